What follows belongs to an exercise in optimizing a design on an open flow for small area; a production flow would make more cautious choices.
Function was checked by simulation only, so behaviour that the tests miss may differ from the original.
Runs are listed by start time; runs that overlapped did not see each other's results, and the first one shown may already differ from the original design.
The series may have gaps, and a smaller design here may also do less where the tests do not look.

`flow/config.mk`:
```
export PLATFORM = sky130hd
export DESIGN_NAME = merge_frontend_top
export DESIGN_NICKNAME = merge_frontend_top
export VERILOG_FILES = /design/flow/design.v
export SDC_FILE = /design/flow/constraint.sdc
export NUM_CORES = 4
export LEC_CHECK = 0
export CAP_MARGIN = 20
export CORE_MARGIN = 2
export CORE_UTILIZATION = 40
export SLEW_MARGIN = 20
```
`flow/constraint.sdc`:
```
create_clock -name core_clock -period 6.0 [get_ports {aclk}]
set_input_delay 1.2000 -clock core_clock [delete_from_list [all_inputs] [get_ports {aclk}]]
set_output_delay 1.2000 -clock core_clock [all_outputs]
set_load 0.01 [all_outputs]
```
`flow/design.v`:
```
`timescale 1ns/100ps
package merge_pkg;
  localparam int NUM_CH = 4;              
  localparam int LANES  = 4;              
  localparam int KEY_W  = 16;
  localparam int BEAT_W = LANES * KEY_W;  
  localparam int ID_W   = 2;
  localparam int RUN_W  = 8;
  localparam int OWN_DEPTH = 11;
  localparam int CNT_W     = 4;          
  localparam int ENT_W     = BEAT_W + 1;  
  typedef logic [KEY_W-1:0]  key_t;
  typedef logic [BEAT_W-1:0] beat_t;
  typedef logic [ID_W-1:0]   ch_id_t;
  typedef logic [RUN_W-1:0]  run_cnt_t;
  typedef logic [CNT_W-1:0]  fifo_cnt_t;
  typedef logic [ENT_W-1:0]  ent_t;
endpackage
`timescale 1ns/100ps
module run_tagger (
  input  logic                aclk,
  input  logic                arst_n,
  input  logic                start,
  input  merge_pkg::run_cnt_t run_beats,
  input  logic                accept,
  input  merge_pkg::ch_id_t   rid,
  input  logic                rlast,
  output logic                tag_last
);
  logic                run_end;
  merge_pkg::run_cnt_t cur_cnt;
  merge_pkg::run_cnt_t run_cnt [merge_pkg::NUM_CH];
  assign cur_cnt = start ? '0 : run_cnt[rid];
  assign run_end = (run_beats != '0) &&
                   (cur_cnt == merge_pkg::run_cnt_t'(run_beats - 1'b1));
  assign tag_last = rlast | run_end;   
  always_ff @(posedge aclk or negedge arst_n) begin
    if (!arst_n) begin
      for (int i = 0; i < merge_pkg::NUM_CH; i++) begin
        run_cnt[i] <= '0;
      end
    end else begin
      for (int i = 0; i < merge_pkg::NUM_CH; i++) begin
        if (accept && (rid == merge_pkg::ch_id_t'(i))) begin
          run_cnt[i] <= run_end ? '0 : cur_cnt + 1'b1;   
        end else if (start) begin
          run_cnt[i] <= '0;
        end
      end
    end
  end
endmodule
`timescale 1ns/100ps
module beat_presort (
  input  merge_pkg::beat_t in_data,
  output merge_pkg::beat_t out_data
);
  merge_pkg::key_t k [merge_pkg::LANES];
  merge_pkg::key_t l1 [merge_pkg::LANES];
  merge_pkg::key_t l2 [merge_pkg::LANES];
  function automatic merge_pkg::key_t key_min(merge_pkg::key_t a, merge_pkg::key_t b);
    key_min = (a < b) ? a : b;
  endfunction
  function automatic merge_pkg::key_t key_max(merge_pkg::key_t a, merge_pkg::key_t b);
    key_max = (a < b) ? b : a;
  endfunction
  always_comb begin
    for (int i = 0; i < merge_pkg::LANES; i++) begin
      k[i] = in_data[i*merge_pkg::KEY_W +: merge_pkg::KEY_W];
    end
    l1[0] = key_min(k[0], k[1]);
    l1[1] = key_max(k[0], k[1]);
    l1[2] = key_min(k[2], k[3]);
    l1[3] = key_max(k[2], k[3]);
    l2[0] = key_min(l1[0], l1[2]);
    l2[2] = key_max(l1[0], l1[2]);
    l2[1] = key_min(l1[1], l1[3]);
    l2[3] = key_max(l1[1], l1[3]);
    out_data[0*merge_pkg::KEY_W +: merge_pkg::KEY_W] = l2[0];
    out_data[1*merge_pkg::KEY_W +: merge_pkg::KEY_W] = key_min(l2[1], l2[2]);
    out_data[2*merge_pkg::KEY_W +: merge_pkg::KEY_W] = key_max(l2[1], l2[2]);
    out_data[3*merge_pkg::KEY_W +: merge_pkg::KEY_W] = l2[3];
  end
endmodule
`timescale 1ns/100ps
module stream_fifo (
  input  logic                 aclk,
  input  logic                 arst_n,
  input  logic                 wr_en,
  input  merge_pkg::ent_t      wr_ent,
  input  logic                 rd_ready,
  input  logic                 spare_mine,    
  input  merge_pkg::ent_t      spare_ent,
  output logic                 rd_valid,
  output merge_pkg::ent_t      rd_ent,
  output logic                 spill,         
  output merge_pkg::ent_t      spill_ent,
  output logic                 spare_taken    
);
  localparam int D = merge_pkg::OWN_DEPTH;
  merge_pkg::ent_t     mem [D];
  merge_pkg::fifo_cnt_t count_q;
  logic                do_rd;
  assign rd_valid    = (count_q != '0);
  assign do_rd       = rd_valid & rd_ready;
  assign spill       = wr_en & ~do_rd & (count_q == merge_pkg::fifo_cnt_t'(D));
  assign spill_ent   = mem[D-1];
  assign spare_taken = do_rd & spare_mine;
  always_ff @(posedge aclk) begin
    if (wr_en) begin
      mem[0] <= wr_ent;
      for (int i = 1; i < D; i++) mem[i] <= mem[i-1];
    end
  end
  always_ff @(posedge aclk or negedge arst_n) begin
    if (!arst_n) begin
      count_q <= '0;
    end else begin
      if (wr_en & ~do_rd & ~spill) count_q <= count_q + 1'b1;
      else if (do_rd & ~wr_en & ~spare_mine) count_q <= count_q - 1'b1;
    end
  end
  always_comb begin
    rd_ent = spare_mine ? spare_ent : '0;
    for (int i = 0; i < D; i++) begin
      if (!spare_mine && count_q == merge_pkg::fifo_cnt_t'(i + 1)) rd_ent = rd_ent | mem[i];
    end
  end
endmodule
`timescale 1ns/100ps
module channel_fifo_bank (
  input  logic                                     aclk,
  input  logic                                     arst_n,
  input  logic                                     in_valid,
  input  merge_pkg::beat_t                         in_data,
  input  merge_pkg::ch_id_t                        in_id,
  input  logic                                     in_last,
  output logic [merge_pkg::NUM_CH-1:0]             out_tvalid,
  input  logic [merge_pkg::NUM_CH-1:0]             out_tready,
  output merge_pkg::beat_t [merge_pkg::NUM_CH-1:0] out_tdata,
  output logic [merge_pkg::NUM_CH-1:0]             out_tlast,
  output logic                                     space_ok
);
  logic [merge_pkg::NUM_CH-1:0] ch_wr;
  logic [merge_pkg::NUM_CH-1:0] ch_spill;
  logic [merge_pkg::NUM_CH-1:0] ch_spare_taken;
  logic [merge_pkg::NUM_CH-1:0] ch_spare_mine;
  merge_pkg::ent_t              ch_spill_ent [merge_pkg::NUM_CH];
  merge_pkg::ent_t              ch_rd_ent    [merge_pkg::NUM_CH];
  merge_pkg::ent_t   spare_q;
  logic              spare_vld_q;
  merge_pkg::ch_id_t spare_own_q;
  for (genvar ch = 0; ch < merge_pkg::NUM_CH; ch++) begin : g_ch
    assign ch_wr[ch]         = in_valid && (in_id == merge_pkg::ch_id_t'(ch));
    assign ch_spare_mine[ch] = spare_vld_q && (spare_own_q == merge_pkg::ch_id_t'(ch));
    stream_fifo u_stream_fifo (
      .aclk        (aclk),
      .arst_n      (arst_n),
      .wr_en       (ch_wr[ch]),
      .wr_ent      ({in_last, in_data}),
      .rd_ready    (out_tready[ch]),
      .spare_mine  (ch_spare_mine[ch]),
      .spare_ent   (spare_q),
      .rd_valid    (out_tvalid[ch]),
      .rd_ent      (ch_rd_ent[ch]),
      .spill       (ch_spill[ch]),
      .spill_ent   (ch_spill_ent[ch]),
      .spare_taken (ch_spare_taken[ch])
    );
    assign out_tdata[ch] = ch_rd_ent[ch][merge_pkg::BEAT_W-1:0];
    assign out_tlast[ch] = ch_rd_ent[ch][merge_pkg::BEAT_W];
  end
  always_ff @(posedge aclk) begin
    if (|ch_spill) spare_q <= ch_spill_ent[in_id];
  end
  always_ff @(posedge aclk or negedge arst_n) begin
    if (!arst_n) begin
      spare_vld_q <= 1'b0;
      spare_own_q <= '0;
    end else begin
      if (|ch_spill) begin
        spare_vld_q <= 1'b1;
        spare_own_q <= in_id;
      end else if (|ch_spare_taken) begin
        spare_vld_q <= 1'b0;
      end
    end
  end
  assign space_ok = ~spare_vld_q;
endmodule
`timescale 1ns/100ps
module merge_frontend_top (
  input  logic                                     aclk,
  input  logic                                     arst_n,
  input  logic                                     start,
  input  merge_pkg::run_cnt_t                      run_beats,
  input  logic                                     rvalid,
  output logic                                     rready,
  input  merge_pkg::beat_t                         rdata,
  input  merge_pkg::ch_id_t                        rid,
  input  logic                                     rlast,
  output logic [merge_pkg::NUM_CH-1:0]             out_tvalid,
  input  logic [merge_pkg::NUM_CH-1:0]             out_tready,
  output merge_pkg::beat_t [merge_pkg::NUM_CH-1:0] out_tdata,
  output logic [merge_pkg::NUM_CH-1:0]             out_tlast
);
  logic             accept;
  logic             tag_last;
  merge_pkg::beat_t sort_data;
  assign accept = rvalid & rready;
  run_tagger u_run_tagger (
    .aclk      (aclk),
    .arst_n    (arst_n),
    .start     (start),
    .run_beats (run_beats),
    .accept    (accept),
    .rid       (rid),
    .rlast     (rlast),
    .tag_last  (tag_last)
  );
  beat_presort u_beat_presort (
    .in_data  (rdata),
    .out_data (sort_data)
  );
  channel_fifo_bank u_channel_fifo_bank (
    .aclk       (aclk),
    .arst_n     (arst_n),
    .in_valid   (accept),
    .in_data    (sort_data),
    .in_id      (rid),
    .in_last    (tag_last),
    .out_tvalid (out_tvalid),
    .out_tready (out_tready),
    .out_tdata  (out_tdata),
    .out_tlast  (out_tlast),
    .space_ok   (rready)
  );
endmodule
```
`flow/run.sh`:
```
#!/bin/bash
# synth_recipe.tcl (not shown) runs the flow's synth.tcl, then flattens the netlist and writes it again
# the make line also repeats each setting of config.mk as NAME=value (left out here)
make -C /OpenROAD-flow-scripts/flow DESIGN_CONFIG=/design/flow/config.mk WORK_HOME=/design/flow/orfs CLKGATE_MAP_FILE= SYNTH_SCRIPT=/design/flow/synth_recipe.tcl finish
```
==> results of run 1 <==
registers in the layout, summed over array words and instances (netlist names):
name and cells:
u_channel_fifo_bank.g_ch.u_stream_fifo.count_q 16, u_channel_fifo_bank.g_ch.u_stream_fifo.mem 2860, u_run_tagger.run_cnt 32, u_channel_fifo_bank.spare_vld_q 1
u_channel_fifo_bank.spare_q 65, u_channel_fifo_bank.spare_own_q 2
cell type report:
class                           count  area share [%]
Sequential cell                  2976            65.8
Clock buffer                      366            5.87
Clock inverter                    166            1.41
Inverter                          147           0.422
Multi-Input combinational cell   2580            16.3
Tap cell                         3724            3.44
Timing Repair Buffer              957            6.73
Antenna cell                       32          0.0591
logic make-up (layout without fill, tap and decap cells):
logic type                 after synthesis  after routing  share of synthesized area, %
DFF                                   2976           2976                          79.5
AOI/OAI and AO/OA                     1515           1515                          11.3
and+or+nand+nor                        778            780                          3.76
buffers and inverters                  542           1636                          1.86
muxes                                  170            170                          2.37
adders and majority gates               91             91                          1.02
xor gates and xnor gates                24             24                         0.188
other                                    0             32                             0
critical path, delay by kind of cell:
family | cells | cell delay (ns)
simple gates | 5 | 0.37
compound gates | 16 | 2.99
fa+ha+maj | 3 | 0.69
mux | 2 | 0.49
buf+inv | 10 | 1.29
how the worst max path moves through the flow:
stage,startpoint,endpoint,cells after the start
after floorplan,rid[0],register,9
after global placement,rdata[59],register,36
after detailed placement,rdata[17],register,33
after CTS,rdata[17],register,33
after global routing,rdata[21],register,37
final,rdata[17],register,36
through the flow:
step,setup slack (ns),utilization (%),setup TNS (ns),std cells,area [um^2]
finish,-0.457,48.6,-53.12,10900,136000
global route,-0.637,48.5,-75.64,10900,135000
CTS,-0.355,48.3,-38.33,10900,135000
detailed placement,-2.26,44.4,-311.79,10300,124000
global placement,-2.20,44.4,-297.14,10300,124000
floorplan,-7.54,-,-,6096,112000
metal layers:
layer  wire (um)  part of all wire, %  up-vias
met5         167                0.041        -
met4       23700                  5.8       24
met3       60600                   15      691
met2      170000                   41     5950
met1      156000                   38    36800
li1            -                    -    27900
cell usage in the layout, fill, tap and decap left out, types with 117 or more instances in the layout:
master / Yosys / final
a22oi_1: 486 / 485
nand2_1: 181 / 177
clkbuf_16: 0 / 308
a22o_1: 123 / 123
buf_4: 4 / 512
edfxtp_1: 2925 / 2925
inv_1: 147 / 117
a221oi_1: 235 / 233
clkdlybuf4s50_1: 0 / 278
a222oi_1: 460 / 460
nand3_1: 184 / 178
what timing repair did:
| item | in CTS | in global routing |
|---|---|---|
| cloned | 3 | 2 |
| endpoints found under the hold margin | 0 | 0 |
| setup buffers | 48 | 16 |
| gates resized for setup | 295 | 106 |
| pin swaps | 60 | 52 |
| setup endpoints to repair | 129 | 146 |
==> impl.org, run 1 <==
** Worst setup path
- The critical path is of the in2reg type.
- In this run the critical register-to-register path is launched from u_channel_fifo_bank.spare_vld_q$_DFFE_PN0P_.
- CP max FO :: 7
- Depth of the worst register-to-register path :: 6
- Startpoint kind of the worst setup timing path :: primary input
- Cell with the largest stage delay on the worst path :: a2111o_1
- STA puts the critical path data arrival time at 7.05 ns.
- Data required time of the worst path :: 6.59 ns
- The worst setup path is captured at a register.
- By instance count, the cell type seen most on the critical path is buf_12.
- Slowest cell delay on critical path :: 0.46 ns
- Slack of the worst reg-to-reg path :: approximately 2.1 ns

** Floorplan
- Measured along the x axis, the die boundary spans 533 um.
- For this configuration, the core starts out at a cell density of 40.2%.
- Placeable Area :: 279,000 um^2
- In this run the count of I/O pins placed on the die edge is approximately 350.
- Number of placement rows :: 194
- The floorplan step defined a die boundary enclosing roughly 280,000 um^2.
- Overall die height :: 533 um

** Logic synthesis
- Share of Yosys cell area claimed by the top area cell type :: between 70% and 80%
- Cells after synthesis :: 6,096
- Among all cell types in the netlist, the one instantiated most often is edfxtp_1.
- Part of the Yosys area used for sequential elements :: between 70 and 80%
- Yosys mapped the design onto slightly below 70 distinct sky130hd cell types.
- Primary flip-flop cell chosen by synthesis mapping :: edfxtp_1
- Ranking of synthesized cells by area :: edfxtp_1 78%, a222oi_1 4.1%, a22oi_1 3.3%, a221oi_1 1.8%, mux4_2 1.5%
- Synthesis inferred 2,976 register bits.
- Area of the mapped netlist :: around 110,000 um^2
- Net count after synthesis :: 6,270
- Number of enable flip-flop cells after synthesis :: a little under 3k
- Cell accounting for the most synthesized area :: edfxtp_1
- Of all flip-flops after synthesis, the portion carrying an async set or reset was 1.71%.
- Top post-synthesis cells by count :: 2,925 x edfxtp_1, 486 x a22oi_1, 460 x a222oi_1
- A synthesized cell averages 18.4 um^2.
- Yosys printed 11 warnings.

** Layout
- The final layout contains 7,140 nets.
- Growth of design area from synthesis to finish :: 20.9%
- In the final layout, the share of cells above drive strength 1 is 19.4%.
- Counting the fill cells in the layout gives ~23k.
- Across the whole layout, storage elements account for about 89,000 um^2.
- In the final layout, the multi-input gates occupy about 22,000 um^2.

** STA
- Setup repair after global routing could not meet its margin everywhere.
- Count of final max-slew check failures :: 0
- Setup violations remaining at the end of the flow were counted as 131.
- Timing-limited maximum frequency :: 0.155 GHz
- Worst Hold Margin :: 0.427 ns
- Worst slew margin relative to its limit :: roughly a quarter
- At the pin with the least slew margin, the transition time is 1.12 ns.
- The worst path uses 108% of the clock period.
- Final setup slack of the worst path :: -0.457 ns
- The total count of hold-check failures in the final report is 0.
- Worst clock skew :: 0.0468 ns
- Counting I/O delays and the setup requirement, the final critical path takes 6.46 ns.

** Detailed routing
- For this block, the via count after detailed routing is roughly 71k.
- In this run, the number of DRC markers left after iteration 0 of detailed routing was 15.4k.
- Detailed-router iteration count before antenna repair :: 10
- Wire length after detailed routing :: around 410,000 um
- Final routed wire length divided by cell count :: around 38 um
- Once detail routing completed, the nets flagged for antenna violations numbered 0.
- Residual DRC count :: 0
- Vias/cell :: 6.52

** Clocking
- The number of clock buffers added by TritonCTS is about 300.
- After clock tree synthesis, the clock-pin slew on the worst setup and hold paths is 0.07 ns.
- CTS placed an instance of clkbuf_16 at the clock tree root.
- Counting every sink on the clock net gives 2,976.
- Clk Latency, worst-skew pair :: ~0.9 ns
- Number of levels the H-tree was split into :: 5
- Max Buffers Root-to-Sink :: 4
- In this run, post-CTS hold repair placed 0 buffers.
- TritonCTS built the clock tree.

** Outcome
- SO Viols :: setup timing
- Outcome :: complete, but fails checks

** Worst hold path
- Instance count along the most critical hold path :: 0
- Class of the most critical hold timing path :: reg2reg

** Job
- Count of maximum capacitance violations :: 0

** Global routing
- Global-route wire length before repair :: approximately 550,000 um
- The via count of the first global-routing pass was 66.6k.
- After global routing, the most crowded layer is met1.
- The initial antenna violation count was 69.
- After global routing the overflow that remains totals 0.
- Met3 usage in global routing :: roughly 8.4%
- In the global route stage, overall resource usage came out at 27.7%.
- Met2 Usage GRT :: between 30% and 40%
- Maximum number of pins on one net before global-route repair :: ~200
- Global routing used 39.7% of the available met1 tracks.

** Place
- At the end of routability-driven placement, the weighted congestion stood at 0.926.
- Port buffering added ~350 buffers.
- The wire-length estimate of the detail-placed layout is 274,000 um.
Power of run 1 is not shown: the default activity estimate is doubtful for this run.
==> run 2: changes to the inputs <==
==> flow/design.v (replaced) <==
`timescale 1ns/100ps
package merge_pkg;
  localparam int NUM_CH = 4;              
  localparam int LANES  = 4;              
  localparam int KEY_W  = 16;
  localparam int BEAT_W = LANES * KEY_W;  
  localparam int ID_W   = 2;
  localparam int RUN_W  = 8;
  localparam int OWN_DEPTH = 11;
  localparam int ENT_W     = BEAT_W + 1;  
  typedef logic [KEY_W-1:0]  key_t;
  typedef logic [BEAT_W-1:0] beat_t;
  typedef logic [ID_W-1:0]   ch_id_t;
  typedef logic [RUN_W-1:0]  run_cnt_t;
  typedef logic [ENT_W-1:0]  ent_t;
endpackage
`timescale 1ns/100ps
module run_tagger (
  input  logic                aclk,
  input  logic                arst_n,
  input  logic                start,
  input  merge_pkg::run_cnt_t run_beats,
  input  logic                rvalid,
  output logic                rready,
  input  merge_pkg::beat_t    rdata,
  input  merge_pkg::ch_id_t   rid,
  input  logic                rlast,
  input  logic [merge_pkg::NUM_CH-1:0] ch_full,
  output logic                tag_valid,    
  output merge_pkg::beat_t    tag_data,
  output merge_pkg::ch_id_t   tag_id,
  output logic                tag_last
);
  logic                accept;
  logic                run_end;
  logic                held_q;
  merge_pkg::run_cnt_t cur_cnt;
  merge_pkg::run_cnt_t run_cnt [merge_pkg::NUM_CH];
  assign tag_valid = held_q & ~ch_full[tag_id];
  assign rready    = ~(held_q & ch_full[tag_id]);
  assign accept    = rvalid & rready;
  assign cur_cnt = start ? '0 : run_cnt[rid];
  assign run_end = (run_beats != '0) &&
                   (cur_cnt == merge_pkg::run_cnt_t'(run_beats - 1'b1));
  always_ff @(posedge aclk or negedge arst_n) begin
    if (!arst_n) begin
      for (int i = 0; i < merge_pkg::NUM_CH; i++) begin
        run_cnt[i] <= '0;
      end
    end else begin
      for (int i = 0; i < merge_pkg::NUM_CH; i++) begin
        if (accept && (rid == merge_pkg::ch_id_t'(i))) begin
          run_cnt[i] <= run_end ? '0 : cur_cnt + 1'b1;   
        end else if (start) begin
          run_cnt[i] <= '0;
        end
      end
    end
  end
  always_ff @(posedge aclk or negedge arst_n) begin
    if (!arst_n) begin
      held_q <= 1'b0;
    end else begin
      held_q <= accept | (held_q & ~rready);
    end
  end
  always_ff @(posedge aclk) begin
    if (accept) begin
      tag_data <= rdata;
      tag_id   <= rid;
      tag_last <= rlast | run_end;   
    end
  end
endmodule
`timescale 1ns/100ps
module beat_presort (
  input  merge_pkg::beat_t in_data,
  output merge_pkg::beat_t out_data
);
  localparam int L = merge_pkg::LANES;
  localparam int W = merge_pkg::KEY_W;
  merge_pkg::key_t k [L];
  logic [L-1:0]    ahead [L];   
  logic [1:0]      rank [L];
  function automatic logic key_le(merge_pkg::key_t a, merge_pkg::key_t b);
    logic le;
    le = 1'b1;
    for (int n = 0; n < W; n++) begin
      le = (~a[n] & b[n]) | (~(a[n] ^ b[n]) & le);
    end
    key_le = le;
  endfunction
  always_comb begin
    for (int i = 0; i < L; i++) begin
      k[i] = in_data[i*W +: W];
    end
    for (int i = 0; i < L; i++) begin
      for (int j = 0; j < L; j++) begin
        if (j < i)      ahead[i][j] = key_le(k[j], k[i]);
        else if (j > i) ahead[i][j] = ~key_le(k[i], k[j]);   
        else            ahead[i][j] = 1'b0;
      end
    end
    for (int i = 0; i < L; i++) begin
      rank[i] = 2'(ahead[i][0]) + 2'(ahead[i][1]) + 2'(ahead[i][2]) + 2'(ahead[i][3]);
    end
    out_data = '0;
    for (int r = 0; r < L; r++) begin
      for (int i = 0; i < L; i++) begin
        if (rank[i] == 2'(r)) out_data[r*W +: W] = out_data[r*W +: W] | k[i];
      end
    end
  end
endmodule
`timescale 1ns/100ps
module stream_fifo (
  input  logic                 aclk,
  input  logic                 arst_n,
  input  logic                 wr_en,
  input  merge_pkg::ent_t      wr_ent,
  output logic                 rd_valid,
  input  logic                 rd_ready,
  output merge_pkg::ent_t      rd_ent,
  output logic                 full
);
  localparam int D = merge_pkg::OWN_DEPTH;
  merge_pkg::ent_t mem [D];
  logic [D-1:0]    head_q;
  logic            do_rd;
  assign rd_valid = |head_q;
  assign full     = head_q[D-1];
  assign do_rd    = rd_valid & rd_ready;
  always_ff @(posedge aclk) begin
    if (wr_en) begin
      mem[0] <= wr_ent;
      for (int i = 1; i < D; i++) mem[i] <= mem[i-1];
    end
  end
  always_ff @(posedge aclk or negedge arst_n) begin
    if (!arst_n) begin
      head_q <= '0;
    end else if (wr_en & ~do_rd) begin
      head_q <= {head_q[D-2:0], ~rd_valid};
    end else if (do_rd & ~wr_en) begin
      head_q <= {1'b0, head_q[D-1:1]};
    end
  end
  always_comb begin
    rd_ent = '0;
    for (int i = 0; i < D; i++) begin
      rd_ent = rd_ent | ({merge_pkg::ENT_W{head_q[i]}} & mem[i]);
    end
  end
endmodule
`timescale 1ns/100ps
module channel_fifo_bank (
  input  logic                                     aclk,
  input  logic                                     arst_n,
  input  logic                                     in_valid,
  input  merge_pkg::beat_t                         in_data,
  input  merge_pkg::ch_id_t                        in_id,
  input  logic                                     in_last,
  output logic [merge_pkg::NUM_CH-1:0]             out_tvalid,
  input  logic [merge_pkg::NUM_CH-1:0]             out_tready,
  output merge_pkg::beat_t [merge_pkg::NUM_CH-1:0] out_tdata,
  output logic [merge_pkg::NUM_CH-1:0]             out_tlast,
  output logic [merge_pkg::NUM_CH-1:0]             ch_full
);
  merge_pkg::ent_t ch_rd_ent [merge_pkg::NUM_CH];
  for (genvar ch = 0; ch < merge_pkg::NUM_CH; ch++) begin : g_ch
    stream_fifo u_stream_fifo (
      .aclk     (aclk),
      .arst_n   (arst_n),
      .wr_en    (in_valid && (in_id == merge_pkg::ch_id_t'(ch))),
      .wr_ent   ({in_last, in_data}),
      .rd_valid (out_tvalid[ch]),
      .rd_ready (out_tready[ch]),
      .rd_ent   (ch_rd_ent[ch]),
      .full     (ch_full[ch])
    );
    assign out_tdata[ch] = ch_rd_ent[ch][merge_pkg::BEAT_W-1:0];
    assign out_tlast[ch] = ch_rd_ent[ch][merge_pkg::BEAT_W];
  end
endmodule
`timescale 1ns/100ps
module merge_frontend_top (
  input  logic                                     aclk,
  input  logic                                     arst_n,
  input  logic                                     start,
  input  merge_pkg::run_cnt_t                      run_beats,
  input  logic                                     rvalid,
  output logic                                     rready,
  input  merge_pkg::beat_t                         rdata,
  input  merge_pkg::ch_id_t                        rid,
  input  logic                                     rlast,
  output logic [merge_pkg::NUM_CH-1:0]             out_tvalid,
  input  logic [merge_pkg::NUM_CH-1:0]             out_tready,
  output merge_pkg::beat_t [merge_pkg::NUM_CH-1:0] out_tdata,
  output logic [merge_pkg::NUM_CH-1:0]             out_tlast
);
  logic                         tag_valid;
  merge_pkg::beat_t             tag_data;
  merge_pkg::ch_id_t            tag_id;
  logic                         tag_last;
  merge_pkg::beat_t             sort_data;
  logic [merge_pkg::NUM_CH-1:0] ch_full;
  run_tagger u_run_tagger (
    .aclk      (aclk),
    .arst_n    (arst_n),
    .start     (start),
    .run_beats (run_beats),
    .rvalid    (rvalid),
    .rready    (rready),
    .rdata     (rdata),
    .rid       (rid),
    .rlast     (rlast),
    .ch_full   (ch_full),
    .tag_valid (tag_valid),
    .tag_data  (tag_data),
    .tag_id    (tag_id),
    .tag_last  (tag_last)
  );
  beat_presort u_beat_presort (
    .in_data  (tag_data),
    .out_data (sort_data)
  );
  channel_fifo_bank u_channel_fifo_bank (
    .aclk       (aclk),
    .arst_n     (arst_n),
    .in_valid   (tag_valid),
    .in_data    (sort_data),
    .in_id      (tag_id),
    .in_last    (tag_last),
    .out_tvalid (out_tvalid),
    .out_tready (out_tready),
    .out_tdata  (out_tdata),
    .out_tlast  (out_tlast),
    .ch_full    (ch_full)
  );
endmodule
--- a/flow/config.mk
+++ b/flow/config.mk
@@ -8,4 +8,7 @@
 export CAP_MARGIN = 20
 export CORE_MARGIN = 2
-export CORE_UTILIZATION = 40
+export CORE_UTILIZATION = 70
+export CTS_CLUSTER_DIAMETER = 100
+export CTS_CLUSTER_SIZE = 25
+export PLACE_DENSITY = 0.8
 export SLEW_MARGIN = 20
==> run 2 against run 1 <==
Clock skew fell by 0.016 ns; via count fell by 12%; now clean on timing, DRC and antenna; global-route usage rose by 7.8 points; die area fell by 44%; highest routed layer unchanged; synthesized area fell by 1.8%; critical path depth fell by 31; first-iteration DRC count fell by 15%.
==> impl.org, run 2 <==
** Outcome
- Outcome :: no timing/DRC/antenna violations

** Logic synthesis
- Share of Yosys cell area claimed by the top area cell type :: 79.9% (+1.5 points)
- The post-synthesis instance total came to 5,763 (-5.5%).
- The number of warnings printed during yosys synthesis is 10 (-1).
- The netlist area before placement came to 110,000 um^2 (-1.8%).
- Ranking of synthesized cells by area :: edfxtp_1 80%, a221oi_1 4.2%, a22o_1 4.1%, a222oi_1 2.4%, dfrtp_1 1.8%
- Primary flip-flop cell chosen by synthesis mapping :: edfxtp_1
- The proportion of synthesized flip-flops having asynchronous set or reset was 2.56% (+0.85 points).
- The proportion of synthesized chip area in sequential cells was 81.6% (+2.1 points).
- Syn Area/Cell :: 19.1 um^2 (+3.8%)
- Cell accounting for the most synthesized area :: edfxtp_1
- Net count after synthesis :: 5,946 (-5.2%)
- Top post-synthesis cells by count :: 2,927 x edfxtp_1, 526 x a221oi_1, 520 x a22o_1
- The flip-flop and latch count after synthesis came to 3,004 (+0.94%).
- edfxtp_1 is the most common cell in the netlist.
- The number of library cell types mapped by synthesis is 55 (-20%).
- Number of enable flip-flop cells after synthesis :: 2,927 (+0.068%)

** Detailed routing
- Total vias in the final route :: 63.0k (-12%)
- The number of design-rule violations left by the first detailed-router iteration is 13.1k (-15%).
- Detailed-router iteration count before antenna repair :: 9 (-1)
- The number of nets with antenna violations after routing was 0 (unchanged).
- Residual DRC count :: 0 (unchanged)
- The detailed-route wire length per cell came to 36.0 um (-3.9%).
- Wire length after detailed routing :: 291,000 um (-29%)
- The via count normalized by instance count is 7.80 (+20%).

** STA
- The final worst hold slack came to 0.433 ns (+0.00605 ns).
- The slew at the pin closest to its max-slew limit came to 1.21 ns (+0.0833 ns).
- The total count of hold-check failures in the final report came to 0 (unchanged).
- The headroom to the max-slew limit came to 19.6% (-5.6 points).
- Setup repair after global routing left no endpoint under its margin.
- Final TNS setup :: 0 ns (+53.12 ns)
- The ratio of final minimum period to clock period came to 81.2% (-26 points).
- Count of final max-slew check failures :: 0 (unchanged)
- Timing-limited maximum frequency :: 0.205 GHz (+33%)
- The number of failing setup endpoints in the final timing report was 0 (-100%).
- The smallest setup slack after layout was 1.13 ns (+1.59 ns).
- Worst clock skew :: 0.0308 ns (-0.0160 ns)
- The minimum clock period is 4.87 ns (-1.59 ns).

** Floorplan
- The count of standard-cell rows came to 145 (-25%).
- Placeable Area :: 156,000 um^2 (-44%)
- Area enclosed by the die boundary :: 160,000 um^2 (-44%)
- Number of ports placed on the die boundary :: 348 (unchanged)
- The chip height was 400 um (-25%).
- Initial Util :: 70.4% (+30 points)
- Die outline width :: 400 um (-25%)

** Clocking
- The tree is rooted in a clkbuf_16.
- The clock latency at the later pin of the worst-skew pair was 0.84 ns (-0.06 ns).
- The count of H-tree levels built during CTS came to 4 (-1).
- Total setup buffers inserted after CTS :: 0 (-100%)
- Number of buffers added to fix hold violations after cts :: 0 (unchanged)
- The number of clock sinks came to 3,004 (+0.94%).
- Reg clk slew, reported paths :: 0.09 ns (+0.02 ns)
- Number of gates resized after cts :: 0 (-100%)
- TritonCTS built the clock tree.
- The total clock buffers created by CTS is 138 (-55%).
- The maximum count of clock buffers along a single path was 3 (-1).

** Place
- The worst-case setup slack after placement was 1.35 ns (+3.61 ns).
- The number of I/O port buffers was 347 (unchanged).
- Last weighted congestion value of the routability-driven placer :: 0.982 (+6.1%)
- Half-perimeter wire length of the detailed placement result :: 183,000 um (-33%)
- The cell count after placement was 7,851 (-24%).

** Worst hold path
- Class of the most critical hold timing path :: in2async

** Layout
- The number of nets in the layout is 6,118 (-14%).
- The final standard cell count with taps included and fillers excluded came to 8,074 (-26%).
- The largest registers in the layout are u_channel_fifo_bank.g_ch.u_stream_fifo.mem (2860), u_run_tagger.tag_data (64), u_channel_fifo_bank.g_ch.u_stream_fifo.head_q (44).
- From synthesis to final layout, the design area changed by 8.69%.
- The fill cell instance count of the final layout came to 8,231 (-64%).
- Highest-count cells in the layout ignoring fill and taps :: 2,927 x edfxtp_1, 526 x a221oi_1, 520 x a22o_1
- Counting flops per register, the top entry is u_channel_fifo_bank.g_ch.u_stream_fifo.mem.
- The share of post-route cells with drive strength above 1 came to 5.67% (-14 points).
- Flip-flop count of the largest register, all copies and words added :: 2,860 (unchanged)
- The library cell used most frequently in the layout, excluding fill and tap cells, is edfxtp_1.

** Global routing
- Global-route usage over all layers :: 35.5% (+7.8 points)
- The largest net degree at the start of global routing came to 216 (+7.5%).
- The via count of the first global-routing pass is 57.9k (-13%).
- The total congestion overflow after global routing came to 0 (unchanged).
- The initial antenna violation count came to 40 (-42%).
- The first-pass GRT wire length came to 411,000 um (-26%).

** Job
- Count of maximum capacitance violations :: 0 (unchanged)

** Worst setup path
- CP max FO :: 42 (+35)
- The number of cell instances on the worst register-to-register path is 10 (+4).
- The worst endpoint data arrival time came to 3.67 ns (-3.38 ns).
- Startpoint of the worst-slack reg-to-reg timing path :: u_run_tagger.tag_data[37]$_DFFE_PP_
- Startpoint kind of the worst setup timing path :: register
- Kind of end point of the critical path :: output pin
- Data required time of the worst path :: 4.80 ns (-1.79 ns)
- WS Path Type :: reg2out
- Slack of the worst reg-to-reg path :: 1.31 ns (-0.76 ns)
[run 2: cell types whose count changed in the layout (fill, tap and decap cells not counted), sizes merged, moves of 79 or more]
cell,change
clkbuf,-184
a22oi,-357
buf,-532
nand3,+126
nand4,-83
nor2,-83
clkinv,-97
inv,-94
a221oi,+290
a21oi,-79
a222oi,-200
a22o,+397
[run 2: layout make-up]
type,count,area [um^2],share of cell area (%)
Tap cell,2058,2570,2.15
Timing Repair Buffer,446,4450,3.72
Inverter,58,218,0.182
Multi-Input combinational cell,2287,18500,15.5
Sequential cell,3004,89900,75.2
Antenna cell,21,52.6,0.0439
Clock buffer,190,3800,3.18
Clock inverter,10,131,0.110
[run 2: logic make-up (layout without fill, tap and decap cells)]
logic type | after synthesis | after routing | synth area share (%)
DFF | 3004 | 3004 | 81.6
AOI/OAI and AO/OA | 1607 | 1607 | 12.6
and+or+nand+nor | 522 | 522 | 2.33
buffers and inverters | 472 | 704 | 1.65
adders and majority gates | 100 | 100 | 1.16
muxes | 45 | 45 | 0.512
xor gates and xnor gates | 13 | 13 | 0.110
other | 0 | 21 | 0
[run 2: metal layers]
| metal | global-route usage (%) | share of wire [%] | wire [um] | vias up |
|---|---|---|---|---|
| met5 | 0 | 0.10 | 294 | - |
| met4 | 16.5 | 5.3 | 15500 | 38 |
| met3 | 11.0 | 16 | 45600 | 586 |
| met2 | 49.6 | 43 | 126000 | 5590 |
| met1 | 52.3 | 36 | 104000 | 31700 |
| li1 | - | - | - | 25000 |
[run 2: how the worst max path moves through the flow]
stage,from,to,slack (ns)
2_1_floorplan,register,register,-19.81
3_3_place_gp,rid[0],u_run_tagger.run_cnt[1][5]$_DFFE_PN0P_,1.43
6_report,register,out_tdata[224],1.13
5_1_grt,register,out_tdata[221],1.07
3_5_place_dp,rid[0],u_run_tagger.run_cnt[2][7]$_DFFE_PN0P_,1.35
4_1_cts,register,out_tdata[221],1.11
[run 2: worst max-delay path: stages (launching register included)]
cell and delay, ns:
dfrtp_2 1.16, buf_4 0.55, a22o_1 0.22, a221oi_1 0.06, nand3_1 0.16, clkdlybuf4s50_1 0.68
[run 2: per-stage QoR]
step | utilization (%) | cell area [um^2]
after floorplan | - | 110000
after global placement | 74.0 | 116000
after detailed placement | 74.0 | 116000
after CTS | 76.5 | 119000
after global routing | 76.5 | 120000
final | 76.6 | 120000
Power of run 2 is not shown: the default activity estimate is doubtful for this run.
==> run 3: changes to the inputs <==
--- a/flow/design.v
+++ b/flow/design.v
@@ -126,8 +126,8 @@
   localparam int D = merge_pkg::OWN_DEPTH;
   merge_pkg::ent_t mem [D];
-  logic [D-1:0]    head_q;
+  logic [3:0]      count_q;
   logic            do_rd;
-  assign rd_valid = |head_q;
-  assign full     = head_q[D-1];
+  assign rd_valid = (count_q != '0);
+  assign full     = (count_q == 4'(D));
   assign do_rd    = rd_valid & rd_ready;
   always_ff @(posedge aclk) begin
@@ -139,9 +139,9 @@
   always_ff @(posedge aclk or negedge arst_n) begin
     if (!arst_n) begin
-      head_q <= '0;
+      count_q <= '0;
     end else if (wr_en & ~do_rd) begin
-      head_q <= {head_q[D-2:0], ~rd_valid};
+      count_q <= count_q + 1'b1;
     end else if (do_rd & ~wr_en) begin
-      head_q <= {1'b0, head_q[D-1:1]};
+      count_q <= count_q - 1'b1;
     end
   end
@@ -149,5 +149,5 @@
     rd_ent = '0;
     for (int i = 0; i < D; i++) begin
-      rd_ent = rd_ent | ({merge_pkg::ENT_W{head_q[i]}} & mem[i]);
+      if (count_q == 4'(i + 1)) rd_ent = rd_ent | mem[i];
     end
   end
==> flow/flow/run.sh (new file) <==
#!/bin/bash
# Own layout flow: the standard ORFS flow (standard.sh, standard
# synthesis included) with two changes to how the layout is made:
#  1. port buffers are sky130_fd_sc_hd__buf_1 (every port still gets one)
#  2. CTS inserts no dummy loads
# ORFS writes each step's log under orfs/logs; make's output is in layout.log.
set -euo pipefail
W=$(pwd)
export BUFFER_PORTS_ARGS="-buffer_cell sky130_fd_sc_hd__buf_1"
export CTS_ARGS="-sink_clustering_enable -repair_clock_nets -sink_clustering_size 25 -sink_clustering_max_diameter 100 -dont_use_dummy_load"
bash $W/standard.sh finish > $W/layout.log 2>&1
test -f $W/out/final.def
==> flow/standard.sh (new file) <==
#!/bin/bash
# synth_recipe.tcl (not shown) runs the flow's synth.tcl, then flattens the netlist and writes it again
# the make line also repeats each setting of config.mk as NAME=value (left out here)
make -C /OpenROAD-flow-scripts/flow DESIGN_CONFIG=/design/flow/config.mk WORK_HOME=/design/flow/orfs CLKGATE_MAP_FILE= SYNTH_SCRIPT=/design/flow/synth_recipe.tcl "${@:-finish}"
removed: flow/run.sh
==> run 3 against run 2 <==
Critical path depth grew 2; maximum frequency shrank 8.7%; non-clock buffer count grew 22; global-route usage shrank 0.28 points; cell area shrank 2.0%; hold slack lost 0.012 ns; synthesized cell count grew 1.6%; clock skew grew 0.015 ns; first-iteration DRC count shrank 4.6%; core utilization shrank 1.5 points; via count grew 0.31%; die area shrank 0.25%; highest routed layer unchanged.
==> impl.org, run 3 <==
** Place
- The placed wire-length estimate is 179,000 um (-2.3%).
- The final RePlAce weighted congestion is 0.952 (-3.0%).
- The number of I/O port buffers was 347 (unchanged).

** Logic synthesis
- The top cell type's share of synthesized area is 80.1% (+0.20 points).
- Net count after synthesis :: 6,056 (+1.8%)
- The proportion of synthesized chip area in sequential cells is 81.2% (-0.43 points).
- The post-synthesis instance total came to 5,856 (+1.6%).
- Number of synthesized register bits :: 2,976 (-0.93%)
- Primary flip-flop cell chosen by synthesis mapping :: edfxtp_1
- Cell accounting for the most synthesized area :: edfxtp_1
- Yosys synthesis warning count :: 10 (unchanged)
- The number of enable-type register cells in the synthesized netlist was 2,927 (unchanged).
- Ranking of synthesized cells by area :: edfxtp_1 80%, a221oi_1 3.3%, a22o_1 3.2%, a22oi_1 2.5%, a222oi_1 2.0%
- Syn Area/Cell :: 18.7 um^2 (-1.8%)
- The proportion of synthesized flip-flops having asynchronous set or reset is 1.65% (-0.92 points).
- The netlist area before placement is 110,000 um^2 (-0.25%).
- Top post-synthesis cells by count :: 2,927 x edfxtp_1, 413 x a221oi_1, 406 x a22o_1
- Most common cell in the synthesized netlist :: edfxtp_1
- The number of library cell types mapped by synthesis came to 57 (+3.6%).

** Floorplan
- Die outline width :: 400 um (-0.12%)
- The standard cell core area is 156,000 um^2 (-0.12%).
- Area enclosed by the die boundary :: 160,000 um^2 (-0.25%)
- The chip height was 400 um (-0.12%).
- Number of ports placed on the die boundary :: 348 (unchanged)
- Initial Util :: 70.3% (-0.097 points)
- The count of standard-cell rows was 145 (unchanged).

** STA
- Setup repair after global routing missed its margin :: no
- Worst slew margin relative to its limit :: 21.8% (+2.3 points)
- Final critical path time including I/O delays and setup :: 5.33 ns (+0.462 ns)
- The summed negative setup slack over all endpoints was 0 ns (unchanged).
- Tightest Pin Transition :: 1.17 ns (-0.0338 ns)
- Fraction of the cycle the final worst path needs :: 88.9% (+7.7 points)
- Number of failing hold endpoints at the final stage :: 0 (unchanged)
- Endpoints failing setup :: 0 (unchanged)
- The post-route clock skew is 0.0460 ns (+0.0152 ns).
- Timing-limited maximum frequency :: 0.188 GHz (-8.7%)
- Count of final max-slew check failures :: 0 (unchanged)

** Worst hold path
- The path class of the tightest hold or removal check is reg2reg.
- Along the worst hold path, the cell count comes to 0.

** Worst setup path
- Data required time of the worst path :: 4.80 ns (about the same)
- The number of cell instances on the worst register-to-register path was 11 (+1).
- Among all stages on the critical path, the largest delay is contributed by dfrtp_1.
- The worst setup path is captured at an output pin.
- Slack of the worst reg-to-reg path :: 1.21 ns (-0.10 ns)
- In this design, the critical path's most frequently occurring cell is buf_4.
- The worst register-to-register path begins at u_run_tagger.tag_data[42]$_DFFE_PP_.
- WS Path Type :: reg2out
- The worst setup path is launched from a register.
- CP max FO :: 22 (-48%)
- Broken down by cell family, the worst path's largest delay share belongs to simple AND/OR/NAND/NOR gates.
- The worst endpoint data arrival time was 4.13 ns (+0.46 ns).
- Slowest cell delay on critical path :: 0.70 ns (-0.46 ns)
- The sum of buffers and inverters on the critical path was 3 (+1).
- Walking the worst path, the cells encountered are nor2b_1, buf_4, and2_2, buf_4, a222oi_1, nand3_1, buf_1.

** Clocking
- The total clock buffers created by CTS was 137 (-0.72%).
- Root buffer selected by CTS :: clkbuf_16
- TritonCTS built the clock tree.
- Number of levels the H-tree was split into :: 4 (unchanged)
- The number of clock sinks came to 2,976 (-0.93%).
- Reg clk slew, reported paths :: 0.10 ns (about the same)
- The post-cts sizing count came to 0 (unchanged).
- The number of buffers inserted for hold repair after clock tree synthesis came to 0 (unchanged).
- The clock latency at the later pin of the worst-skew pair came to 0.82 ns (-0.02 ns).
- Max Buffers Root-to-Sink :: 3 (unchanged)
- The post-CTS setup buffer count is 0 (unchanged).

** Global routing
- Met2 Usage GRT :: 50.3% (+0.73 points)
- Global-route wire length before repair :: 404,000 um (-1.7%)
- Initial antenna violation count :: 27 (-33%)
- The met1 layer usage reported by global route came to 53.0% (+0.69 points).
- Vias in the first global route :: 57.9k (+0.014%)
- The largest net degree at the start of global routing is 221 (+2.3%).
- The total congestion overflow after global routing is 0 (unchanged).
- Met3 usage in global routing :: 9.41% (-1.6 points)
- Most used routing layer :: met1
- Global-route usage over all layers :: 35.3% (-0.28 points)

** Layout
- The share of post-route cells with drive strength above 1 is 5.48% (-0.19 points).
- The number of flip-flops in the largest register was 2,860 (unchanged).
- Most frequent standard cell in the layout excluding fill and tap cells :: edfxtp_1
- Register with the highest flop count :: u_channel_fifo_bank.g_ch.u_stream_fifo.mem
- Highest-count cells in the layout ignoring fill and taps :: 2,927 x edfxtp_1, 413 x a221oi_1, 406 x a22o_1
- From synthesis to final layout, the design area changed by 6.78%.
- Layout Nets :: 6,295 (+2.9%)
- The largest registers in the layout are u_channel_fifo_bank.g_ch.u_stream_fifo.mem (2860), u_run_tagger.tag_data (64), u_run_tagger.run_cnt (32).

** Detailed routing
- Total vias in the final route :: 63.2k (+0.31%)
- Vias/cell :: 7.74 (-0.80%)
- The number of nets with antenna violations after routing was 0 (unchanged).
- DRC violation total after the first TritonRoute iteration :: 12.5k (-4.6%)
- The DRC violation count after routing came to 0 (unchanged).
- Detailed-router iteration count before antenna repair :: 10 (+1)
- The detailed-route wire length per cell came to 35.2 um (-2.3%).
- Wire length after detailed routing :: 288,000 um (-1.2%)

** Job
- Count of maximum capacitance violations :: 0 (unchanged)

** Outcome
- The flow ran to the end and the layout has no timing, DRC or antenna violations.
==> run 3: cell families (layout without fill, tap and decap cells) <==
kind of cell             after synthesis  count (layout)  share of synthesized area, %
AO/OA/AOI/OAI                       1581            1581                          12.1
XOR/XNOR                              25              25                         0.225
adder cells (fa/ha/maj)              117             117                          1.36
buffers and inverters                435             672                          1.52
flip-flops                          2976            2976                          81.2
multiplexers                          50              50                         0.559
other                                  0              13                             0
AND/OR/NAND/NOR                      672             672                          3.07
==> run 3: worst reg2reg max path: stages, from the launching register on <==
cell       delay (ns)
edfxtp_1         0.65
inv_1            0.10
ha_1             0.33
a21o_1           0.19
a2111oi_0        0.42
o21ai_0          0.15
a221oi_1         0.54
fa_1             0.55
nor2_1           0.70
buf_4            0.32
a22oi_1          0.11
nand2_1          0.45
==> run 3: how the worst max path moves through the flow <==
stage | cells past startpoint | slack (ns) | startpoint | to
global placement | 11 | 1.45 | u_run_tagger.tag_data[42]$_DFFE_PP_ | register
finish | 7 | 0.67 | register | out_tdata[32]
CTS | 7 | 0.72 | register | out_tdata[32]
detailed placement | 12 | 1.40 | u_run_tagger.tag_data[37]$_DFFE_PP_ | register
floorplan | 10 | -19.98 | register | register
global route | 7 | 0.57 | register | out_tdata[32]
==> run 3: per-stage QoR <==
stage	utilization, %	setup WS, ns	instance area [um^2]	hold WS (ns)	std cells
finish	75.1	0.668	117000	0.421	8164
global route	75.1	0.566	117000	0.439	8151
CTS	75.1	0.722	117000	0.425	8150
detailed placement	72.9	1.40	114000	0.432	8013
global placement	72.9	1.45	114000	0.427	8013
floorplan	-	-19.98	110000	0.425	5856
==> run 3: metal layers <==
metal | share of wire, % | vias to the layer above
met3 | 15 | 525
li1 | - | 25200
met4 | 4.2 | 16
met5 | 0.037 | -
met2 | 44 | 5378
met1 | 36 | 32000
==> run 3: cell type report <==
type,count,area (um^2)
Antenna cell,13,32.5
Clock buffer,137,3430
Fill cell,8455,38800
Inverter,67,251
Multi-Input combinational cell,2445,19100
Sequential cell,2976,89100
Tap cell,2058,2570
Timing Repair Buffer,468,2650
Power of run 3 is not shown: the default activity estimate is doubtful for this run.
==> run 4: changes to the inputs <==
--- a/flow/design.v
+++ b/flow/design.v
@@ -8,5 +8,8 @@
   localparam int RUN_W  = 8;
   localparam int OWN_DEPTH = 11;
-  localparam int ENT_W     = BEAT_W + 1;  
+  localparam int HEAD_DEPTH = 3;
+  localparam int LOW_W     = KEY_W - 1;
+  localparam int MSBC_W    = 3;           
+  localparam int ENT_W     = LANES * LOW_W + MSBC_W + 1;
   typedef logic [KEY_W-1:0]  key_t;
   typedef logic [BEAT_W-1:0] beat_t;
@@ -36,4 +39,5 @@
   logic                held_q;
   merge_pkg::run_cnt_t cur_cnt;
+  merge_pkg::run_cnt_t nxt_cnt;
   merge_pkg::run_cnt_t run_cnt [merge_pkg::NUM_CH];
   assign tag_valid = held_q & ~ch_full[tag_id];
@@ -41,6 +45,6 @@
   assign accept    = rvalid & rready;
   assign cur_cnt = start ? '0 : run_cnt[rid];
-  assign run_end = (run_beats != '0) &&
-                   (cur_cnt == merge_pkg::run_cnt_t'(run_beats - 1'b1));
+  assign nxt_cnt = cur_cnt + 1'b1;
+  assign run_end = (run_beats != '0) && (nxt_cnt == run_beats);
   always_ff @(posedge aclk or negedge arst_n) begin
     if (!arst_n) begin
@@ -51,5 +55,5 @@
       for (int i = 0; i < merge_pkg::NUM_CH; i++) begin
         if (accept && (rid == merge_pkg::ch_id_t'(i))) begin
-          run_cnt[i] <= run_end ? '0 : cur_cnt + 1'b1;   
+          run_cnt[i] <= run_end ? '0 : nxt_cnt;   
         end else if (start) begin
           run_cnt[i] <= '0;
@@ -62,5 +66,5 @@
       held_q <= 1'b0;
     end else begin
-      held_q <= accept | (held_q & ~rready);
+      if (rready) held_q <= rvalid;
     end
   end
@@ -75,40 +79,36 @@
 `timescale 1ns/100ps
 module beat_presort (
-  input  merge_pkg::beat_t in_data,
-  output merge_pkg::beat_t out_data
-);
-  localparam int L = merge_pkg::LANES;
+  input  merge_pkg::beat_t in_data,      
+  output merge_pkg::beat_t pair_data,    
+  input  merge_pkg::beat_t pair_q,       
+  output merge_pkg::beat_t out_data      
+);
   localparam int W = merge_pkg::KEY_W;
-  merge_pkg::key_t k [L];
-  logic [L-1:0]    ahead [L];   
-  logic [1:0]      rank [L];
-  function automatic logic key_le(merge_pkg::key_t a, merge_pkg::key_t b);
-    logic le;
-    le = 1'b1;
-    for (int n = 0; n < W; n++) begin
-      le = (~a[n] & b[n]) | (~(a[n] ^ b[n]) & le);
-    end
-    key_le = le;
+  merge_pkg::key_t k  [merge_pkg::LANES];
+  merge_pkg::key_t l1 [merge_pkg::LANES];
+  merge_pkg::key_t l2 [merge_pkg::LANES];
+  function automatic merge_pkg::key_t key_min(merge_pkg::key_t a, merge_pkg::key_t b);
+    key_min = (a < b) ? a : b;
+  endfunction
+  function automatic merge_pkg::key_t key_max(merge_pkg::key_t a, merge_pkg::key_t b);
+    key_max = (a < b) ? b : a;
   endfunction
   always_comb begin
-    for (int i = 0; i < L; i++) begin
-      k[i] = in_data[i*W +: W];
-    end
-    for (int i = 0; i < L; i++) begin
-      for (int j = 0; j < L; j++) begin
-        if (j < i)      ahead[i][j] = key_le(k[j], k[i]);
-        else if (j > i) ahead[i][j] = ~key_le(k[i], k[j]);   
-        else            ahead[i][j] = 1'b0;
-      end
-    end
-    for (int i = 0; i < L; i++) begin
-      rank[i] = 2'(ahead[i][0]) + 2'(ahead[i][1]) + 2'(ahead[i][2]) + 2'(ahead[i][3]);
-    end
-    out_data = '0;
-    for (int r = 0; r < L; r++) begin
-      for (int i = 0; i < L; i++) begin
-        if (rank[i] == 2'(r)) out_data[r*W +: W] = out_data[r*W +: W] | k[i];
-      end
-    end
+    for (int i = 0; i < merge_pkg::LANES; i++) begin
+      k[i]  = in_data[i*W +: W];
+      l2[i] = pair_q[i*W +: W];
+    end
+    l1[0] = key_min(k[0], k[1]);
+    l1[1] = key_max(k[0], k[1]);
+    l1[2] = key_min(k[2], k[3]);
+    l1[3] = key_max(k[2], k[3]);
+    pair_data[0*W +: W] = key_min(l1[0], l1[2]);
+    pair_data[2*W +: W] = key_max(l1[0], l1[2]);
+    pair_data[1*W +: W] = key_min(l1[1], l1[3]);
+    pair_data[3*W +: W] = key_max(l1[1], l1[3]);
+    out_data[0*W +: W] = l2[0];
+    out_data[1*W +: W] = key_min(l2[1], l2[2]);
+    out_data[2*W +: W] = key_max(l2[1], l2[2]);
+    out_data[3*W +: W] = l2[3];
   end
 endmodule
@@ -124,15 +124,29 @@
   output logic                 full
 );
-  localparam int D = merge_pkg::OWN_DEPTH;
-  merge_pkg::ent_t mem [D];
+  localparam int H = merge_pkg::HEAD_DEPTH;
+  localparam int B = merge_pkg::OWN_DEPTH - merge_pkg::HEAD_DEPTH;
+  merge_pkg::ent_t mem [B];
   logic [3:0]      count_q;
-  logic            do_rd;
-  assign rd_valid = (count_q != '0);
-  assign full     = (count_q == 4'(D));
-  assign do_rd    = rd_valid & rd_ready;
+  merge_pkg::ent_t stage_q [H];
+  logic [H-1:0]    stage_vld_q;
+  logic [H-1:0]    stage_load;     
+  logic            buf_vld;
+  logic            pop;
+  merge_pkg::ent_t buf_head;
+  assign rd_valid = stage_vld_q[0];
+  assign rd_ent   = stage_q[0];
+  assign buf_vld  = (count_q != '0);
+  always_comb begin
+    stage_load[0] = ~stage_vld_q[0] | rd_ready;
+    for (int i = 1; i < H; i++) begin
+      stage_load[i] = ~stage_vld_q[i] | stage_load[i-1];
+    end
+  end
+  assign pop  = stage_load[H-1] & buf_vld;
+  assign full = (&stage_vld_q) & (count_q == 4'(B));
   always_ff @(posedge aclk) begin
     if (wr_en) begin
       mem[0] <= wr_ent;
-      for (int i = 1; i < D; i++) mem[i] <= mem[i-1];
+      for (int i = 1; i < B; i++) mem[i] <= mem[i-1];
     end
   end
@@ -140,14 +154,30 @@
     if (!arst_n) begin
       count_q <= '0;
-    end else if (wr_en & ~do_rd) begin
+    end else if (wr_en & ~pop) begin
       count_q <= count_q + 1'b1;
-    end else if (do_rd & ~wr_en) begin
+    end else if (pop & ~wr_en) begin
       count_q <= count_q - 1'b1;
     end
   end
   always_comb begin
-    rd_ent = '0;
-    for (int i = 0; i < D; i++) begin
-      if (count_q == 4'(i + 1)) rd_ent = rd_ent | mem[i];
+    buf_head = '0;
+    for (int i = 0; i < B; i++) begin
+      if (count_q == 4'(i + 1)) buf_head = buf_head | mem[i];
+    end
+  end
+  always_ff @(posedge aclk) begin
+    for (int i = 0; i < H - 1; i++) begin
+      if (stage_load[i]) stage_q[i] <= stage_q[i+1];
+    end
+    if (stage_load[H-1]) stage_q[H-1] <= buf_head;
+  end
+  always_ff @(posedge aclk or negedge arst_n) begin
+    if (!arst_n) begin
+      stage_vld_q <= '0;
+    end else begin
+      for (int i = 0; i < H - 1; i++) begin
+        if (stage_load[i]) stage_vld_q[i] <= stage_vld_q[i+1];
+      end
+      if (stage_load[H-1]) stage_vld_q[H-1] <= buf_vld;
     end
   end
@@ -168,4 +198,32 @@
 );
   merge_pkg::ent_t ch_rd_ent [merge_pkg::NUM_CH];
+  merge_pkg::ent_t wr_ent;
+  function automatic merge_pkg::ent_t pack_ent(merge_pkg::beat_t d, logic last);
+    logic [merge_pkg::LANES-1:0] m;
+    logic [merge_pkg::MSBC_W-1:0] c;
+    for (int i = 0; i < merge_pkg::LANES; i++) begin
+      m[i] = d[i*merge_pkg::KEY_W + merge_pkg::LOW_W];
+      pack_ent[i*merge_pkg::LOW_W +: merge_pkg::LOW_W] = d[i*merge_pkg::KEY_W +: merge_pkg::LOW_W];
+    end
+    c[2] = m[0];                               
+    c[1] = m[2] & ~m[0];                       
+    c[0] = (m[3] & ~m[2]) | (m[1] & ~m[0]);    
+    pack_ent[merge_pkg::LANES*merge_pkg::LOW_W +: merge_pkg::MSBC_W] = c;
+    pack_ent[merge_pkg::ENT_W-1] = last;
+  endfunction
+  function automatic merge_pkg::beat_t unpack_data(merge_pkg::ent_t e);
+    logic [merge_pkg::MSBC_W-1:0] c;
+    logic [merge_pkg::LANES-1:0]  m;
+    c    = e[merge_pkg::LANES*merge_pkg::LOW_W +: merge_pkg::MSBC_W];
+    m[3] = c[2] | c[1] | c[0];                 
+    m[2] = c[2] | c[1];                        
+    m[1] = c[2] | (c[1] & c[0]);               
+    m[0] = c[2];                               
+    for (int i = 0; i < merge_pkg::LANES; i++) begin
+      unpack_data[i*merge_pkg::KEY_W +: merge_pkg::KEY_W] =
+        {m[i], e[i*merge_pkg::LOW_W +: merge_pkg::LOW_W]};
+    end
+  endfunction
+  assign wr_ent = pack_ent(in_data, in_last);
   for (genvar ch = 0; ch < merge_pkg::NUM_CH; ch++) begin : g_ch
     stream_fifo u_stream_fifo (
@@ -173,5 +231,5 @@
       .arst_n   (arst_n),
       .wr_en    (in_valid && (in_id == merge_pkg::ch_id_t'(ch))),
-      .wr_ent   ({in_last, in_data}),
+      .wr_ent   (wr_ent),
       .rd_valid (out_tvalid[ch]),
       .rd_ready (out_tready[ch]),
@@ -179,6 +237,6 @@
       .full     (ch_full[ch])
     );
-    assign out_tdata[ch] = ch_rd_ent[ch][merge_pkg::BEAT_W-1:0];
-    assign out_tlast[ch] = ch_rd_ent[ch][merge_pkg::BEAT_W];
+    assign out_tdata[ch] = unpack_data(ch_rd_ent[ch]);
+    assign out_tlast[ch] = ch_rd_ent[ch][merge_pkg::ENT_W-1];
   end
 endmodule
@@ -203,4 +261,5 @@
   merge_pkg::ch_id_t            tag_id;
   logic                         tag_last;
+  merge_pkg::beat_t             pair_data;
   merge_pkg::beat_t             sort_data;
   logic [merge_pkg::NUM_CH-1:0] ch_full;
@@ -212,5 +271,5 @@
     .rvalid    (rvalid),
     .rready    (rready),
-    .rdata     (rdata),
+    .rdata     (pair_data),
     .rid       (rid),
     .rlast     (rlast),
@@ -222,6 +281,8 @@
   );
   beat_presort u_beat_presort (
-    .in_data  (tag_data),
-    .out_data (sort_data)
+    .in_data   (rdata),
+    .pair_data (pair_data),
+    .pair_q    (tag_data),
+    .out_data  (sort_data)
   );
   channel_fifo_bank u_channel_fifo_bank (
==> flow/flow/run.sh (replaced) <==
#!/bin/bash
# Own layout flow: the standard ORFS flow (standard.sh) with these changes
#  1. synthesis is synth_recipe.tcl unchanged except that ABC maps the
#     combinational logic with three rounds of its area mapper (abc_amap.script) instead of
#     ORFS's delay script; flip-flop mapping and all names are untouched
#  2. port buffers are sky130_fd_sc_hd__buf_1 (every port still gets one)
#  3. CTS builds its tree from clkbuf_8 (clkbuf_16 at the root), clusters
#     of at most 16 sinks, and inserts no dummy loads
# Each tool's output goes to the ORFS logs under orfs/logs and to *.log here.
set -euo pipefail
W=$(pwd)
F=$W/flow
S=$W/myscripts
mkdir -p $S

sed "s#source \$::env(SCRIPTS_DIR)/synth_preamble.tcl#source $S/synth_preamble.tcl#" \
  $FLOW_HOME/scripts/synth.tcl > $S/synth.tcl
sed "s#set abc_script \$::env(SCRIPTS_DIR)/abc_speed.script#set abc_script $F/abc_amap.script#" \
  $FLOW_HOME/scripts/synth_preamble.tcl > $S/synth_preamble.tcl
sed "s#source \$::env(SCRIPTS_DIR)/synth.tcl#source $S/synth.tcl#" \
  $W/synth_recipe.tcl > $S/synth_recipe.tcl
grep -q "$F/abc_amap.script" $S/synth_preamble.tcl
grep -q "$S/synth.tcl" $S/synth_recipe.tcl
grep -q "$S/synth_preamble.tcl" $S/synth.tcl

make -C $FLOW_HOME DESIGN_CONFIG=$W/config.mk WORK_HOME=$W/orfs CLKGATE_MAP_FILE= \
  SYNTH_SCRIPT=$S/synth_recipe.tcl synth > $W/synth.log 2>&1

export BUFFER_PORTS_ARGS="-buffer_cell sky130_fd_sc_hd__buf_1"
export CTS_ARGS="-sink_clustering_enable -repair_clock_nets -buf_list sky130_fd_sc_hd__clkbuf_8 -root_buf sky130_fd_sc_hd__clkbuf_16 -sink_clustering_size 16 -sink_clustering_max_diameter 80 -dont_use_dummy_load"
bash $W/standard.sh finish > $W/layout.log 2>&1
test -f $W/out/final.def
==> flow/flow/abc_amap.script (new file) <==
strash
dch
amap
strash
dch
amap
strash
dch
amap
--- a/flow/config.mk
+++ b/flow/config.mk
@@ -9,6 +9,8 @@
 export CORE_MARGIN = 2
 export CORE_UTILIZATION = 70
-export CTS_CLUSTER_DIAMETER = 100
-export CTS_CLUSTER_SIZE = 25
+export CTS_BUF_LIST = sky130_fd_sc_hd__clkbuf_8
+export CTS_CLUSTER_DIAMETER = 80
+export CTS_CLUSTER_SIZE = 16
 export PLACE_DENSITY = 0.8
+export SETUP_SLACK_MARGIN = 0.1
 export SLEW_MARGIN = 20
==> run 4 against run 3 <==
Still clean on timing, DRC and antenna; clock skew up 0.021 ns; first-iteration DRC count down 13%; core utilization fell by 0.24 points; count of clock-buffer cells in the layout grew 65; global-route usage decreased by 4.7 points; worst setup slack lost 0.24 ns; register-to-register slack better by 0.05 ns; maximum frequency shrank 4.3%.
==> impl.org, run 4 <==
** Outcome
- Outcome :: no timing/DRC/antenna violations

** Logic synthesis
- The post-synthesis instance total is 5,211 (-11%).
- Net count after synthesis :: 5,390 (-11%)
- The number of library cell types mapped by synthesis came to 37 (-35%).
- Number of enable flip-flop cells after synthesis :: 2,883 (-1.5%)
- The flip-flop and latch count after synthesis came to 2,944 (-1.1%).
- The top cell type's share of synthesized area is 83.5% (+3.4 points).
- The proportion of synthesized flip-flops having asynchronous set or reset is 2.07% (+0.43 points).
- Area of the mapped netlist :: 104,000 um^2 (-5.5%)
- Yosys synthesis warning count :: 11 (+1)
- After synthesis, the cell types taking the most area are edfxtp_1 83%, a222oi_1 4.2%, buf_4 1.8%, dfrtp_1 1.5%, a22oi_1 1.4%.
- Part of the Yosys area used for sequential elements :: 85.0% (+3.8 points)
- Cell accounting for the most synthesized area :: edfxtp_1
- Primary flip-flop cell chosen by synthesis mapping :: edfxtp_1
- Most common cell in the synthesized netlist :: edfxtp_1
- Syn Area/Cell :: 19.9 um^2 (+6.2%)
- Top post-synthesis cells by count :: 2,883 x edfxtp_1, 430 x a222oi_1, 270 x nand2_1

** Floorplan
- The chip height was 389 um (-2.8%).
- Initial Util :: 70.3% (about the same)
- The die area was 151,000 um^2 (-5.5%).
- Number of ports placed on the die boundary :: 348 (unchanged)
- Placeable Area :: 147,000 um^2 (-5.5%)
- Die outline width :: 389 um (-2.8%)
- The count of standard-cell rows came to 141 (-2.8%).

** Layout
- More flip-flops sit in one register than any other, and that register is u_channel_fifo_bank.g_ch.u_stream_fifo.mem.
- The library cell used most frequently in the layout, excluding fill and tap cells, is edfxtp_1.
- The largest registers in the layout are u_channel_fifo_bank.g_ch.u_stream_fifo.mem (2048), u_channel_fifo_bank.g_ch.u_stream_fifo.stage_q (768), u_run_tagger.tag_data (64).
- The share of post-route cells with drive strength above 1 is 8.14% (+2.7 points).
- Filler Cells Inserted :: 7,971 (-5.7%)
- From synthesis to final layout, the design area changed by 6.50%.
- Layout Nets :: 5,846 (-7.1%)
- Non-Filler Cell Area, Final :: 110,000 um^2 (-5.8%)
- Flip-flop count of the largest register, all copies and words added :: 2,048 (-28%)
- Highest-count cells in the layout ignoring fill and taps :: 2,883 x edfxtp_1, 430 x a222oi_1, 346 x buf_1

** STA
- The minimum clock period is 5.57 ns (+0.241 ns).
- The post-route clock skew is 0.0674 ns (+0.0214 ns).
- Tightest Pin Transition :: 1.27 ns (+0.101 ns)
- Final setup slack of the worst path :: 0.427 ns (-0.241 ns)
- Setup repair after global routing left no endpoint under its margin.
- The number of failing setup endpoints in the final timing report is 0 (unchanged).
- Worst slew margin relative to its limit :: 15.1% (-6.7 points)
- The summed negative setup slack over all endpoints came to 0 ns (unchanged).
- The number of max-slew violations in the final report is 0 (unchanged).
- The final worst hold slack is 0.384 ns (-0.0369 ns).
- Timing-limited maximum frequency :: 0.179 GHz (-4.3%)
- Number of failing hold endpoints at the final stage :: 0 (unchanged)
- Fraction of the cycle the final worst path needs :: 92.9% (+4.0 points)

** Clocking
- Total setup buffers inserted after CTS :: 0 (unchanged)
- TritonCTS clock tree :: built
- Number of gates resized after cts :: 0 (unchanged)
- The clock latency at the later pin of the worst-skew pair was 0.83 ns (about the same).
- The total clock buffers created by CTS was 202 (+47%).
- The clock-pin slew on the worst setup and hold paths is 0.10 ns (about the same).
- Number of levels the H-tree was split into :: 4 (unchanged)
- The cell sitting at the root of the clock tree is a clkbuf_16.
- The number of clock sinks was 2,944 (-1.1%).
- The number of buffers inserted for hold repair after clock tree synthesis was 0 (unchanged).
- Max Buffers Root-to-Sink :: 3 (unchanged)

** Worst setup path
- The worst endpoint data arrival time was 6.18 ns (+2.05 ns).
- WS Path Type :: in2reg
- The worst endpoint required time is 6.61 ns (+1.81 ns).
- The worst setup path is launched from a primary input.
- The largest fanout on the critical path came to 29 (+32%).
- STA classifies the critical path endpoint as a register.

** Global routing
- Overflow left after global routing :: 0 (unchanged)
- Global-route usage over all layers :: 30.5% (-4.7 points)
- Vias in the first global route :: 51.6k (-11%)
- The initial antenna violation count was 52 (+93%).
- Maximum number of pins on one net before global-route repair :: 158 (-29%)
- The first-pass GRT wire length came to 336,000 um (-17%).

** Place
- Last weighted congestion value of the routability-driven placer :: 0.856 (-10%)
- The number of I/O port buffers is 347 (unchanged).
- The total cell area at the placement stage came to 107,000 um^2 (-5.5%).
- Dpl ws :: -0.381 ns (-1.78 ns)
- Half-perimeter wire length of the detailed placement result :: 136,000 um (-24%)

** Detailed routing
- Vias/cell :: 7.10 (-8.3%)
- DRC violation total after the first TritonRoute iteration :: 10.9k (-13%)
- The DRC violation count after routing is 0 (unchanged).
- Wire length after detailed routing :: 234,000 um (-19%)
- Detailed-router iteration count before antenna repair :: 9 (-1)
- The via total after detailed routing is 54.5k (-14%).
- Final routed wire length divided by cell count :: 30.5 um (-13%)
- Antenna Violating Nets Remaining :: 0 (unchanged)

** Job
- Count of maximum capacitance violations :: 0 (unchanged)

** Worst hold path
- The path class of the tightest hold or removal check is reg2reg.
==> run 4: per-layer routing <==
metal / global-route usage [%] / share of wire, % / routed length [um]
met1: 44.3 / 37 / 86800
met2: 45.9 / 46 / 108000
met3: 7.84 / 13 / 31600
met4: 11.6 / 3.3 / 7640
met5: 0 / 0.038 / 90
==> run 4: kinds of logic after synthesis <==
logic type                 after synthesis  synth area share, %
adders and majority gates               96                 1.16
DFF                                   2944                 85.0
buffers and inverters                  464                 2.59
AOI/OAI and AO/OA                     1026                 8.22
and+or+nand+nor                        681                 3.06
==> run 4: critical path, stage by stage <==
cell and delay, ns:
buf_1 0.07, clkinv_1 0.09, ha_1 0.29, o21a_1 0.11
o21a_1 0.17, a221o_1 0.33, nand3_1 0.09, nand2_1 0.06
a31oi_1 0.17, buf_4 0.16, nor4_1 0.08, a2111oi_4 0.29
clkinv_1 0.26, buf_4 0.26, o22ai_1 0.19, clkinv_1 0.11
ha_1 0.18, a21o_1 0.17, a31oi_1 0.18, nor3_1 0.07
a2111oi_1 0.33, buf_4 0.18, or4_1 0.10, o221ai_1 0.16
a211oi_4 0.29, clkinv_1 0.19, buf_12 0.20, o22ai_1 0.17
==> run 4: final timing paths <==
kind,start,to,slack (ns),cells past startpoint
setup / recovery,rdata[17],u_run_tagger.tag_data[34]$_DFFE_PP_,0.43,28
hold / removal,register,register,0.38,0
setup reg to reg,u_run_tagger.tag_data[33]$_DFFE_PP_,register,1.26,14
hold reg to reg,register,register,0.38,0
max in group asynchronous,arst_n,async pin,4.77,2
min in group asynchronous,arst_n,async pin,0.61,2
==> run 4: through the flow <==
| stage | cells | util (%) |
|---|---|---|
| finish | 7676 | 74.9 |
| global route | 7603 | 74.7 |
| CTS | 7594 | 74.7 |
| detailed placement | 7392 | 72.8 |
| global placement | 7391 | 72.8 |
| floorplan | 5211 | - |
==> run 4: final cells by class <==
cell class | instances | area (um^2) | area share [%]
diodes | 81 | 203 | 0.184
clock buffers | 202 | 2790 | 2.53
inverters | 212 | 820 | 0.742
multi-input cells | 1803 | 13400 | 12.1
flip-flops and latches | 2944 | 88100 | 79.8
well taps | 1930 | 2410 | 2.19
repair buffers | 504 | 2740 | 2.48
Power of run 4 is not shown: the default activity estimate is doubtful for this run.
==> run 5: changes to the inputs <==
==> flow/flow/run.sh (replaced) <==
#!/bin/bash
# Own layout flow: the standard ORFS flow (standard.sh, standard
# synthesis included) with these changes to how the layout is made:
#  1. port buffers are sky130_fd_sc_hd__buf_1 (every port still gets one)
#  2. CTS builds its tree from clkbuf_8 (clkbuf_16 at the root), clusters
#     of at most 16 sinks, and inserts no dummy loads
# ORFS writes each step's log under orfs/logs; make's output is in layout.log.
set -euo pipefail
W=$(pwd)
export BUFFER_PORTS_ARGS="-buffer_cell sky130_fd_sc_hd__buf_1"
export CTS_ARGS="-sink_clustering_enable -repair_clock_nets -buf_list sky130_fd_sc_hd__clkbuf_8 -root_buf sky130_fd_sc_hd__clkbuf_16 -sink_clustering_size 16 -sink_clustering_max_diameter 80 -dont_use_dummy_load"
bash $W/standard.sh finish > $W/layout.log 2>&1
test -f $W/out/final.def
removed: flow/flow/abc_amap.script
==> run 5 against run 4 <==
Synthesized cell count is 13% higher; count of clock-buffer cells in the layout rose by 1; sequential share of layout area fell by 2.2 points; final cell count rose by 6.0%; die area increased by 4.1%; worst setup slack better by 0.55 ns; core utilization down 0.93 points; synthesized area rose by 4.1%; still clean on timing, DRC and antenna; global-route usage increased by 0.11 points; critical path type unchanged.
==> impl.org, run 5 <==
** Layout
- Leading registers by flop count :: u_channel_fifo_bank.g_ch.u_stream_fifo.mem (2048), u_channel_fifo_bank.g_ch.u_stream_fifo.stage_q (768), u_run_tagger.tag_data (64)
- The area growth from synthesis to layout is 5.16%.
- The number of nets in the layout was 6,217 (+6.3%).
- Most frequent standard cell in the layout excluding fill and tap cells :: edfxtp_1
- The number of flip-flops in the largest register was 2,048 (unchanged).
- More flip-flops sit in one register than any other, and that register is u_channel_fifo_bank.g_ch.u_stream_fifo.mem.
- Proportion of layout cells with a drive suffix above 1 :: 8.10% (-0.036 points)
- In the layout the commonest cells are 2,883 x edfxtp_1, 1,024 x a22oi_1, 346 x buf_1.

** Clocking
- Number of gates resized after cts :: 0 (unchanged)
- The maximum count of clock buffers along a single path was 3 (unchanged).
- The number of buffers inserted for hold repair after clock tree synthesis was 0 (unchanged).
- Reg clk slew, reported paths :: 0.11 ns (about the same)
- In this run the clock root is driven by a clkbuf_16.
- The clock latency at the later pin of the worst-skew pair was 0.86 ns (+0.03 ns).
- TritonCTS clock tree :: built
- Total setup buffers inserted after CTS :: 0 (unchanged)
- CTS buffer count :: 203 (+0.50%)
- Number of levels the H-tree was split into :: 4 (unchanged)
- The number of clock sinks came to 2,944 (unchanged).

** Place
- Number of I/O port buffers :: 347 (unchanged)
- The placed wire-length estimate is 143,000 um (+4.7%).
- Last weighted congestion value of the routability-driven placer :: 0.923 (+7.8%)

** STA
- The total count of hold-check failures in the final report came to 0 (unchanged).
- The minimum clock period was 5.02 ns (-0.550 ns).
- Count of final max-slew check failures :: 0 (unchanged)
- Worst slew margin relative to its limit :: 17.4% (+2.2 points)
- The ratio of final minimum period to clock period was 83.7% (-9.2 points).
- Worst clock skew :: 0.114 ns (+0.0470 ns)
- Setup repair after global routing missed its margin :: no
- Endpoints failing setup :: 0 (unchanged)
- Timing-limited maximum frequency :: 0.199 GHz (+11%)
- Tightest Pin Transition :: 1.24 ns (-0.0337 ns)
- Final TNS setup :: 0 ns (unchanged)

** Logic synthesis
- Fraction of the mapped netlist area in simple logic gates :: 3.94% (+0.88 points)
- Number of enable flip-flop cells after synthesis :: 2,883 (unchanged)
- The xor-xnor portion of the synthesized cell area was 0.235% (+0.24 points).
- The area fraction in compound gates after synthesis is 8.94% (+0.72 points).
- Cell accounting for the most synthesized area :: edfxtp_1
- The number of warnings printed during yosys synthesis came to 11 (unchanged).
- The post-synthesis instance total was 5,872 (+13%).
- By area the synthesized netlist is led by edfxtp_1 80%, a22oi_1 7.1%, buf_4 1.8%, nand4_1 1.6%, dfrtp_1 1.4%.
- Fraction of synthesized area in multiplexers :: 1.06% (+1.1 points)
- By count the netlist is led by 2,883 x edfxtp_1, 1,024 x a22oi_1, 268 x nand4_1.
- Share of Yosys cell area claimed by the top area cell type :: 80.2% (-3.3 points)
- Yosys cell types :: 67 (+81%)
- Most common cell in the synthesized netlist :: edfxtp_1
- Syn Area/Cell :: 18.4 um^2 (-7.6%)
- The proportion of synthesized flip-flops having asynchronous set or reset was 2.07% (unchanged).
- Largest family of logic cells by synthesized area :: compound AO/OA/AOI/OAI gates
- Number of synthesized register bits :: 2,944 (unchanged)
- Net count after synthesis :: 6,051 (+12%)
- For this run, the leading register cell type out of synthesis is edfxtp_1.
- Area of the mapped netlist :: 108,000 um^2 (+4.1%)
- Post-synthesis share of cell area spent on full adders, half adders and majority gates :: 1.11% (-0.046 points)
- The proportion of synthesized chip area in sequential cells is 81.6% (-3.3 points).

** Global routing
- Global-route wire length before repair :: 350,000 um (+4.4%)
- The overall fraction of global-route tracks in use came to 30.7% (+0.11 points).
- Vias in the first global route :: 54.2k (+5.1%)
- The largest net degree at the start of global routing came to 226 (+43%).
- Overflow left after global routing :: 0 (unchanged)
- Initial antenna violation count :: 46 (-12%)

** Detailed routing
- The routed wire length is 245,000 um (+4.7%).
- Detailed-router iteration count before antenna repair :: 8 (-1)
- The number of nets with antenna violations after routing was 0 (unchanged).
- The DRC violation count after routing came to 0 (unchanged).
- The via count normalized by instance count came to 7.06 (-0.54%).
- Final routed wire length divided by cell count :: 30.1 um (-1.2%)
- Total vias in the final route :: 57.4k (+5.4%)
- The number of design-rule violations left by the first detailed-router iteration is 9,228 (-16%).

** Floorplan
- Number of ports placed on the die boundary :: 348 (unchanged)
- The die width was 397 um (+2.0%).
- The standard cell core area came to 154,000 um^2 (+4.1%).
- Area enclosed by the die boundary :: 157,000 um^2 (+4.1%)
- The chip height came to 397 um (+2.0%).
- The starting density of the core is 70.3% (about the same).
- The count of standard-cell rows is 144 (+2.1%).

** Worst setup path
- In this run the worst setup path begins at rdata[29].
- STA classifies the critical path startpoint as a primary input.
- Data required time of the worst path :: 6.62 ns (about the same)
- The reg-to-reg setup timing slack is 2.14 ns (+0.88 ns).
- The number of cell instances on the worst register-to-register path is 9 (-5).
- STA classifies the critical path endpoint as a register.
- CP max FO :: 25 (-14%)
- CP Capture Point :: u_run_tagger.tag_data[48]$_DFFE_PP_
- WS Path Type :: in2reg
- Startpoint of the worst-slack reg-to-reg timing path :: u_run_tagger.tag_id[1]$_DFFE_PP_
- Arrival time of the worst setup path :: 5.65 ns (-0.53 ns)

** Outcome
- The flow ran to the end and the layout has no timing, DRC or antenna violations.

** Job
- Count of maximum capacitance violations :: 0 (unchanged)

** Worst hold path
- In this run the worst hold path is classified as reg2reg.
## run 5: worst min-delay path by stage
stage	cells after the start	slack [ns]	from	endpoint
after floorplan	0	0.40	register	register
after global placement	0	0.40	register	register
after CTS	0	0.36	register	register
after detailed placement	0	0.40	register	register
final	0	0.38	register	register
after global routing	0	0.36	register	register
## run 5: logic make-up (layout without fill, tap and decap cells)
| logic type | after synthesis | in the layout |
|---|---|---|
| other | 0 | 56 |
| AOI/OAI and AO/OA | 1301 | 1301 |
| and+or+nand+nor | 777 | 777 |
| xor gates and xnor gates | 29 | 29 |
| adders and majority gates | 96 | 96 |
| muxes | 102 | 102 |
| DFF | 2944 | 2944 |
| buffers and inverters | 623 | 787 |
## run 5: area by class of cell
class,count,area (um^2)
Timing Repair Buffer,517,2800
Antenna cell,56,140
Fill cell,8462,40000
Clock buffer,203,2810
Multi-Input combinational cell,2305,16800
Sequential cell,2944,88100
Inverter,67,255
Tap cell,2044,2560
## run 5: metal layers
| metal | share of wire, % | global-route usage, % |
|---|---|---|
| met3 | 13 | 8.43 |
| met5 | 0.059 | 0 |
| met1 | 37 | 44.8 |
| met2 | 45 | 44.5 |
| met4 | 3.9 | 13.0 |
## run 5: worst max-delay path, stage by stage
cell and delay [ns]:
buf_1 0.19, inv_1 0.07, ha_1 0.29, a21o_1 0.16, a21o_1 0.18, a221oi_1 0.31
o21ai_1 0.29, buf_4 0.27, o21ai_0 0.33, buf_4 0.19, nand2_1 0.07, ha_1 0.21
a2111oi_0 0.35, o21ai_0 0.16, a221oi_1 0.29, buf_4 0.19, and3_1 0.22, buf_12 0.20
nand2_1 0.11, a21oi_1 0.17, nor2_1 0.05, a21oi_1 0.14
## run 5: metrics by stage
stage	setup slack (ns)	hold slack (ns)	instance area [um^2]	instances	util [%]
floorplan	-13.11	0.400	108000	5872	-
global placement	0.267	0.401	111000	7876	72.0
detailed placement	0.228	0.405	111000	7876	72.0
CTS	1.08	0.364	113000	8079	73.8
global route	0.600	0.361	113000	8084	73.9
finish	0.977	0.377	114000	8136	73.9
Power of run 5 is not shown: the default activity estimate is doubtful for this run.
==> run 6: changes to the inputs <==
==> flow/flow/run.sh (replaced) <==
#!/bin/bash
# Own layout flow: the standard ORFS flow (standard.sh) with these changes
#  1. synthesis is synth_recipe.tcl unchanged except that ABC maps the
#     combinational logic with three rounds of its area mapper (abc_amap.script) instead of
#     ORFS's delay script; flip-flop mapping and all names are untouched
#  2. port buffers are sky130_fd_sc_hd__buf_1 (every port still gets one)
#  3. CTS builds its tree from clkbuf_8 (clkbuf_16 at the root), clusters
#     of at most 16 sinks, and inserts no dummy loads
# Each tool's output goes to the ORFS logs under orfs/logs and to *.log here.
set -euo pipefail
W=$(pwd)
F=$W/flow
S=$W/myscripts
mkdir -p $S

sed "s#source \$::env(SCRIPTS_DIR)/synth_preamble.tcl#source $S/synth_preamble.tcl#" \
  $FLOW_HOME/scripts/synth.tcl > $S/synth.tcl
sed "s#set abc_script \$::env(SCRIPTS_DIR)/abc_speed.script#set abc_script $F/abc_amap.script#" \
  $FLOW_HOME/scripts/synth_preamble.tcl > $S/synth_preamble.tcl
sed "s#source \$::env(SCRIPTS_DIR)/synth.tcl#source $S/synth.tcl#" \
  $W/synth_recipe.tcl > $S/synth_recipe.tcl
grep -q "$F/abc_amap.script" $S/synth_preamble.tcl
grep -q "$S/synth.tcl" $S/synth_recipe.tcl
grep -q "$S/synth_preamble.tcl" $S/synth.tcl

make -C $FLOW_HOME DESIGN_CONFIG=$W/config.mk WORK_HOME=$W/orfs CLKGATE_MAP_FILE= \
  SYNTH_SCRIPT=$S/synth_recipe.tcl synth > $W/synth.log 2>&1

export BUFFER_PORTS_ARGS="-buffer_cell sky130_fd_sc_hd__buf_1"
export CTS_ARGS="-sink_clustering_enable -repair_clock_nets -buf_list sky130_fd_sc_hd__clkbuf_8 -root_buf sky130_fd_sc_hd__clkbuf_16 -sink_clustering_size 16 -sink_clustering_max_diameter 80 -dont_use_dummy_load"
bash $W/standard.sh finish > $W/layout.log 2>&1
test -f $W/out/final.def
==> flow/flow/abc_amap.script (new file) <==
strash
dch
amap
strash
dch
amap
strash
dch
amap
--- a/flow/config.mk
+++ b/flow/config.mk
@@ -6,5 +6,5 @@
 export NUM_CORES = 4
 export LEC_CHECK = 0
-export CAP_MARGIN = 20
+export CAP_MARGIN = 10
 export CORE_MARGIN = 2
 export CORE_UTILIZATION = 70
@@ -14,3 +14,3 @@
 export PLACE_DENSITY = 0.8
 export SETUP_SLACK_MARGIN = 0.1
-export SLEW_MARGIN = 20
+export SLEW_MARGIN = 10
==> run 6 against run 5 <==
Register-to-register slack got worse by 0.72 ns; core utilization increased by 0.87 points; cell area decreased by 2.8%; synthesized area decreased by 3.9%; flip-flop and latch count unchanged; wire length decreased by 4.9%; count of clock-buffer cells in the layout decreased by 1; final cell count decreased by 5.9%; still clean on timing, DRC and antenna; non-clock buffer count decreased by 15; via count decreased by 5.6%; die area decreased by 3.9%; maximum frequency decreased by 7.5%.
==> impl.org, run 6 <==
** Clocking
- CTS buffer count :: 202 (-0.49%)
- TritonCTS built the clock tree.
- Number of buffers added to fix hold violations after cts :: 0 (unchanged)
- Reg clk slew, reported paths :: 0.10 ns (about the same)
- The number of clock sinks was 2,944 (unchanged).
- The maximum count of clock buffers along a single path is 3 (unchanged).
- The count of H-tree levels built during CTS was 4 (unchanged).
- Clk Latency, worst-skew pair :: 0.86 ns (about the same)
- Root buffer selected by CTS :: clkbuf_16

** STA
- Worst clock skew :: 0.0882 ns (-0.0262 ns)
- Final critical path time including I/O delays and setup :: 5.43 ns (+0.410 ns)
- Worst Hold Margin :: 0.390 ns (+0.0132 ns)
- The number of failing setup endpoints in the final timing report is 0 (unchanged).
- Final setup slack of the worst path :: 0.567 ns (-0.410 ns)
- Setup repair after global routing left no endpoint under its margin.
- Fraction of the cycle the final worst path needs :: 90.6% (+6.8 points)
- Tightest Pin Transition :: 1.21 ns (-0.0284 ns)
- Count of final max-slew check failures :: 0 (unchanged)
- The headroom to the max-slew limit came to 19.3% (+1.9 points).
- Number of failing hold endpoints at the final stage :: 0 (unchanged)
- Timing-limited maximum frequency :: 0.184 GHz (-7.5%)

** Logic synthesis
- Fraction of the mapped netlist area in simple logic gates :: 3.06% (-0.88 points)
- After synthesis, the largest family of logic cells by area is compound AO/OA/AOI/OAI gates.
- Yosys synthesis warning count :: 11 (unchanged)
- Syn Area/Cell :: 19.9 um^2 (+8.2%)
- Ranking of synthesized cells by area :: edfxtp_1 83%, a222oi_1 4.2%, buf_4 1.8%, dfrtp_1 1.5%, a22oi_1 1.4%
- Yosys cell types :: 37 (-45%)
- Number of enable flip-flop cells after synthesis :: 2,883 (unchanged)
- Fraction of synthesized area in multiplexers :: 0% (-1.1 points)
- Cells after synthesis :: 5,211 (-11%)
- Share of Yosys cell area claimed by the top area cell type :: 83.5% (+3.3 points)
- Share of the synthesized area in compound gates (AO/OA/AOI/OAI) :: 8.22% (-0.72 points)
- Area of the mapped netlist :: 104,000 um^2 (-3.9%)
- Among all flip-flop cells after synthesis, the most frequent one is edfxtp_1.
- Number of synthesized register bits :: 2,944 (unchanged)
- Net count after synthesis :: 5,390 (-11%)
- The xor-xnor portion of the synthesized cell area came to 0% (-0.24 points).
- The proportion of synthesized flip-flops having asynchronous set or reset is 2.07% (unchanged).
- The most common cell in the synthesized netlist is edfxtp_1.
- The proportion of synthesized chip area in sequential cells came to 85.0% (+3.3 points).
- Cell accounting for the most synthesized area :: edfxtp_1
- Post-synthesis share of cell area spent on full adders, half adders and majority gates :: 1.16% (+0.046 points)
- Top post-synthesis cells by count :: 2,883 x edfxtp_1, 430 x a222oi_1, 270 x nand2_1

** Worst hold path
- Class of the most critical hold timing path :: reg2reg
- The worst hold path depth came to 0 (unchanged).

** Floorplan
- The standard cell core area came to 147,000 um^2 (-3.9%).
- The die width was 389 um (-2.0%).
- The die area was 151,000 um^2 (-3.9%).
- The starting density of the core is 70.3% (about the same).
- The chip height was 389 um (-2.0%).
- Number of placement rows :: 141 (-2.1%)
- Number of ports placed on the die boundary :: 348 (unchanged)

** Outcome
- The flow ran to the end and the layout has no timing, DRC or antenna violations.

** Worst setup path
- STA classifies the critical path endpoint as a register.
- The critical path starts at rdata[17].
- The worst endpoint data arrival time came to 6.06 ns (+0.41 ns).
- The sum of buffers and inverters on the critical path was 9 (+3).
- Startpoint kind of the worst setup timing path :: primary input
- The largest fanout on the critical path is 29 (+16%).
- On the critical path the largest part of the delay comes from compound AO/OA/AOI/OAI gates.
- The number of cell instances on the worst register-to-register path came to 9 (unchanged).
- Slack of the worst reg-to-reg path :: 1.42 ns (-0.72 ns)
- The logic depth of the worst setup path including buffers came to 28 (+27%).
- The worst endpoint required time came to 6.63 ns (about the same).
- Cell with the largest stage delay on the worst path :: a2111oi_0
- The setup path with the least slack is of type in2reg.
- Slowest cell delay on critical path :: 0.36 ns (about the same)
- CP Capture Point :: u_run_tagger.tag_data[2]$_DFFE_PP_

** Global routing
- Global-route wire length before repair :: 335,000 um (-4.2%)
- Maximum number of pins on one net before global-route repair :: 158 (-30%)
- The overall fraction of global-route tracks in use is 30.5% (-0.12 points).
- Initial antenna violation count :: 54 (+17%)
- Overflow left after global routing :: 0 (unchanged)
- The via count of the first global-routing pass was 51.8k (-4.4%).

** Layout
- Growth of design area from synthesis to finish :: 6.41%
- Register with the highest flop count :: u_channel_fifo_bank.g_ch.u_stream_fifo.mem
- The share of post-route cells with drive strength above 1 was 8.12% (+0.022 points).
- The number of flip-flops in the largest register is 2,048 (unchanged).
- In the final layout, the registers with the most flip-flops are u_channel_fifo_bank.g_ch.u_stream_fifo.mem (2048), u_channel_fifo_bank.g_ch.u_stream_fifo.stage_q (768), u_run_tagger.tag_data (64).
- Non-Filler Cell Area, Final :: 110,000 um^2 (-2.8%)
- The final standard cell count with taps included and fillers excluded came to 7,656 (-5.9%).
- The library cell used most frequently in the layout, excluding fill and tap cells, is edfxtp_1.
- Highest-count cells in the layout ignoring fill and taps :: 2,883 x edfxtp_1, 430 x a222oi_1, 346 x buf_1
- Layout Nets :: 5,844 (-6.0%)

** Detailed routing
- The DRC violation count after routing came to 0 (unchanged).
- Total vias in the final route :: 54.2k (-5.6%)
- Wire length after detailed routing :: 233,000 um (-4.9%)
- Antenna Violating Nets Remaining :: 0 (unchanged)
- Detailed-router iteration count before antenna repair :: 8 (unchanged)
- DRC violation total after the first TritonRoute iteration :: 10.8k (+17%)
- The via count normalized by instance count came to 7.08 (+0.32%).
- Final routed wire length divided by cell count :: 30.4 um (+1.1%)

** Place
- The number of I/O port buffers is 347 (unchanged).
- The total cell area at the placement stage was 107,000 um^2 (-2.8%).
- The final RePlAce weighted congestion is 0.856 (-7.2%).
- Half-perimeter wire length of the detailed placement result :: 136,000 um (-4.7%)
- Number of placed cells counting well taps :: 7,391 (-6.2%)
- Dpl ws :: -0.348 ns (-0.576 ns)

** Job
- The number of maximum-capacitance constraint violations came to 0 (unchanged).
==> run 6: cell type report <==
cell class	instances	area, um^2
antenna	63	158
clock buffer	202	2790
fill	7967	37200
inverter	212	820
multi-input combinational	1803	13400
sequential	2944	88100
tap	1930	2410
timing repair buffer	502	2690
==> run 6: logic make-up (layout without fill, tap and decap cells) <==
logic type,Yosys count,after routing
other,0,63
AND/OR/NAND/NOR,681,681
adder cells (fa/ha/maj),96,96
buffers and inverters,464,916
AO/OA/AOI/OAI,1026,1026
flip-flops,2944,2944
==> run 6: layer usage <==
layer  routed length (um)  global-route usage, %  up-vias  part of all wire [%]
met4                 7700                   11.5       10                   3.3
met1                85500                   43.8    27200                    37
met5                   60                      0        -                 0.026
li1                     -                      -    22600                     -
met2               108000                   46.0     4048                    46
met3                32200                   8.46      418                    14
==> run 6: worst min path at each step <==
stage | from | to | slack (ns)
after floorplan | register | register | 0.40
after global placement | register | register | 0.40
after detailed placement | register | register | 0.40
after CTS | register | register | 0.38
after global routing | register | register | 0.40
final | register | register | 0.39
==> run 6: what timing repair did <==
| item | 4_1_cts | 5_1_grt |
|---|---|---|
| setup buffers | 0 | 0 |
| endpoints found under the setup margin | 0 | 4 |
| resized for setup | 0 | 1 |
| hold endpoints to repair | 0 | 0 |
==> run 6: stage by stage <==
step / TNS [ns] / util, %
floorplan: -8089.25 / -
global placement: -10.17 / 72.8
detailed placement: -13.72 / 72.8
CTS: 0 / 74.7
global route: 0 / 74.7
finish: 0 / 74.8
Power of run 6 is not shown: the default activity estimate is doubtful for this run.
==> run 7: changes to the inputs <==
--- a/flow/config.mk
+++ b/flow/config.mk
@@ -6,11 +6,11 @@
 export NUM_CORES = 4
 export LEC_CHECK = 0
-export CAP_MARGIN = 10
+export CAP_MARGIN = 20
 export CORE_MARGIN = 2
-export CORE_UTILIZATION = 70
+export CORE_UTILIZATION = 78
 export CTS_BUF_LIST = sky130_fd_sc_hd__clkbuf_8
 export CTS_CLUSTER_DIAMETER = 80
 export CTS_CLUSTER_SIZE = 16
-export PLACE_DENSITY = 0.8
+export PLACE_DENSITY = 0.86
 export SETUP_SLACK_MARGIN = 0.1
-export SLEW_MARGIN = 10
+export SLEW_MARGIN = 20
==> run 7 against run 6 <==
The layout now fails its checks (antenna rules); register-to-register slack worse by 0.65 ns; flip-flop and latch count unchanged; clock skew down 0.023 ns; synthesized cell count unchanged; core utilization up 8.8 points; global-route usage up 4.4 points; sequential share of layout area up 0.17 points; via count up 3.3%; count of clock-buffer cells in the layout unchanged; largest cell class unchanged; highest routed layer unchanged.
==> impl.org, run 7 <==
** Floorplan
- The chip height is 369 um (-5.2%).
- Number of ports placed on the die boundary :: 348 (unchanged)
- The standard cell core area was 132,000 um^2 (-11%).
- Die outline width :: 369 um (-5.2%)
- The count of standard-cell rows was 133 (-5.7%).
- Initial Util :: 78.8% (+8.5 points)
- The die area was 136,000 um^2 (-10%).

** Layout
- In the layout the commonest cells are 2,883 x edfxtp_1, 430 x a222oi_1, 346 x buf_1.
- Flip-flop count of the largest register, all copies and words added :: 2,048 (unchanged)
- The area growth from synthesis to layout is 6.18%.
- Final Instance Count excl. Fillers :: 7,509 (-1.9%)
- Layout Nets :: 5,833 (-0.19%)
- The largest registers in the layout are u_channel_fifo_bank.g_ch.u_stream_fifo.mem (2048), u_channel_fifo_bank.g_ch.u_stream_fifo.stage_q (768), u_run_tagger.tag_data (64).
- More flip-flops sit in one register than any other, and that register is u_channel_fifo_bank.g_ch.u_stream_fifo.mem.
- The share of post-route cells with drive strength above 1 was 7.93% (-0.20 points).
- Leaving out fill and tap cells, the most frequent cell in the layout is edfxtp_1.

** Worst setup path
- The worst endpoint required time was 6.62 ns (about the same).
- The worst setup path is captured at a register.
- Startpoint kind of the worst setup timing path :: primary input
- The worst endpoint data arrival time came to 6.09 ns (+0.03 ns).
- By startpoint and endpoint, the worst setup path is classified as in2reg.
- CP max FO :: 24 (-17%)

** Detailed routing
- Residual DRC count :: 0 (unchanged)
- Total vias in the final route :: 56.0k (+3.3%)
- The detailed-route wire length per cell was 32.0 um (+5.0%).
- Vias/cell :: 7.46 (+5.4%)
- The number of nets with antenna violations after routing came to 1 (+1).
- The routed wire length is 240,000 um (+3.0%).
- DRC violation total after the first TritonRoute iteration :: 12.0k (+11%)
- Detailed-router iteration count before antenna repair :: 10 (+2)

** Logic synthesis
- Most common cell in the synthesized netlist :: edfxtp_1
- The flip-flop and latch count after synthesis is 2,944 (unchanged).
- Syn Area/Cell :: 19.9 um^2 (unchanged)
- Area of the mapped netlist :: 104,000 um^2 (unchanged)
- Yosys synthesis warning count :: 11 (unchanged)
- In the synthesized netlist the dominant register cell turns out to be edfxtp_1.
- Top post-synthesis cells by count :: 2,883 x edfxtp_1, 430 x a222oi_1, 270 x nand2_1
- Cells after synthesis :: 5,211 (unchanged)
- The proportion of synthesized flip-flops having asynchronous set or reset was 2.07% (unchanged).
- Share of Yosys cell area claimed by the top area cell type :: 83.5% (unchanged)
- In the post-synthesis netlist, the biggest area contributors are edfxtp_1 83%, a222oi_1 4.2%, buf_4 1.8%, dfrtp_1 1.5%, a22oi_1 1.4%.
- Cell accounting for the most synthesized area :: edfxtp_1
- The net count after synthesis was 5,390 (unchanged).
- The number of library cell types mapped by synthesis came to 37 (unchanged).
- Part of the Yosys area used for sequential elements :: 85.0% (unchanged)
- Number of enable flip-flop cells after synthesis :: 2,883 (unchanged)

** STA
- Count of final max-slew check failures :: 0 (unchanged)
- The final worst hold slack was 0.379 ns (-0.0106 ns).
- Worst slew margin relative to its limit :: 9.64% (-9.6 points)
- The highest achievable clock rate is 0.183 GHz (-0.65%).
- Fraction of the cycle the final worst path needs :: 91.2% (+0.59 points)
- Setup repair after global routing left no endpoint under its margin.
- The number of failing setup endpoints in the final timing report was 0 (unchanged).
- Final critical path time including I/O delays and setup :: 5.47 ns (+0.0356 ns)
- Tightest Pin Transition :: 1.36 ns (+0.144 ns)
- The post-route clock skew is 0.0649 ns (-0.0233 ns).
- Number of failing hold endpoints at the final stage :: 0 (unchanged)

** Worst hold path
- The tightest min-delay check is of the reg2reg type.

** Place
- The number of I/O port buffers came to 347 (unchanged).
- Last weighted congestion value of the routability-driven placer :: 0.890 (+4.0%)
- Number of placed cells counting well taps :: 7,202 (-2.6%)
- The placed wire-length estimate was 140,000 um (+2.9%).

** Global routing
- The overall fraction of global-route tracks in use was 34.9% (+4.4 points).
- The via count of the first global-routing pass was 53.1k (+2.6%).
- Initial antenna violation count :: 60 (+11%)
- Maximum number of pins on one net before global-route repair :: 216 (+37%)
- The total congestion overflow after global routing came to 0 (unchanged).
- The first-pass GRT wire length is 341,000 um (+1.6%).

** Clocking
- The number of buffers inserted for hold repair after clock tree synthesis is 0 (unchanged).
- The maximum count of clock buffers along a single path is 3 (unchanged).
- TritonCTS clock tree :: built
- Clk Latency, worst-skew pair :: 0.83 ns (-0.03 ns)
- Total setup buffers inserted after CTS :: 0 (unchanged)
- Root buffer selected by CTS :: clkbuf_16
- CTS buffer count :: 202 (unchanged)
- Sink count of the clock tree :: 2,944 (unchanged)
- Number of gates resized after cts :: 0 (unchanged)
- Number of levels the H-tree was split into :: 4 (unchanged)
- The clock-pin slew on the worst setup and hold paths was 0.11 ns (about the same).

** Outcome
- The reasons given for failing layout checks are antenna rules.
- Outcome :: complete, but fails checks

** Job
- The number of maximum-capacitance constraint violations was 0 (unchanged).
run 7: cell counts after synthesis:
Identical to the previous run, type by type.
run 7: logic make-up (layout without fill, tap and decap cells):
logic type,Yosys count,in the layout,synth area share (%)
AND/OR/NAND/NOR,681,681,3.06
flip-flops,2944,2944,85.0
other,0,102,0
buffers and inverters,464,905,2.59
adder cells (fa/ha/maj),96,96,1.16
AO/OA/AOI/OAI,1026,1026,8.22
run 7: final cells by class:
type                       instances  area [um^2]
antenna                          102          255
clock buffer                     202         2790
fill                            5490        21500
inverter                         212          817
multi-input combinational       1803        13300
sequential                      2944        88100
tap                             1755         2200
timing repair buffer             491         2600
run 7: through the flow:
stage                      TNS, ns  instance area [um^2]  util (%)  setup slack [ns]
after floorplan           -8089.25                104000         -             -4.84
final                            0                110000      83.6             0.531
after CTS                        0                110000      83.4             0.636
after global routing             0                110000      83.5             0.148
after detailed placement     -5.29                107000      81.3            -0.193
after global placement       -2.96                107000      81.3            -0.123
run 7: worst max-delay path: stages:
cell	delay (ns)
buf_1	0.07
clkinv_1	0.08
ha_1	0.28
o21a_1	0.10
o21a_1	0.16
a221o_1	0.33
nand3_1	0.08
nand2_1	0.06
a31oi_1	0.18
buf_4	0.18
nor4_1	0.08
a2111oi_4	0.35
clkinv_1	0.20
buf_4	0.20
o22ai_1	0.19
clkinv_1	0.11
o21a_1	0.18
or2_0	0.19
a31oi_1	0.22
nor3_1	0.07
a2111oi_0	0.35
buf_4	0.19
or4_1	0.10
o221ai_1	0.15
a211oi_4	0.23
clkinv_1	0.17
buf_12	0.19
o22ai_1	0.18
run 7: final timing paths:
| check | from | end | slack [ns] | cells past startpoint |
|---|---|---|---|---|
| max | rdata[17] | u_run_tagger.tag_data[32]$_DFFE_PP_ | 0.53 | 28 |
| min | register | register | 0.38 | 0 |
| max reg2reg | u_run_tagger.tag_data[33]$_DFFE_PP_ | register | 0.77 | 14 |
| min reg2reg | register | register | 0.38 | 0 |
| max in group asynchronous | arst_n | async pin | 4.76 | 2 |
| min in group asynchronous | arst_n | u_run_tagger.run_cnt[0][2]$_DFFE_PN0P_ | 0.58 | 2 |
run 7: per-layer routing:
metal	routed length [um]	part of all wire (%)	track usage, %
met1	80800	34	47.8
met2	110000	46	51.8
met3	36400	15	10.5
met4	12400	5.2	18.6
met5	277	0.12	0.677
Power of run 7 is not shown: the default activity estimate is doubtful for this run.

## static timing again, ports no longer ideal
In the flow no input, the clock included, has a driving cell. The finished layouts below were timed again as built, in two steps.
Step 1 assumes that a clkbuf_16 drives the clock port and a buf_2 every other input.
Step 2 adds t to the input delays and takes it off the output delays; t is the mean of the earliest and latest rising clock arrival at the registers after step 1. Input paths then give back, and output paths get back, about the clock's delay inside the block.
a / b / c = ideal ports / drivers / drivers and shift; a / b = the first two.
run | t (ns) | setup slack, ns | slew at the worst register clock pin (ns) | worst slew at a driven data input, ns | pins driven straight from the clock port
run 1 | 0.980 | -0.457 / -0.394 / -1.374 | 0.07 / 0.07 | 0.28 | 1
run 2 | 0.909 | 1.130 / 1.041 / 1.308 | 0.10 / 0.10 | 0.04 | 1
run 3 | 0.889 | 0.668 / 0.574 / 1.213 | 0.10 / 0.10 | 0.18 | 1
run 4 | 0.881 | 0.427 / 0.490 / -0.391 | 0.11 / 0.11 | 0.16 | 1
run 5 | 0.890 | 0.977 / 1.041 / 0.151 | 0.11 / 0.11 | 0.17 | 1
run 6 | 0.899 | 0.567 / 0.630 / -0.269 | 0.11 / 0.11 | 0.17 | 1
run 7 | 0.885 | 0.531 / 0.595 / -0.291 | 0.11 / 0.11 | 0.15 | 1
The setup slack of run 1, which loses most, moves by +0.063 ns with the drivers and by -0.917 ns with both steps.
